This is an optimization exercise on Yosys and OpenROAD, whose aim is small area, not a production implementation.
Function was checked by simulation only, so behaviour that the tests miss may differ from the original.
Order is by start time. A run may have started before the one above it ended, and the first run may already hold edits.
Not every run is shown, and edits may drop behaviour that the tests do not exercise.
Power and IR drop assume default switching activity.

`flow/design.v`:
```
`timescale 1ns/1ps
package decode_pkg;
    typedef enum logic [3:0] {
        OP_ADD,
        OP_SUB,
        OP_AND,
        OP_OR,
        OP_SLT,
        OP_LW,
        OP_SW,
        OP_BEQ,
        OP_BNE,
        OP_NONE
    } op_e;
    typedef enum logic [1:0] {
        PIPE_NONE,
        PIPE_ALU,
        PIPE_MEM,
        PIPE_BRU
    } pipe_e;
    typedef struct packed {
        logic [32-1:0]   pc;
        logic [31:0]            insn;
    } fetch_t;
    typedef struct packed {
        logic [32-1:0]   pc;
        pipe_e                  pipe;
        op_e                    op;
        logic [5-1:0]  src0;
        logic [5-1:0]  src1;
        logic [5-1:0]  dst;      
        logic [32-1:0]   imm;
        logic                   load;
        logic                   store;
    } uop_t;
    typedef struct packed {
        logic [4-1:0]  rob;
        logic [32-1:0]   value;
    } wb_t;
    typedef struct packed {
        logic [4-1:0]  rob;
        logic [32-1:0]   pc;
        logic [5-1:0]  dst;
        logic [32-1:0]   value;
        logic                   load;
        logic                   store;
    } commit_t;
    typedef struct packed {
        uop_t                   uop;
        logic [4-1:0]  dst_rob;
        logic [4-1:0]  src0_rob;
        logic                   src0_ready;
        logic [32-1:0]   src0_value;
        logic [4-1:0]  src1_rob;
        logic                   src1_ready;
        logic [32-1:0]   src1_value;
    } issue_t;
endpackage
`timescale 1ns/1ps
module decode_stage (
    input  logic        i_clk,
    input  logic        i_reset,
    input  logic        i_if_valid,
    input  logic [31:0] i_if_pc,
    input  logic [31:0] i_if_insn,
    output logic        o_if_readyn,
    input  logic        i_issue_readyn,
    output logic        o_issue_valid,
    output logic [31:0] o_issue_pc,
    output logic [1:0]  o_issue_pipe,
    output logic [3:0]  o_issue_op,
    output logic [4:0]  o_issue_src0,
    output logic [4:0]  o_issue_src1,
    output logic [4:0]  o_issue_dst,
    output logic [31:0] o_issue_imm,
    output logic        o_issue_load,
    output logic        o_issue_store,
    output logic [3:0]  o_issue_dst_rob,
    output logic [3:0]  o_issue_src0_rob,
    output logic        o_issue_src0_ready,
    output logic [31:0] o_issue_src0_value,
    output logic [3:0]  o_issue_src1_rob,
    output logic        o_issue_src1_ready,
    output logic [31:0] o_issue_src1_value,
    input  logic        i_wb_en,
    input  logic [3:0]  i_wb_rob,
    input  logic [31:0] i_wb_value,
    output logic        o_commit_valid,
    output logic        o_commit_ready,
    output logic [3:0]  o_commit_rob,
    output logic [31:0] o_commit_pc,
    output logic [4:0]  o_commit_dst,
    output logic [31:0] o_commit_value,
    output logic        o_commit_load,
    output logic        o_commit_store,
    input  logic        i_commit_en
);
    localparam logic [3:0] C_ADDU  = 4'd0;
    localparam logic [3:0] C_SUBU  = 4'd1;
    localparam logic [3:0] C_AND   = 4'd2;
    localparam logic [3:0] C_OR    = 4'd3;
    localparam logic [3:0] C_SLT   = 4'd4;
    localparam logic [3:0] C_LW    = 4'd5;
    localparam logic [3:0] C_SW    = 4'd6;
    localparam logic [3:0] C_BEQ   = 4'd7;
    localparam logic [3:0] C_BNE   = 4'd8;
    localparam logic [3:0] C_NONE  = 4'd9;
    localparam logic [3:0] C_ADDIU = 4'd10;
    function automatic logic [3:0] classify(input logic [31:0] w);
        logic [3:0] c;
        c = C_NONE;
        case (w[31:26])
            6'h00: begin
                case (w[5:0])
                    6'h21: c = C_ADDU;
                    6'h23: c = C_SUBU;
                    6'h24:  c = C_AND;
                    6'h25:   c = C_OR;
                    6'h2a:  c = C_SLT;
                    default:      c = C_NONE;
                endcase
            end
            6'h09: c = C_ADDIU;
            6'h23:    c = C_LW;
            6'h2b:    c = C_SW;
            6'h04:   c = C_BEQ;
            6'h05:   c = C_BNE;
            default:        c = C_NONE;
        endcase
        classify = c;
    endfunction
    function automatic logic [4:0] src0_of(input logic [3:0] c, input logic [25:0] w);
        src0_of = (c != C_NONE) ? w[25:21] : 5'd0;
    endfunction
    function automatic logic [4:0] src1_of(input logic [3:0] c, input logic [25:0] w);
        src1_of = (c == C_LW || c == C_NONE || c == C_ADDIU) ? 5'd0 : w[20:16];
    endfunction
    function automatic logic [4:0] dst_of(input logic [3:0] c, input logic [25:0] w);
        if (c <= C_SLT)                     dst_of = w[15:11];
        else if (c == C_LW || c == C_ADDIU) dst_of = w[20:16];
        else                                dst_of = 5'd0;
    endfunction
    logic        s1_v, s2_v;
    logic [31:0] s1_pc, s2_pc, s3_pc;
    logic [3:0]  s1_c, s2_c, s3_c;
    logic [25:0] s1_w, s2_w, s3_w;
    logic        s3_rdy0, s3_rdy1;
    logic [3:0]  s3_rob0, s3_rob1;
    logic [4:0]  count;
    logic [3:0]  head;
    logic [3:0]  last;         
    logic [3:0]  new_tag;
    logic        alloc;
    logic        fetch_en;
    assign alloc   = s2_v;
    assign new_tag = last + 4'd1;
    logic full;
    always_comb begin
        case (count)
            5'd16:   full = 1'b1;
            5'd15:   full = s1_v | s2_v;
            5'd14:   full = s1_v & s2_v;
            default: full = 1'b0;
        endcase
        o_if_readyn = i_issue_readyn | full;
    end
    assign fetch_en = i_if_valid & ~o_if_readyn;
    always_ff @(posedge i_clk) begin
        if (i_reset) begin
            s1_v          <= 1'b0;
            s2_v          <= 1'b0;
            o_issue_valid <= 1'b0;
            count         <= '0;
            head          <= '0;
            last          <= 4'hf;
        end else begin
            s1_v          <= fetch_en;
            s2_v          <= s1_v;
            o_issue_valid <= s2_v;
            count         <= count + 5'(alloc) - 5'(i_commit_en);
            if (i_commit_en) head <= head + 4'd1;
            if (alloc)       last <= new_tag;
        end
    end
    logic [4:0] s2_src0, s2_src1, s2_dst;
    assign s2_src0 = src0_of(s2_c, s2_w);
    assign s2_src1 = src1_of(s2_c, s2_w);
    assign s2_dst  = dst_of(s2_c, s2_w);
    logic [31:1] rdy;                
    logic [3:0]  ptag [1:31];          
    logic [31:0] ff   [1:31];          
    logic [31:1] wmatch;             
    logic [31:1] adst;               
    logic [31:0] wdata;
    assign wdata = i_wb_value & {32{~i_reset}};
    for (genvar r = 1; r < 32; r++) begin : g_reg
        assign wmatch[r] = i_wb_en & ~rdy[r] & (ptag[r] == i_wb_rob);
        assign adst[r]   = alloc & (s2_dst == 5'(r));
        always_ff @(posedge i_clk) begin
            if (i_reset || wmatch[r]) begin
                ff[r] <= wdata;
            end
            if (adst[r]) begin
                ptag[r] <= new_tag;
            end
            if (i_reset) begin
                rdy[r] <= 1'b1;
            end else if (adst[r]) begin
                rdy[r] <= 1'b0;
            end else if (wmatch[r]) begin
                rdy[r] <= 1'b1;
            end
        end
    end
    function automatic logic [31:0] dec32(input logic [4:0] a);
        dec32 = 32'd1 << a;
    endfunction
    function automatic logic [15:0] dec16(input logic [3:0] a);
        dec16 = 16'd1 << a;
    endfunction
    logic [31:0] sel0, sel1;
    logic        rdy0, rdy1;
    logic [3:0]  tag0, tag1;
    assign sel0 = dec32(s2_src0);
    assign sel1 = dec32(s2_src1);
    always_comb begin
        rdy0 = sel0[0];
        rdy1 = sel1[0];
        tag0 = '0;
        tag1 = '0;
        for (int r = 1; r < 32; r++) begin
            rdy0 = rdy0 | (sel0[r] & rdy[r]);
            rdy1 = rdy1 | (sel1[r] & rdy[r]);
            tag0 = tag0 | ({4{sel0[r]}} & ptag[r]);
            tag1 = tag1 | ({4{sel1[r]}} & ptag[r]);
        end
    end
    always_ff @(posedge i_clk) begin
        s1_pc   <= i_if_pc;
        s1_c    <= classify(i_if_insn);
        s1_w    <= i_if_insn[25:0];
        s2_pc   <= s1_pc;
        s2_c    <= s1_c;
        s2_w    <= s1_w;
        s3_pc   <= s2_pc;
        s3_c    <= s2_c;
        s3_w    <= s2_w;
        s3_rob0 <= tag0;
        s3_rob1 <= tag1;
        s3_rdy0 <= rdy0 | (i_wb_en & (i_wb_rob == tag0));
        s3_rdy1 <= rdy1 | (i_wb_en & (i_wb_rob == tag1));
    end
    logic [31:0] isel0, isel1;
    always_comb begin
        o_issue_pc       = s3_pc;
        o_issue_op       = (s3_c == C_ADDIU) ? 4'd0 : s3_c;
        case (s3_c)
            C_ADDU, C_SUBU, C_AND, C_OR, C_SLT, C_ADDIU: o_issue_pipe = decode_pkg::PIPE_ALU;
            C_LW, C_SW:   o_issue_pipe = decode_pkg::PIPE_MEM;
            C_BEQ, C_BNE: o_issue_pipe = decode_pkg::PIPE_BRU;
            default:      o_issue_pipe = decode_pkg::PIPE_NONE;
        endcase
        o_issue_src0     = src0_of(s3_c, s3_w);
        o_issue_src1     = src1_of(s3_c, s3_w);
        o_issue_dst      = dst_of(s3_c, s3_w);
        o_issue_imm      = {{16{s3_w[15]}}, s3_w[15:0]};
        o_issue_load     = (s3_c == C_LW);
        o_issue_store    = (s3_c == C_SW);
        o_issue_dst_rob  = last;
        o_issue_src0_rob = s3_rob0;
        o_issue_src1_rob = s3_rob1;
        o_issue_src0_ready = s3_rdy0;
        o_issue_src1_ready = s3_rdy1;
        isel0 = dec32(o_issue_src0);
        isel1 = dec32(o_issue_src1);
        o_issue_src0_value = '0;
        o_issue_src1_value = '0;
        for (int r = 1; r < 32; r++) begin
            o_issue_src0_value = o_issue_src0_value | ({32{isel0[r]}} & ff[r]);
            o_issue_src1_value = o_issue_src1_value | ({32{isel1[r]}} & ff[r]);
        end
    end
    logic [31:0] pc_mem  [16];
    logic [4:0]  dst_mem [16];
    logic [31:0] val_mem [16];
    logic [15:0] ld_mem, st_mem, done;
    logic [15:0] asel, wsel, hsel;
    assign asel = dec16(new_tag);
    assign wsel = dec16(i_wb_rob);
    assign hsel = dec16(head);
    for (genvar e = 0; e < 16; e++) begin : g_rob
        always_ff @(posedge i_clk) begin
            if (alloc && asel[e]) begin
                pc_mem[e]  <= s2_pc;
                dst_mem[e] <= s2_dst;
                ld_mem[e]  <= (s2_c == C_LW);
                st_mem[e]  <= (s2_c == C_SW);
            end
            if (i_wb_en && wsel[e]) begin
                val_mem[e] <= i_wb_value;
            end
            if (i_wb_en && wsel[e]) begin
                done[e] <= 1'b1;
            end else if (alloc && asel[e]) begin
                done[e] <= 1'b0;
            end
        end
    end
    logic d;
    always_comb begin
        o_commit_rob   = head;
        o_commit_pc    = '0;
        o_commit_dst   = '0;
        o_commit_value = '0;
        o_commit_load  = 1'b0;
        o_commit_store = 1'b0;
        d              = 1'b0;
        for (int e = 0; e < 16; e++) begin
            o_commit_pc    = o_commit_pc    | ({32{hsel[e]}} & pc_mem[e]);
            o_commit_dst   = o_commit_dst   | ({5{hsel[e]}}  & dst_mem[e]);
            o_commit_value = o_commit_value | ({32{hsel[e]}} & val_mem[e]);
            o_commit_load  = o_commit_load  | (hsel[e] & ld_mem[e]);
            o_commit_store = o_commit_store | (hsel[e] & st_mem[e]);
            d              = d              | (hsel[e] & done[e]);
        end
        o_commit_valid = (count != 5'd0);
        o_commit_ready = o_commit_valid & d;
    end
endmodule
```
`flow/run.sh`:
```
#!/bin/bash
# synth_recipe.tcl (not shown) runs the flow's synth.tcl, then flattens the netlist and writes it again
# the make line also repeats each setting of config.mk as NAME=value (left out here)
make -C /OpenROAD-flow-scripts/flow DESIGN_CONFIG=/design/flow/config.mk WORK_HOME=/design/flow/orfs CLKGATE_MAP_FILE= SYNTH_SCRIPT=/design/flow/synth_recipe.tcl finish
```
`flow/config.mk`:
```
export PLATFORM = sky130hd
export DESIGN_NAME = decode_stage
export DESIGN_NICKNAME = decode_stage
export VERILOG_FILES = /design/flow/design.v
export SDC_FILE = /design/flow/constraint.sdc
export NUM_CORES = 4
export LEC_CHECK = 0
export CAP_MARGIN = 20
export CORE_MARGIN = 2
export CORE_UTILIZATION = 45
export SLEW_MARGIN = 20
```
`flow/constraint.sdc`:
```
create_clock -name core_clock -period 7.0 [get_ports {i_clk}]
set_input_delay 1.4000 -clock core_clock [delete_from_list [all_inputs] [get_ports {i_clk}]]
set_output_delay 1.4000 -clock core_clock [all_outputs]
set_load 0.01 [all_outputs]
```
==> summary.md, run 1 <==
| Metric | Value |
|---|---|
| GR Overflow Total | `0` |
| Critical path class | `register to output pin` |
| P_sw | `around 7800 µW` |
| WL final | `roughly 400000 µm` |
| Critical path launch point type | `register` |
| Tcrit/Tclk final | `between 90 and 100%` |
| Finished Core Util | `a little over half` |
| # DRC | `0` |
| Commonest cells post-synth | `edfxtp_1 (2252), a22oi_1 (598), a22o_1 (448)` |
| CP peak stage delay | `~1.1 ns` |
| Fmax | `between 0.1 and 0.15 GHz` |
| Crit-path leading delay family | `simple AND/OR/NAND/NOR gates` |
| Post-synth cell types | `86` |
| Net Sw Frac | `between 20% and 30%` |
| NumNets Final | `between 6k and 7k` |
| WP data required | `between 5 and 6 ns` |
| Ys Warns | `6` |
| Clock Pin Slew Worst Setup and Hold Paths | `roughly 0.06 ns` |
| Post-synthesis xor/xnor area fraction | `0.792%` |
| Pre-antenna DRT Iters | `11` |
| Min-delay worst type | `register to register` |
| Reg power frac | `about half` |
| Synthesized Nets | `6314` |
| Synth area leaders | `edfxtp_1 (69%), dfxtp_1 (5.3%), a22oi_1 (4.6%)` |
| Pwr dens | `between 200 and 300 mW/mm²` |
| CP bufs+invs | `2` |
| Port Buffers | `between 300 and 400` |
| DRT iter0 DRCs | `approximately 14k` |
| Die ar. | `0.222 mm²` |
| Adder-cell area share of the yosys netlist | `0.298%` |
| Post-synthesis register bit count | `2513` |
| Worst setup EP type | `output pin` |
| Clk Latency, worst-skew pair | `0.98 ns` |
| Num Clock Sinks | `between 2k and 3k` |
| Hold Buf Count CTS | `0` |
| Combinational share of power | `between 6 and 7%` |
| FP Rows | `~170` |
| Slew HR | `under 10%` |
| PostCTS Resize Cnt | `0` |
| Core ar. | `approximately 0.22 mm²` |
| Synth top area share | `around 70%` |
| Setup TNS | `0 ns` |
| Post-DR wirelength/cell | `about 42 µm` |
| Root Driver | `clkbuf_16` |
| Post-synthesis sequential area ratio | `about three quarters` |
| Worst EP arrival | `between 5 and 6 ns` |
| CTS tree | `built` |
| Largest net degree at the start of global routing | `57` |
| Post-synthesis cell area | `~0.098 mm²` |
| I/O pins | `350` |
| H-tree levels | `5` |
| Antenna Nets Post-Route | `0` |
| Ys flop type | `edfxtp_1` |
| Vias in the first global route | `roughly 66k` |
| Lkg Pwr | `around 0.038 µW` |
| Fillers | `17.5k` |
| Compound-cell area share of the yosys netlist | `roughly 16%` |
| Post-synthesis simple-gate area fraction | `around 5.8%` |
| Number of flops mapped to enable cells by yosys | `~2.3k` |
| Final setup fails | `0` |
| Ratio of cells with drive above 1 in the final layout | `a little over an eighth` |
| Area leader, netlist | `edfxtp_1` |
| Status | `no timing/DRC/antenna violations` |
| Slew Viols, Final | `0` |
| Final hold viol count | `0` |
| Final Wtd Congestion | `0.994` |
| Worst Tran Pin Value | `approximately 1.4 ns` |
| Post-DP HPWL | `230000 µm` |
| Reg area | `0.0729 mm²` |
| Area of the multi-input gates | `0.0238 mm²` |
| GRT Total Usage | `a little over a third` |
| Most common cell in the netlist | `edfxtp_1` |
| Largest family of logic cells by synthesized area | `compound AO/OA/AOI/OAI gates` |
| Overall power | `approximately 34000 µW` |
| RSZ-0062 raised after global routing | `no` |
| Initial Utilization | `between 40 and 50%` |
| Max-Cap Viols | `0` |
| Die height | `about 470 µm` |
| Vias | `approximately 70k` |
| DIE WIDTH | `471 µm` |
| Worst Clk Skew | `0.0803 ns` |
| Max IR drop VDD | `roughly 0.26 mV` |
| Post-synthesis mux area share | `0.883%` |
| Post-synth ARST share | `0%` |
| Post-Syn Instances | `6186` |
| Power share of the clock group | `42.9%` |
| First-pass GRT wire length | `roughly 540000 µm` |
| Num CTS Buffers | `280` |
| Dpl ws | `0.858 ns` |
| Setup WS post-layout | `0.106 ns` |
| Critical path peak fanout | `21` |
| Worst path cell trace | `xor2_2, a2111oi_2, and3_2, buf_4, a22o_1, a221oi_1, nand4_1, or3_1, clkdlybuf4s50_1` |
| Max stage delay cell, worst path | `and3_2` |
| Clock tree buffer depth | `4` |
| Area Overhead vs Synth | `17.4%` |
| Drt via density | `about 7.2` |
| Internal Power | `~26000 µW` |
| Number of antenna violations at the first check in global routing | `17` |
| Syn Area/Cell | `around 16 µm²` |
| Final min period | `just under 7 ns` |
-- layout make-up --
cell class	instances	area share [%]
sequential	2513	63.2
multi-input combinational	3089	20.6
clock buffer	358	6.74
timing repair buffer	612	4.92
tap	2854	3.10
clock inverter	122	1.05
inverter	113	0.368
antenna	15	0.0325
-- what timing repair did --
item                                    in CTS  in global routing
setup buffers                                1                  0
endpoints found under the hold margin        0                  0
endpoints found under the setup margin       5                  0
-- flip-flops by register name (all words and copies together) (netlist names), 31 cells and up --
register,count
pc_mem,512
val_mem,512
ff,992
rdy,31
ptag,124
s2_pc,32
s3_pc,32
dst_mem,80
s1_pc,32
-- placed cells by master, fill, tap and decap left out, types with 20 or more instances in the layout --
cell type,synthesis,routed
a21oi_1,32,30
a221oi_1,438,438
a222oi_1,80,80
a22o_1,448,448
a22oi_1,598,598
a31oi_1,34,34
and3_1,100,92
buf_4,42,246
bufinv_16,0,21
clkbuf_1,303,47
clkbuf_16,0,295
clkdlybuf4s50_1,0,344
clkinv_1,1,37
clkinv_2,0,36
dfxtp_1,261,255
edfxtp_1,2252,2252
ha_1,21,20
inv_1,112,106
mux2_2,22,22
mux2i_1,44,44
nand2_1,143,123
nand2b_1,25,25
nand3_1,115,115
nand3b_1,27,27
nand4_1,199,199
nor2_1,119,95
nor2_4,0,24
nor2b_1,58,26
nor3_1,65,44
o21ai_0,50,50
o22ai_1,46,46
or3_1,31,31
xnor2_1,47,47
xor2_1,40,39
-- layer usage --
metal	GRT usage, %	wire length (µm)	vias to the layer above
met1	47.7	148000	35000
met4	18.1	26500	6
li1	-	-	26800
met5	0	185	-
met3	10.8	57300	1591
met2	51.6	172000	6504
-- power by group through the flow --
stage                     registers (µW)  clock network, µW  logic [µW]
after floorplan                    17400                  0         882
after global placement             17600                  0        2060
after CTS                          17300              14600        2080
after global routing               17300              15200        2180
final                              17300              14600        2120
after detailed placement           17600                  0        2070
-- metrics by stage --
stage	cell area, µm²	hold WS, ns	std cells
CTS	115000	0.324	9661
floorplan	98300	0.310	6186
detailed placement	106000	0.312	9180
finish	115000	0.324	9676
global route	115000	0.328	9665
global placement	106000	0.310	9179
-- worst paths after layout --
check                           startpoint               endpoint  slack [ns]  cells past startpoint
worst max-delay path               s3_c[3]  o_issue_src1_value[1]        0.11                      9
worst min-delay path               s2_w[8]                s3_w[8]        0.32                      0
worst max register to register     s2_c[0]            ptag[15][1]        2.92                      7
worst min register to register     s2_w[8]                s3_w[8]        0.32                      0
-- cell families (layout without fill, tap and decap cells) --
group           count (synthesis)  after routing
flops                        2513           2513
simple gates                 1023           1023
xor+xnor                       88             88
other cells                     0             15
compound gates               1881           1881
buf+inv                       584           1205
mux                            74             74
fa+ha+maj                      23             23
==> run 2: changes to the inputs <==
--- a/flow/design.v
+++ b/flow/design.v
@@ -143,7 +143,9 @@
     logic        s1_v, s2_v;
     logic [31:0] s1_pc, s2_pc, s3_pc;
     logic [3:0]  s1_c, s2_c, s3_c;
-    logic [25:0] s1_w, s2_w, s3_w;
+    logic [25:0] s1_w, s2_w;
+    logic [15:0] s3_imm;
+    logic [4:0]  s3_src0, s3_src1, s3_dst;
     logic        s3_rdy0, s3_rdy1;
     logic [3:0]  s3_rob0, s3_rob1;
     logic [4:0]  count;
@@ -186,55 +188,82 @@
     assign s2_src0 = src0_of(s2_c, s2_w);
     assign s2_src1 = src1_of(s2_c, s2_w);
     assign s2_dst  = dst_of(s2_c, s2_w);
-    logic [31:1] rdy;                
-    logic [3:0]  ptag [1:31];          
-    logic [31:0] ff   [1:31];          
-    logic [31:1] wmatch;             
-    logic [31:1] adst;               
-    logic [31:0] wdata;
-    assign wdata = i_wb_value & {32{~i_reset}};
-    for (genvar r = 1; r < 32; r++) begin : g_reg
-        assign wmatch[r] = i_wb_en & ~rdy[r] & (ptag[r] == i_wb_rob);
-        assign adst[r]   = alloc & (s2_dst == 5'(r));
+    function automatic logic [31:0] dec32(input logic [4:0] a);
+        dec32 = 32'd1 << a;
+    endfunction
+    function automatic logic [15:0] dec16(input logic [3:0] a);
+        dec16 = 16'd1 << a;
+    endfunction
+    function automatic logic [3:0] enc16(input logic [15:0] m);
+        enc16 = '0;
+        for (int e = 0; e < 16; e++) enc16 = enc16 | ({4{m[e]}} & 4'(e));
+    endfunction
+    logic [31:0] pc_mem  [16];
+    logic [4:0]  dst_mem [16];
+    logic [31:0] val_mem [16];
+    logic [15:0] ld_mem, st_mem, done;
+    logic [15:0] young;              
+    logic [15:0] asel, wsel, hsel;
+    logic [15:0] m0, m1, ma;         
+    assign asel = dec16(new_tag);
+    assign wsel = dec16(i_wb_rob);
+    assign hsel = dec16(head);
+    for (genvar e = 0; e < 16; e++) begin : g_rob
+        assign m0[e] = young[e] & (dst_mem[e] == s2_src0);
+        assign m1[e] = young[e] & (dst_mem[e] == s2_src1);
+        assign ma[e] = young[e] & (dst_mem[e] == s2_dst);
         always_ff @(posedge i_clk) begin
-            if (i_reset || wmatch[r]) begin
-                ff[r] <= wdata;
+            if (alloc && asel[e]) begin
+                pc_mem[e]  <= s2_pc;
+                dst_mem[e] <= s2_dst;
+                ld_mem[e]  <= (s2_c == C_LW);
+                st_mem[e]  <= (s2_c == C_SW);
+            end
+            if (i_wb_en && wsel[e]) begin
+                val_mem[e] <= i_wb_value;
             end
-            if (adst[r]) begin
-                ptag[r] <= new_tag;
+            if (i_wb_en && wsel[e]) begin
+                done[e] <= 1'b1;
+            end else if (alloc && asel[e]) begin
+                done[e] <= 1'b0;
             end
             if (i_reset) begin
-                rdy[r] <= 1'b1;
-            end else if (adst[r]) begin
-                rdy[r] <= 1'b0;
-            end else if (wmatch[r]) begin
-                rdy[r] <= 1'b1;
+                young[e] <= 1'b0;
+            end else if (alloc && asel[e]) begin
+                young[e] <= (s2_dst != 5'd0);
+            end else if ((alloc && ma[e]) || (i_commit_en && hsel[e])) begin
+                young[e] <= 1'b0;
             end
         end
     end
-    function automatic logic [31:0] dec32(input logic [4:0] a);
-        dec32 = 32'd1 << a;
-    endfunction
-    function automatic logic [15:0] dec16(input logic [3:0] a);
-        dec16 = 16'd1 << a;
-    endfunction
-    logic [31:0] sel0, sel1;
-    logic        rdy0, rdy1;
-    logic [3:0]  tag0, tag1;
-    assign sel0 = dec32(s2_src0);
-    assign sel1 = dec32(s2_src1);
+    logic [31:0] ff [1:31];
+    logic [31:0] wdata;
+    logic [4:0]  wdst;
+    logic        wyoung;
+    logic [31:0] wreg;
+    assign wdata = i_wb_value & {32{~i_reset}};
     always_comb begin
-        rdy0 = sel0[0];
-        rdy1 = sel1[0];
-        tag0 = '0;
-        tag1 = '0;
-        for (int r = 1; r < 32; r++) begin
-            rdy0 = rdy0 | (sel0[r] & rdy[r]);
-            rdy1 = rdy1 | (sel1[r] & rdy[r]);
-            tag0 = tag0 | ({4{sel0[r]}} & ptag[r]);
-            tag1 = tag1 | ({4{sel1[r]}} & ptag[r]);
+        wdst   = '0;
+        wyoung = 1'b0;
+        for (int e = 0; e < 16; e++) begin
+            wdst   = wdst   | ({5{wsel[e]}} & dst_mem[e]);
+            wyoung = wyoung | (wsel[e] & young[e]);
         end
     end
+    assign wreg = dec32(wdst) & {32{i_wb_en & wyoung}};
+    for (genvar r = 1; r < 32; r++) begin : g_reg
+        always_ff @(posedge i_clk) begin
+            if (i_reset || wreg[r]) begin
+                ff[r] <= wdata;
+            end
+        end
+    end
+    logic       rdy0, rdy1;
+    logic [3:0] tag0, tag1;
+    assign rdy0 = ~|m0 | |(m0 & done) | (i_wb_en & |(m0 & wsel));
+    assign rdy1 = ~|m1 | |(m1 & done) | (i_wb_en & |(m1 & wsel));
+    assign tag0 = enc16(m0);
+    assign tag1 = enc16(m1);
     always_ff @(posedge i_clk) begin
         s1_pc   <= i_if_pc;
         s1_c    <= classify(i_if_insn);
@@ -244,11 +273,14 @@
         s2_w    <= s1_w;
         s3_pc   <= s2_pc;
         s3_c    <= s2_c;
-        s3_w    <= s2_w;
+        s3_imm  <= s2_w[15:0];
+        s3_src0 <= s2_src0;
+        s3_src1 <= s2_src1;
+        s3_dst  <= s2_dst;
         s3_rob0 <= tag0;
         s3_rob1 <= tag1;
-        s3_rdy0 <= rdy0 | (i_wb_en & (i_wb_rob == tag0));
-        s3_rdy1 <= rdy1 | (i_wb_en & (i_wb_rob == tag1));
+        s3_rdy0 <= rdy0;
+        s3_rdy1 <= rdy1;
     end
     logic [31:0] isel0, isel1;
     always_comb begin
@@ -260,10 +292,10 @@
             C_BEQ, C_BNE: o_issue_pipe = decode_pkg::PIPE_BRU;
             default:      o_issue_pipe = decode_pkg::PIPE_NONE;
         endcase
-        o_issue_src0     = src0_of(s3_c, s3_w);
-        o_issue_src1     = src1_of(s3_c, s3_w);
-        o_issue_dst      = dst_of(s3_c, s3_w);
-        o_issue_imm      = {{16{s3_w[15]}}, s3_w[15:0]};
+        o_issue_src0     = s3_src0;
+        o_issue_src1     = s3_src1;
+        o_issue_dst      = s3_dst;
+        o_issue_imm      = {{16{s3_imm[15]}}, s3_imm};
         o_issue_load     = (s3_c == C_LW);
         o_issue_store    = (s3_c == C_SW);
         o_issue_dst_rob  = last;
@@ -280,32 +312,6 @@
             o_issue_src1_value = o_issue_src1_value | ({32{isel1[r]}} & ff[r]);
         end
     end
-    logic [31:0] pc_mem  [16];
-    logic [4:0]  dst_mem [16];
-    logic [31:0] val_mem [16];
-    logic [15:0] ld_mem, st_mem, done;
-    logic [15:0] asel, wsel, hsel;
-    assign asel = dec16(new_tag);
-    assign wsel = dec16(i_wb_rob);
-    assign hsel = dec16(head);
-    for (genvar e = 0; e < 16; e++) begin : g_rob
-        always_ff @(posedge i_clk) begin
-            if (alloc && asel[e]) begin
-                pc_mem[e]  <= s2_pc;
-                dst_mem[e] <= s2_dst;
-                ld_mem[e]  <= (s2_c == C_LW);
-                st_mem[e]  <= (s2_c == C_SW);
-            end
-            if (i_wb_en && wsel[e]) begin
-                val_mem[e] <= i_wb_value;
-            end
-            if (i_wb_en && wsel[e]) begin
-                done[e] <= 1'b1;
-            end else if (alloc && asel[e]) begin
-                done[e] <= 1'b0;
-            end
-        end
-    end
     logic d;
     always_comb begin
         o_commit_rob   = head;
--- a/flow/config.mk
+++ b/flow/config.mk
@@ -8,4 +8,6 @@
 export CAP_MARGIN = 20
 export CORE_MARGIN = 2
 export CORE_UTILIZATION = 45
+export CTS_CLUSTER_DIAMETER = 80
+export CTS_CLUSTER_SIZE = 30
 export SLEW_MARGIN = 20
==> run 2 against run 1 <==
Sequential share of layout area rose by 1.2 points. Non-clock buffer count down 13. Utilization down 1.9 points. Combinational power up 2%. Critical endpoint is now o_issue_src1_value[0]. Largest cell class unchanged. Largest power group unchanged.
==> summary.md, run 2 <==
| Metric | Value |
|---|---|
| Status | `no timing/DRC/antenna violations` |
| Ratio of cells with drive above 1 in the final layout | `about an eighth` |
| Synthesized Nets | `a little over 6k` |
| RSZ-0062 raised after global routing | `no` |
| Tcrit/Tclk final | `87.8%` |
| Num CTS Buffers | `~120` |
| Critical path peak fanout | `18` |
| Fmax | `about 0.16 GHz` |
| Most common cell after layout, fill and taps aside | `edfxtp_1` |
| Hold path start | `s1_w[8]` |
| Post-Syn Instances | `6110` |
| Max IR drop VDD | `0.239 mV` |
| Number of flops mapped to enable cells by yosys | `roughly 2.1k` |
| Post-synthesis sequential area ratio | `~73%` |
| Setup TNS | `0 ns` |
| WP data required | `about 5.6 ns` |
| Area leader, netlist | `edfxtp_1` |
| Hold slack | `0.332 ns` |
| Most common cell in the netlist | `edfxtp_1` |
| Lkg Pwr | `0.0348 µW` |
| Die ar. | `between 0.2 and 0.25 mm²` |
| Ys flop type | `edfxtp_1` |
| Worst Tran Pin Value | `between 1 and 1.5 ns` |
| Post-DP HPWL | `231000 µm` |
| Clock Pin Slew Worst Setup and Hold Paths | `~0.090 ns` |
| Antenna Nets Post-Route | `0` |
| Drt via density | `7.27` |
| H-tree levels | `3` |
| Fin cells | `~9.3k` |
| Max FFs per register | `about 1000` |
| Placed Cells | `approximately 9.0k` |
| Final setup fails | `0` |
| Final min period | `slightly above 6 ns` |
| First-pass GRT wire length | `approximately 530000 µm` |
| Min-delay worst type | `register to register` |
| Critical path launch point type | `register` |
| Hold Buf Count CTS | `0` |
| Port Buffers | `approximately 350` |
| Largest register by flop count | `ff` |
| NumNets Final | `approximately 6.5k` |
| PostCTS Resize Cnt | `0` |
| FP Rows | `between 150 and 200` |
| Num Clock Sinks | `2379` |
| Final Wtd Congestion | `between 0.9 and 1` |
| Initial Utilization | `approximately 45%` |
| Worst Setup SP | `s3_src1[1]` |
| Clock tree buffer depth | `3` |
| FF-to-FF Start | `dst_mem[8][1]` |
| DRT iter0 DRCs | `13.5k` |
| Worst EP arrival | `around 4.7 ns` |
| DIE WIDTH | `462 µm` |
| Slew HR | `10.8%` |
| Ys Warns | `5` |
| I/O pins | `350` |
| Pre-antenna DRT Iters | `13` |
| GRT Total Usage | `between 30 and 40%` |
| Syn Area/Cell | `roughly 15 µm²` |
| Post-synth cell types | `82` |
| Commonest cells post-synth | `edfxtp_1 (2128), a22oi_1 (884), clkbuf_1 (362)` |
| WL final | `approximately 390000 µm` |
| Post-DR wirelength/cell | `roughly 42 µm` |
| Area Overhead vs Synth | `13.4%` |
| Synth top area share | `67.7%` |
| GR Overflow Total | `0` |
| Vias in the first global route | `~63k` |
| Core ar. | `0.209 mm²` |
| Number of antenna violations at the first check in global routing | `28` |
| Max-Cap Viols | `0` |
| Post-CTS Setup Bufs | `0` |
| Pwr dens | `about 260 mW/mm²` |
| # DRC | `0` |
| Biggest regs | `ff x992, pc_mem x512, val_mem x512` |
| Slew Viols, Final | `0` |
| Largest net degree at the start of global routing | `59` |
| Post-synth ARST share | `0%` |
| Final hold viol count | `0` |
| Clk Latency, worst-skew pair | `0.85 ns` |
| Worst Clk Skew | `a little over 0.07 ns` |
| Worst setup EP type | `output pin` |
| Synth area leaders | `edfxtp_1 (68%), a22oi_1 (7.0%), dfxtp_1 (5.3%)` |
| Post-synthesis cell area | `between 0.09 and 0.1 mm²` |
| Vias | `about 67k` |
| Post-synthesis register bit count | `approximately 2.4k` |
| Most frequent cells in the layout | `edfxtp_1 (2128), a22oi_1 (884), clkdlybuf4s50_1 (348)` |
| Die height | `roughly 460 µm` |
| Root Driver | `clkbuf_16` |
| CTS tree | `built` |
| Critical path class | `register to output pin` |
## run 2: cell count changes in the layout (fill, tap and decap cells not counted), sizes merged, moves of 30 or more
cell / change
a22oi: +286
clkbuf: -224
a22o: -190
a221oi: -149
edfxtp: -124
mux2: +117
and3: -85
nand3: +81
or4: +56
clkinv: -43
mux2i: -40
a221o: +34
nor3: -30
## run 2: kinds of logic (layout without fill, tap and decap cells)
logic type | after synthesis | in the layout | synth area share [%]
xor gates and xnor gates | 135 | 135 | 1.25
AOI/OAI and AO/OA | 1846 | 1846 | 15.5
other | 0 | 8 | 0
adders and majority gates | 23 | 23 | 0.310
and+or+nand+nor | 1013 | 1013 | 5.84
muxes | 143 | 143 | 1.70
buffers and inverters | 571 | 915 | 2.42
DFF | 2379 | 2379 | 73.0
## run 2: routing by layer
metal	up-vias	wire length [µm]	GRT usage (%)
met5	-	247	0.271
met4	27	25800	18.0
met3	1551	57000	12.5
met2	6228	163000	51.1
met1	33700	147000	48.7
li1	25800	-	-
## run 2: final timing paths
kind                                 to  slack, ns  cells past startpoint
hold / removal                  s2_w[8]       0.33                      0
setup / recovery  o_issue_src1_value[0]       0.86                      8
hold reg to reg                 s2_w[8]       0.33                      0
setup reg to reg              ff[4][25]       2.64                      8
## run 2: final cells by class
type	count	area, µm²
Clock buffer	134	3020
Timing Repair Buffer	599	5860
Fill cell	17200	102000
Clock inverter	83	1250
Sequential cell	2379	68900
Tap cell	2805	3510
Antenna cell	8	20.0
Multi-Input combinational cell	3160	24100
Inverter	99	372
## run 2: report_power, final
part | switching (µW) | internal, µW | leakage [µW] | total [µW]
sequential | 454 | 16000 | 0.0223 | 16500
clock | 5110 | 3600 | 0.00205 | 8720
combinational | 1420 | 744 | 0.0105 | 2170
total | 6990 | 20400 | 0.0348 | 27300
## run 2: critical path: stages (launching register included)
cell,delay (ns)
dfxtp_1,0.35
nand2b_1,0.54
nor2_4,0.87
buf_4,0.67
a22o_1,0.26
a221oi_1,0.07
nand4_1,0.19
or3_1,0.35
clkdlybuf4s50_1,0.62
## run 2: stage by stage
stage               instance area (µm²)  power [µW]  setup slack, ns  util [%]
floorplan                         94400       17400             1.16         -
global placement                 103000       18800            0.727      49.1
detailed placement               103000       18900            0.794      49.1
CTS                              107000       27300            0.885      51.1
global route                     107000       28000            0.784      51.2
finish                           107000       27300            0.856      51.2
==> run 3: changes to the inputs <==
==> flow/flow/run.sh (new file) <==
#!/bin/bash
# The standard layout (standard.sh) with three changes made through ORFS
# variables: ports are buffered with buf_1 cells, and the clock tree uses
# larger sink clusters and no dummy loads.  Every tool's output goes to the
# ORFS logs under orfs/logs; make's own output goes to flow_make.log here.
set -euo pipefail
cat >> config.mk <<'MK'
export BUFFER_PORTS_ARGS = -buffer_cell sky130_fd_sc_hd__buf_1
export CTS_ARGS = -sink_clustering_enable -repair_clock_nets -sink_clustering_size 30 -sink_clustering_max_diameter 80 -dont_use_dummy_load
MK
bash standard.sh > flow_make.log 2>&1
==> flow/standard.sh (new file) <==
#!/bin/bash
# synth_recipe.tcl (not shown) runs the flow's synth.tcl, then flattens the netlist and writes it again
# the make line also repeats each setting of config.mk as NAME=value (left out here)
make -C /OpenROAD-flow-scripts/flow DESIGN_CONFIG=/design/flow/config.mk WORK_HOME=/design/flow/orfs CLKGATE_MAP_FILE= SYNTH_SCRIPT=/design/flow/synth_recipe.tcl "${@:-finish}"
--- a/flow/config.mk
+++ b/flow/config.mk
@@ -8,6 +8,6 @@
 export CAP_MARGIN = 20
 export CORE_MARGIN = 2
 export CORE_UTILIZATION = 45
-export CTS_CLUSTER_DIAMETER = 80
-export CTS_CLUSTER_SIZE = 30
 export SLEW_MARGIN = 20
+export BUFFER_PORTS_ARGS = -buffer_cell sky130_fd_sc_hd__buf_1
+export CTS_ARGS = -sink_clustering_enable -repair_clock_nets -sink_clustering_size 30 -sink_clustering_max_diameter 80 -dont_use_dummy_load
removed: flow/run.sh
==> run 3 against run 2 <==
Still clean on timing, DRC and antenna. Maximum frequency increased by 6.9%. Non-clock buffer count up 12. Flip-flop and latch count did not move. Synthesized area is the same. Cell area is 3.3% lower. First-iteration DRC count fell by 1.7%. Sequential share of layout area grew 2.2 points. Clock power shrank 17%. Routed wire length rose by 1.5%. Critical path depth stayed put. Clock-buffer cell count is 19 lower.
==> summary.md, run 3 <==
| Metric | Value |
|---|---|
| Status | `no timing/DRC/antenna violations` |
| Hold Buf Count CTS | `0` |
| Metal-1 WL | `approximately 150000 µm` |
| Final Wtd Congestion | `1.02` |
| Die ar. | `~0.21 mm²` |
| Clk Latency, worst-skew pair | `between 0.8 and 0.9 ns` |
| GRT Total Usage | `a little over a third` |
| Dpl ws | `1.25 ns` |
| Vias | `~68k` |
| Area Overhead vs Synth | `9.62%` |
| Core ar. | `about 0.21 mm²` |
| Drt via density | `roughly 7.4` |
| Clock Pin Slew Worst Setup and Hold Paths | `about 0.080 ns` |
| Critical path launch point type | `register` |
| Vias in the first global route | `between 60k and 70k` |
| Final hold viol count | `0` |
| Area leader, netlist | `edfxtp_1` |
| Worst Tran Pin Value | `1.32 ns` |
| Worst EP arrival | `around 4.4 ns` |
| RSZ-0062 raised after global routing | `no` |
| Critical path peak fanout | `19` |
| Syn Area/Cell | `~15 µm²` |
| # DRC | `0` |
| Most frequent cells in the layout | `edfxtp_1 (2128), a22oi_1 (884), buf_1 (348)` |
| Combinational share of power | `roughly 7.7%` |
| Placed Area | `just over 0.1 mm²` |
| Ys flop type | `edfxtp_1` |
| Post-CTS Setup Bufs | `0` |
| Net Sw Frac | `about 24%` |
| Final min period | `~5.7 ns` |
| CTS tree | `built` |
| NumNets Final | `6494` |
| Final setup fails | `0` |
| Internal Power | `~19000 µW` |
| Min-delay worst type | `register to register` |
| Clock tree buffer depth | `3` |
| Pwr dens | `248 mW/mm²` |
| Most common cell in the netlist | `edfxtp_1` |
| Post-synthesis register bit count | `~2.4k` |
| Biggest regs | `ff x992, pc_mem x512, val_mem x512` |
| Post-synthesis sequential area ratio | `between 70% and 80%` |
| DIE WIDTH | `462 µm` |
| Max-Cap Viols | `0` |
| Number of flops mapped to enable cells by yosys | `2128` |
| Commonest cells post-synth | `edfxtp_1 (2128), a22oi_1 (884), clkbuf_1 (362)` |
| PostCTS Resize Cnt | `0` |
| Most common cell after layout, fill and taps aside | `edfxtp_1` |
| Max IR drop VDD | `between 0.2 and 0.25 mV` |
| Initial Utilization | `a little under half` |
| Slew HR | `12.1%` |
| Pre-antenna DRT Iters | `15` |
| H-tree levels | `3` |
| Largest net degree at the start of global routing | `95` |
| Reg power frac | `64.2%` |
| Num Clock Sinks | `~2.4k` |
| I/O pins | `350` |
| First-pass GRT wire length | `533000 µm` |
| Hold slack | `between 0.3 and 0.4 ns` |
| Met3 wire length | `58000 µm` |
| Lkg Pwr | `roughly 0.033 µW` |
| Worst Clk Skew | `0.125 ns` |
| GR Overflow Total | `0` |
| Die height | `about 460 µm` |
| Root Driver | `clkbuf_16` |
| Critical path class | `register to output pin` |
| Slew Viols, Final | `0` |
| Synth top area share | `67.7%` |
| Largest register by flop count | `ff` |
| Num CTS Buffers | `115` |
| Synthesized Nets | `6238` |
| Met2 WL post-DR | `between 150000 and 200000 µm` |
| Antenna Nets Post-Route | `0` |
| Max FFs per register | `between 900 and 1k` |
| WL final | `between 300000 and 400000 µm` |
| Post-route cell area | `between 0.1 and 0.15 mm²` |
| DRT iter0 DRCs | `13.3k` |
| Setup TNS | `0 ns` |
| Post-DR wirelength/cell | `43.4 µm` |
| Top layer in use | `met5` |
| Ratio of cells with drive above 1 in the final layout | `11.3%` |
| Post-Syn Instances | `slightly above 6k` |
| Worst setup EP type | `output pin` |
| Post-synth ARST share | `0%` |
| Post-synth cell types | `between 80 and 90` |
| Power share of the clock group | `28.2%` |
| Tcrit/Tclk final | `a little over 80%` |
| Setup WS post-layout | `approximately 1.3 ns` |
| P_sw | `6190 µW` |
| Synth area leaders | `edfxtp_1 (68%), a22oi_1 (7.0%), dfxtp_1 (5.3%)` |
| Ys Warns | `5` |
| Post-DP HPWL | `approximately 230000 µm` |
| Port Buffers | `349` |
| WP data required | `5.60 ns` |
| Number of antenna violations at the first check in global routing | `34` |
| Post-synthesis cell area | `approximately 0.094 mm²` |
| FP Rows | `roughly 170` |
| Fmax | `roughly 0.17 GHz` |
| Fillers | `~18k` |
==> run 3: cell counts after synthesis <==
No cell type changed its count.
==> run 3: worst max-delay path: stages (launching register included) <==
cell and delay [ns]:
dfxtp_1 0.34, nand2b_1 0.55, nor2_4 1.08, buf_4 0.64
a22o_1 0.24, a221oi_1 0.07, nand3_1 0.13, or4_1 0.29
buf_1 0.22
==> run 3: metal layers <==
| layer | vias up | GRT usage, % |
|---|---|---|
| li1 | 25700 | - |
| met1 | 34100 | 49.7 |
| met2 | 6285 | 51.6 |
| met3 | 1597 | 13.1 |
| met4 | 40 | 16.9 |
| met5 | - | 0.611 |
==> run 3: path summary, 6_finish.rpt <==
kind	from	end	slack, ns	cells past startpoint
worst max-delay path	s3_src1[0]	o_issue_src1_value[2]	1.25	8
worst min-delay path	s1_w[15]	s2_w[15]	0.30	0
worst max register to register	s2_c[2]	s3_rdy1	2.36	8
worst min register to register	s1_w[15]	s2_w[15]	0.30	0
==> run 3: through the flow <==
stage          cells  utilization (%)  total power [µW]
3_3_place_gp    9050             48.0             18600
2_1_floorplan   6110                -             17400
4_1_cts         9167             49.4             25600
3_5_place_dp    9052             48.1             18600
6_report        9185             49.5             25600
5_1_grt         9175             49.5             26200
==> run 3: cell families after synthesis <==
logic type               count (synthesis)  share of synthesized area (%)
multiplexers                           143                           1.70
XOR/XNOR                               135                           1.25
flip-flops                            2379                           73.0
AND/OR/NAND/NOR                       1013                           5.84
adder cells (fa/ha/maj)                 23                          0.310
buffers and inverters                  571                           2.42
AO/OA/AOI/OAI                         1846                           15.5
==> run 3: layout make-up <==
cell class | count | area (µm²) | share of cell area [%]
antenna | 16 | 40.0 | 0.0387
clock buffer | 115 | 2880 | 2.78
inverter | 99 | 372 | 0.359
multi-input combinational | 3160 | 24100 | 23.3
sequential | 2379 | 68900 | 66.6
tap | 2805 | 3510 | 3.39
timing repair buffer | 611 | 3690 | 3.57
==> run 3: power groups by stage <==
stage                     sequential [µW]  clock (µW)  combinational (µW)
after CTS                           16400        7260                1900
after global placement              16700           0                1880
final                               16400        7220                1960
after detailed placement            16700           0                1890
after global routing                16500        7690                2020
after floorplan                     16500           0                 899
==> run 4: changes to the inputs <==
--- a/flow/design.v
+++ b/flow/design.v
@@ -149,7 +149,7 @@
     logic        s3_rdy0, s3_rdy1;
     logic [3:0]  s3_rob0, s3_rob1;
     logic [4:0]  count;
-    logic [3:0]  head;
+    logic [15:0] hsel;         
     logic [3:0]  last;         
     logic [3:0]  new_tag;
     logic        alloc;
@@ -173,14 +173,14 @@
             s2_v          <= 1'b0;
             o_issue_valid <= 1'b0;
             count         <= '0;
-            head          <= '0;
+            hsel          <= 16'd1;
             last          <= 4'hf;
         end else begin
             s1_v          <= fetch_en;
             s2_v          <= s1_v;
             o_issue_valid <= s2_v;
             count         <= count + 5'(alloc) - 5'(i_commit_en);
-            if (i_commit_en) head <= head + 4'd1;
+            if (i_commit_en) hsel <= {hsel[14:0], hsel[15]};
             if (alloc)       last <= new_tag;
         end
     end
@@ -203,11 +203,10 @@
     logic [31:0] val_mem [16];
     logic [15:0] ld_mem, st_mem, done;
     logic [15:0] young;              
-    logic [15:0] asel, wsel, hsel;
+    logic [15:0] asel, wsel;
     logic [15:0] m0, m1, ma;         
     assign asel = dec16(new_tag);
     assign wsel = dec16(i_wb_rob);
-    assign hsel = dec16(head);
     for (genvar e = 0; e < 16; e++) begin : g_rob
         assign m0[e] = young[e] & (dst_mem[e] == s2_src0);
         assign m1[e] = young[e] & (dst_mem[e] == s2_src1);
@@ -314,7 +313,7 @@
     end
     logic d;
     always_comb begin
-        o_commit_rob   = head;
+        o_commit_rob   = enc16(hsel);
         o_commit_pc    = '0;
         o_commit_dst   = '0;
         o_commit_value = '0;
--- a/flow/flow/run.sh
+++ b/flow/flow/run.sh
@@ -6,6 +6,6 @@
 set -euo pipefail
 cat >> config.mk <<'MK'
 export BUFFER_PORTS_ARGS = -buffer_cell sky130_fd_sc_hd__buf_1
-export CTS_ARGS = -sink_clustering_enable -repair_clock_nets -sink_clustering_size 30 -sink_clustering_max_diameter 80 -dont_use_dummy_load
+export CTS_ARGS = -sink_clustering_enable -repair_clock_nets -sink_clustering_size 24 -sink_clustering_max_diameter 80 -dont_use_dummy_load
 MK
 bash standard.sh > flow_make.log 2>&1
--- a/flow/config.mk
+++ b/flow/config.mk
@@ -10,4 +10,4 @@
 export CORE_UTILIZATION = 45
 export SLEW_MARGIN = 20
 export BUFFER_PORTS_ARGS = -buffer_cell sky130_fd_sc_hd__buf_1
-export CTS_ARGS = -sink_clustering_enable -repair_clock_nets -sink_clustering_size 30 -sink_clustering_max_diameter 80 -dont_use_dummy_load
+export CTS_ARGS = -sink_clustering_enable -repair_clock_nets -sink_clustering_size 24 -sink_clustering_max_diameter 80 -dont_use_dummy_load
==> run 4 against run 3 <==
Clock power grew 7.3%. Register-to-register slack gained 0.20 ns. Cell area shrank 0.65%. Via count shrank 1.3%. Setup slack gained 0.049 ns. Routed wire length shrank 2.4%. Sequential share of layout area grew 0.73 points. Non-clock buffer count shrank 16. Combinational power shrank 16%. Synthesized area shrank 0.81%. Utilization grew 0.17 points. Critical endpoint is now o_issue_src0_value[7].
==> summary.md, run 4 <==
| Metric | Value |
|---|---|
| Final Wtd Congestion | `around 1.0` |
| Area Overhead vs Synth | `9.79%` |
| Area leader, netlist | `edfxtp_1` |
| Critical path class | `register to output pin` |
| Critical path peak fanout | `17` |
| Slew HR | `10.3%` |
| Hold Buf Count CTS | `0` |
| Die ar. | `roughly 0.21 mm²` |
| Finished Core Util | `around half` |
| Num Clock Sinks | `~2.4k` |
| Slew Viols, Final | `0` |
| Final setup fails | `0` |
| Worst Setup EP | `o_issue_src0_value[7]` |
| WP data required | `~5.6 ns` |
| Ys flop type | `edfxtp_1` |
| GRT Total Usage | `between 30% and 40%` |
| Vias in the first global route | `62.6k` |
| Post-synth ARST share | `0%` |
| Drt via density | `7.40` |
| Synthesized Nets | `between 6k and 7k` |
| Die height | `approximately 460 µm` |
| Combinational share of power | `6.3%` |
| Worst Tran Pin Value | `roughly 1.3 ns` |
| Largest register by flop count | `ff` |
| Fillers | `17.3k` |
| I/O pins | `350` |
| RSZ-0062 raised after global routing | `no` |
| WL final | `389000 µm` |
| Port Buffers | `roughly 350` |
| Internal Power | `20000 µW` |
| Post-synthesis cell area | `~0.094 mm²` |
| Post-synthesis register bit count | `~2.4k` |
| Num CTS Buffers | `approximately 130` |
| Largest net degree at the start of global routing | `~100` |
| Commonest cells post-synth | `edfxtp_1 (2128), a22oi_1 (612), a22o_1 (474)` |
| Post-Syn Instances | `roughly 6.0k` |
| Post-CTS Setup Bufs | `0` |
| Critical path launch point type | `register` |
| Post-DP HPWL | `between 200000 and 250000 µm` |
| Max IR drop VDD | `0.296 mV` |
| Final min period | `5.70 ns` |
| Post-synth cell types | `86` |
| Reg power frac | `about 64%` |
| FF-to-FF Start | `s2_c[2]` |
| Pre-antenna DRT Iters | `22` |
| Worst Reg-to-Reg Cells | `9` |
| Fmax | `between 0.15 and 0.2 GHz` |
| Root Driver | `clkbuf_16` |
| GR Overflow Total | `0` |
| Power share of the clock group | `29.6%` |
| Biggest regs | `ff x992, pc_mem x512, val_mem x512` |
| Number of flops mapped to enable cells by yosys | `around 2.1k` |
| PostCTS Resize Cnt | `0` |
| Min-delay worst type | `register to register` |
| Overall power | `26200 µW` |
| Core ar. | `between 0.2 and 0.25 mm²` |
| Most common cell in the netlist | `edfxtp_1` |
| Setup TNS | `0 ns` |
| Placed Cells | `around 9k` |
| Clk Latency, worst-skew pair | `~0.84 ns` |
| Max FFs per register | `between 900 and 1k` |
| Post-DR wirelength/cell | `between 40 and 50 µm` |
| Ys Warns | `5` |
| Most common cell after layout, fill and taps aside | `edfxtp_1` |
| Worst EP arrival | `approximately 4.3 ns` |
| Status | `no timing/DRC/antenna violations` |
| Clock Pin Slew Worst Setup and Hold Paths | `about 0.080 ns` |
| Reg area | `0.0692 mm²` |
| Synth area leaders | `edfxtp_1 (68%), dfxtp_1 (5.6%), a22oi_1 (4.9%)` |
| Ratio of cells with drive above 1 in the final layout | `9.55%` |
| DRT iter0 DRCs | `~13k` |
| Worst setup EP type | `output pin` |
| Syn Area/Cell | `approximately 16 µm²` |
| FP Rows | `around 170` |
| Number of antenna violations at the first check in global routing | `31` |
| Final hold viol count | `0` |
| Worst Setup SP | `s3_src0[3]` |
| Vias | `between 60k and 70k` |
| P_sw | `~6200 µW` |
| NumNets Final | `~6.4k` |
| DIE WIDTH | `~460 µm` |
| Lkg Pwr | `0.0327 µW` |
| H-tree levels | `4` |
| First-pass GRT wire length | `526000 µm` |
| CTS tree | `built` |
| Post-synthesis sequential area ratio | `73.8%` |
| Area of the multi-input gates | `between 0.02 and 0.025 mm²` |
| # DRC | `0` |
| Clock tree buffer depth | `3` |
| Synth top area share | `about two thirds` |
| Antenna Nets Post-Route | `0` |
| Fin cells | `9042` |
| Pwr dens | `254 mW/mm²` |
| Most frequent cells in the layout | `edfxtp_1 (2128), a22oi_1 (612), a22o_1 (469)` |
| Initial Utilization | `a little under half` |
| Worst Clk Skew | `0.0731 ns` |
| Tcrit/Tclk final | `roughly 81%` |
| Max-Cap Viols | `0` |
| Register-to-register setup slack | `about 2.6 ns` |
| R2r endpoint | `s3_rdy0` |
| Net Sw Frac | `a little under a quarter` |
==> run 4: cells by family (layout without fill, tap and decap cells) <==
group / after synthesis / count (layout) / synth area share [%]
xor+xnor: 150 / 150 / 1.40
simple gates: 961 / 961 / 5.65
mux: 4 / 4 / 0.0468
compound gates: 1913 / 1913 / 16.5
fa+ha+maj: 17 / 17 / 0.232
other cells: 0 / 15 / 0
flops: 2391 / 2391 / 73.8
buf+inv: 543 / 803 / 2.32
==> run 4: cell type report <==
type | instances | share of cell area (%)
diodes | 15 | 0.0365
clock buffers | 131 | 3.19
inverters | 77 | 0.281
multi-input cells | 3045 | 22.5
flip-flops and latches | 2391 | 67.3
well taps | 2788 | 3.39
repair buffers | 595 | 3.24
==> run 4: how the worst min path moves through the flow <==
stage                  start        to  slack [ns]  cells past startpoint
floorplan            s1_c[0]   s2_c[0]        0.31                      0
global placement    s1_pc[5]  s2_pc[5]        0.31                      0
detailed placement  s1_pc[1]  s2_pc[1]        0.31                      0
CTS                 s1_w[12]  s2_w[12]        0.27                      0
global route        s1_w[12]  s2_w[12]        0.27                      0
finish              s1_w[12]  s2_w[12]        0.27                      0
==> run 4: power by group through the flow <==
stage / clock network (µW) / logic (µW) / registers [µW]
floorplan: 0 / 771 / 16800
global placement: 0 / 1550 / 17000
detailed placement: 0 / 1570 / 17000
CTS: 7790 / 1580 / 16700
global route: 8220 / 1690 / 16800
finish: 7750 / 1640 / 16800
==> run 4: metrics by stage <==
stage	hold slack, ns	worst slack, ns	instance area (µm²)
final	0.271	1.30	103000
after global routing	0.268	1.33	103000
after CTS	0.273	1.44	103000
after detailed placement	0.312	1.25	99500
after global placement	0.310	1.17	99400
after floorplan	0.310	1.28	93700
==> run 4: critical path, cell delays in order (launching register included) <==
cell,delay (ns)
dfxtp_1,0.51
or3b_2,0.62
nor2_4,0.99
buf_4,0.60
a22oi_1,0.15
nand4_1,0.13
or4_1,0.28
buf_1,0.20
==> run 4: metal layers <==
| layer | track usage (%) | share of wire [%] | wire length [µm] |
|---|---|---|---|
| met4 | 20.2 | 7.3 | 28300 |
| met2 | 52.3 | 42 | 164000 |
| met3 | 12.7 | 14 | 56300 |
| met5 | 0.367 | 0.090 | 351 |
| met1 | 46.6 | 36 | 140000 |
==> run 5: changes to the inputs <==
==> flow/flow/run.sh (replaced) <==
#!/bin/bash
# Own layout flow: the standard layout (standard.sh's make command) with
# these changes, made through a config and a synthesis script of its own:
#  - synthesis runs synth_recipe.tcl unchanged except that Yosys's abc call
#    uses flow/abc_area.script, an area-oriented ABC mapping with a relaxed
#    delay target, in place of ORFS's speed script.  Flip-flops are mapped
#    before abc, so the registers are exactly the standard synthesis's.
#  - ports are buffered with buf_1 cells;
#  - the clock tree uses sink clusters of up to 24 sinks within 80 um, and
#    no dummy loads.
# Every tool writes its full log under orfs/logs; make's own output goes to
# flow_make.log in this folder.
set -euo pipefail
here=$(pwd)

# synth_recipe.tcl with abc's -script argument replaced
{
  head -n 1 synth_recipe.tcl
  cat <<'TCL'
proc abc {args} {
  set i [lsearch -exact $args -script]
  if {$i >= 0} { lset args [expr {$i + 1}] $::env(OWN_ABC_SCRIPT) }
  yosys abc {*}$args
}
TCL
  tail -n +2 synth_recipe.tcl
} > own_synth.tcl

cat > own_config.mk <<MK
include $here/config.mk
export OWN_ABC_SCRIPT = $here/flow/abc_area.script
export BUFFER_PORTS_ARGS = -buffer_cell sky130_fd_sc_hd__buf_1
export CTS_ARGS = -sink_clustering_enable -repair_clock_nets -sink_clustering_size 24 -sink_clustering_max_diameter 80 -dont_use_dummy_load
MK

# standard.sh, pointed at own_config.mk and own_synth.tcl
sed -e "s#DESIGN_CONFIG=$here/config.mk#DESIGN_CONFIG=$here/own_config.mk#" \
    -e "s#SYNTH_SCRIPT=$here/synth_recipe.tcl#SYNTH_SCRIPT=$here/own_synth.tcl#" \
    standard.sh > own_standard.sh
grep -q "DESIGN_CONFIG=$here/own_config.mk" own_standard.sh
grep -q "SYNTH_SCRIPT=$here/own_synth.tcl" own_standard.sh

bash own_standard.sh > flow_make.log 2>&1
==> flow/flow/abc_area.script (new file) <==
&get -n
&st
&dch
&nf -R 1000 -a
&st
&syn2
&dch
&nf -R 1000 -a
&put
topo
==> flow/config.mk (replaced) <==
export PLATFORM = sky130hd
export DESIGN_NAME = decode_stage
export DESIGN_NICKNAME = decode_stage
export VERILOG_FILES = /design/flow/design.v
export SDC_FILE = /design/flow/constraint.sdc
export NUM_CORES = 4
export LEC_CHECK = 0
export CAP_MARGIN = 20
export CORE_MARGIN = 2
export CORE_UTILIZATION = 45
export SLEW_MARGIN = 20
==> run 5 against run 4 <==
Still clean. Register-to-register slack improved by 0.44 ns. Routed wire length fell by 4.0%. Clock power fell by 0.9%. First-iteration DRC count rose by 27%. Synthesized area fell by 4.2%. Sequential power barely moved. Cell count fell by 4.2%. Critical path type unchanged. Critical endpoint is now o_issue_src1_value[14]. Highest routed layer unchanged.
==> summary.md, run 5 <==
| Metric | Value |
|---|---|
| Status | `no timing/DRC/antenna violations` |
| Final min period | `just under 6 ns` |
| Critical path peak fanout | `20` |
| Clk Latency, worst-skew pair | `around 0.84 ns` |
| Clock Pin Slew Worst Setup and Hold Paths | `around 0.090 ns` |
| Post-DR wirelength/cell | `between 40 and 50 µm` |
| Worst EP arrival | `roughly 4.4 ns` |
| Most frequent cells in the layout | `edfxtp_1 (2128), a222oi_1 (562), a22oi_1 (454)` |
| Worst Reg-to-Reg Cells | `13` |
| DRT iter0 DRCs | `approximately 17k` |
| Clock tree buffer depth | `3` |
| Overall power | `25900 µW` |
| Number of antenna violations at the first check in global routing | `17` |
| Post-DP HPWL | `roughly 210000 µm` |
| WL final | `about 370000 µm` |
| CP Depth | `8` |
| RSZ-0062 raised after global routing | `no` |
| Post-synth ARST share | `0%` |
| Area leader, netlist | `edfxtp_1` |
| Pwr dens | `258 mW/mm²` |
| Fillers | `roughly 16k` |
| Number of flops mapped to enable cells by yosys | `2128` |
| Fmax | `~0.17 GHz` |
| Worst Setup EP | `o_issue_src1_value[14]` |
| Max stage delay cell, worst path | `nor2_4` |
| Area Overhead vs Synth | `11.9%` |
| # DRC | `0` |
| Core ar. | `about 0.20 mm²` |
| Synthesized Nets | `between 5k and 6k` |
| Most common cell after layout, fill and taps aside | `edfxtp_1` |
| Register-to-register setup slack | `about 3 ns` |
| GR Overflow Total | `0` |
| Final Wtd Congestion | `roughly 1.0` |
| Syn Area/Cell | `roughly 17 µm²` |
| FP Rows | `163` |
| Post-synth cell types | `slightly above 50` |
| Die ar. | `0.203 mm²` |
| Worst Tran Pin Value | `1.32 ns` |
| Setup TNS | `0 ns` |
| Worst setup EP type | `output pin` |
| Largest register by flop count | `ff` |
| Commonest cells post-synth | `edfxtp_1 (2128), a222oi_1 (562), a22oi_1 (457)` |
| First-pass GRT wire length | `between 500000 and 600000 µm` |
| Antenna Nets Post-Route | `0` |
| Worst Setup SP | `s3_src1[0]` |
| Worst Clk Skew | `0.115 ns` |
| Synth top area share | `a little over 70%` |
| GRT Total Usage | `roughly 36%` |
| I/O pins | `350` |
| Max IR drop VDD | `~0.26 mV` |
| CP peak stage delay | `between 0.9 and 1 ns` |
| R2r endpoint | `s3_rdy1` |
| Root Driver | `clkbuf_16` |
| Post-synthesis register bit count | `between 2k and 2.5k` |
| CP bufs+invs | `2` |
| H-tree levels | `4` |
| WP data required | `roughly 5.6 ns` |
| Drt via density | `7.51` |
| Critical path launch point type | `register` |
| Min-delay worst type | `register to register` |
| Largest net degree at the start of global routing | `62` |
| Worst path cell trace | `or3b_1, nor2_4, buf_4, a22o_1, a221oi_1, and3_1, nand4_1, buf_1` |
| Final hold viol count | `0` |
| Final setup fails | `0` |
| Vias in the first global route | `between 60k and 70k` |
| Ratio of cells with drive above 1 in the final layout | `9.27%` |
| Slew Viols, Final | `0` |
| Max-Cap Viols | `0` |
| Biggest regs | `ff x992, pc_mem x512, val_mem x512` |
| NumNets Final | `between 6k and 7k` |
| Post-CTS Setup Bufs | `0` |
| PostCTS Resize Cnt | `0` |
| Ys Warns | `5` |
| Synth area leaders | `edfxtp_1 (71%), a222oi_1 (6.3%), dfxtp_1 (5.9%)` |
| Tcrit/Tclk final | `slightly above 80%` |
| Port Buffers | `about 350` |
| DIE WIDTH | `451 µm` |
| Die height | `451 µm` |
| Initial Utilization | `a little under half` |
| Pre-antenna DRT Iters | `14` |
| Vias | `65.0k` |
| Crit-path leading delay family | `simple AND/OR/NAND/NOR gates` |
| Num CTS Buffers | `130` |
| Slew HR | `a little under an eighth` |
| Num Clock Sinks | `about 2.4k` |
| Most common cell in the netlist | `edfxtp_1` |
| FF-to-FF Start | `s2_c[1]` |
| Post-synthesis cell area | `0.0897 mm²` |
| Lkg Pwr | `approximately 0.032 µW` |
| Ys flop type | `edfxtp_1` |
| Max FFs per register | `around 1000` |
| CTS tree | `built` |
| Post-synthesis sequential area ratio | `a little under 80%` |
| Critical path class | `register to output pin` |
| Hold Buf Count CTS | `0` |
| Post-Syn Instances | `5281` |
[run 5: layout make-up]
class / count / area [µm²] / share of cell area [%]
Sequential cell: 2391 / 69200 / 68.9
Multi-Input combinational cell: 2818 / 20900 / 20.8
Timing Repair Buffer: 607 / 3490 / 3.48
Tap cell: 2640 / 3300 / 3.29
Clock buffer: 130 / 3250 / 3.24
Inverter: 54 / 203 / 0.202
Antenna cell: 20 / 50.0 / 0.0498
[run 5: stage by stage]
stage,util [%],setup slack [ns],cell area [µm²],hold slack [ns],instances
2_1_floorplan,-,2.50,89700,0.310,5281
4_1_cts,50.7,1.29,100000,0.310,8635
3_5_place_dp,49.0,1.01,97000,0.312,8505
6_report,50.8,1.23,100000,0.303,8660
3_3_place_gp,49.0,1.13,96900,0.310,8503
5_1_grt,50.8,1.32,100000,0.314,8653
[run 5: worst min path at each step]
stage / startpoint / to / slack [ns] / depth (start not counted)
6_report: s2_w[1] / s3_imm[1] / 0.30 / 0
5_1_grt: s2_w[1] / s3_imm[1] / 0.31 / 0
4_1_cts: s2_w[1] / s3_imm[1] / 0.31 / 0
3_5_place_dp: s1_pc[11] / s2_pc[11] / 0.31 / 0
3_3_place_gp: s2_w[10] / s3_imm[10] / 0.31 / 0
2_1_floorplan: s1_c[0] / s2_c[0] / 0.31 / 0
[run 5: cell families after synthesis]
kind of cell	count (synthesis)	synth area share, %
buffers and inverters	72	0.368
adder cells (fa/ha/maj)	17	0.243
AND/OR/NAND/NOR	1108	6.36
flip-flops	2391	77.1
AO/OA/AOI/OAI	1556	14.6
XOR/XNOR	137	1.34
[run 5: power by group]
group          switching (µW)  internal [µW]  total, µW
logic                    1240            425       1670
registers                 434          16100      16500
clock network            4360           3310       7680
total                    6040          19800      25900
[run 5: per-layer routing]
layer	routed length [µm]	vias to the layer above	part of all wire (%)	GRT usage [%]
met5	110	-	0.029	0.0947
met4	23700	12	6.4	17.5
met3	60800	1569	16	13.6
met2	157000	6640	42	51.1
met1	132000	32200	35	47.6
li1	-	24600	-	-
==> run 6: changes to the inputs <==
--- a/flow/flow/run.sh
+++ b/flow/flow/run.sh
@@ -6,7 +6,7 @@
 #    delay target, in place of ORFS's speed script.  Flip-flops are mapped
 #    before abc, so the registers are exactly the standard synthesis's.
 #  - ports are buffered with buf_1 cells;
-#  - the clock tree uses sink clusters of up to 24 sinks within 80 um, and
+#  - the clock tree uses sink clusters of up to 28 sinks within 80 um, and
 #    no dummy loads.
 # Every tool writes its full log under orfs/logs; make's own output goes to
 # flow_make.log in this folder.
@@ -30,7 +30,7 @@
 include $here/config.mk
 export OWN_ABC_SCRIPT = $here/flow/abc_area.script
 export BUFFER_PORTS_ARGS = -buffer_cell sky130_fd_sc_hd__buf_1
-export CTS_ARGS = -sink_clustering_enable -repair_clock_nets -sink_clustering_size 24 -sink_clustering_max_diameter 80 -dont_use_dummy_load
+export CTS_ARGS = -sink_clustering_enable -repair_clock_nets -sink_clustering_size 28 -sink_clustering_max_diameter 80 -dont_use_dummy_load
 MK
 
 # standard.sh, pointed at own_config.mk and own_synth.tcl
==> flow/flow/abc_area.script (replaced) <==
&get -n
&st
&dch
&nf -R 1000 -a
&st
&syn2
&dch
&nf -R 1000 -a
&st
&syn2
&dch
&nf -R 1000 -a
&put
topo
==> run 6 against run 5 <==
Flip-flop and latch count is the same. Largest power group unchanged. Non-clock buffer count shrank 2. Clock skew rose by 0.026 ns. Cell count shrank 0.46%. Power is 2.2% lower. Setup slack got worse by 0.091 ns. Critical endpoint is now o_issue_src0_value[16]. Synthesized area is essentially flat. Sequential share of layout area up 0.31 points. Highest routed layer unchanged. Combinational power down 5%. Critical path depth did not move. Register-to-register slack worse by 0.36 ns. Global-route usage is 0.37 points higher. Still clean on timing, DRC and antenna.
==> summary.md, run 6 <==
| Metric | Value |
|---|---|
| Status | `no timing/DRC/antenna violations` |
| Number of flops mapped to enable cells by yosys | `2128` |
| Initial Utilization | `between 40% and 50%` |
| Metal-1 WL | `about 140000 µm` |
| Pwr dens | `approximately 250 mW/mm²` |
| Top layer in use | `met5` |
| WL final | `378000 µm` |
| Max-Cap Viols | `0` |
| Largest register by flop count | `ff` |
| RSZ-0062 raised after global routing | `no` |
| Post-synth cell types | `50` |
| First-pass GRT wire length | `510000 µm` |
| Max IR drop VDD | `0.276 mV` |
| Hold path start | `s1_w[14]` |
| Crit-path leading delay family | `simple AND/OR/NAND/NOR gates` |
| PostCTS Resize Cnt | `0` |
| Lkg Pwr | `0.0315 µW` |
| Ys Warns | `5` |
| Hold Buf Count CTS | `0` |
| Commonest cells post-synth | `edfxtp_1 (2128), a222oi_1 (563), a22oi_1 (474)` |
| FF-to-FF Start | `s2_c[3]` |
| Largest net degree at the start of global routing | `55` |
| Area leader, netlist | `edfxtp_1` |
| DIE WIDTH | `450 µm` |
| Antenna Nets Post-Route | `0` |
| Post-Syn Instances | `~5.3k` |
| Num CTS Buffers | `about 110` |
| Most frequent cells in the layout | `edfxtp_1 (2128), a222oi_1 (563), a22oi_1 (470)` |
| Tcrit/Tclk final | `between 80 and 90%` |
| Synth area leaders | `edfxtp_1 (71%), a222oi_1 (6.3%), dfxtp_1 (5.9%)` |
| Clock tree buffer depth | `3` |
| Setup TNS | `0 ns` |
| Worst Clk Skew | `around 0.14 ns` |
| Placed Cells | `8493` |
| Worst setup EP type | `output pin` |
| Vias in the first global route | `between 60k and 70k` |
| Reg area | `roughly 0.07 mm²` |
| Post-DP HPWL | `approximately 220000 µm` |
| Port Buffers | `between 300 and 400` |
| Worst path cell trace | `or2_0, nor2_4, buf_12, a22oi_1, nand3_1, a211oi_1, nand4_1, buf_1` |
| Core ar. | `slightly below 0.2 mm²` |
| Slew HR | `11.9%` |
| Worst EP arrival | `4.47 ns` |
| DRT iter0 DRCs | `between 15k and 20k` |
| Post-DR wirelength/cell | `approximately 44 µm` |
| CP bufs+invs | `2` |
| NumNets Final | `just over 6k` |
| Syn Area/Cell | `between 15 and 20 µm²` |
| Final Wtd Congestion | `around 1` |
| Final hold viol count | `0` |
| WP data required | `5.60 ns` |
| Post-synthesis cell area | `0.0897 mm²` |
| Final min period | `5.87 ns` |
| Met2 WL post-DR | `159000 µm` |
| Clock Pin Slew Worst Setup and Hold Paths | `approximately 0.080 ns` |
| Synth top area share | `a little under three quarters` |
| Num Clock Sinks | `approximately 2.4k` |
| Synthesized Nets | `5390` |
| GR Overflow Total | `0` |
| Final setup fails | `0` |
| I/O pins | `350` |
| Area Overhead vs Synth | `11.5%` |
| Critical path launch point type | `register` |
| Overall power | `25300 µW` |
| FP Rows | `approximately 160` |
| Fmax | `approximately 0.17 GHz` |
| Critical path peak fanout | `20` |
| Ys flop type | `edfxtp_1` |
| Min-delay worst type | `register to register` |
| H-tree levels | `3` |
| Worst Tran Pin Value | `1.32 ns` |
| Most common cell in the netlist | `edfxtp_1` |
| Worst Setup SP | `s3_src0[3]` |
| Ratio of cells with drive above 1 in the final layout | `8.96%` |
| Biggest regs | `ff x992, pc_mem x512, val_mem x512` |
| Root Driver | `clkbuf_16` |
| Pre-antenna DRT Iters | `19` |
| Post-synthesis register bit count | `~2.4k` |
| CP peak stage delay | `about 0.87 ns` |
| Slew Viols, Final | `0` |
| Critical path class | `register to output pin` |
| Drt via density | `between 7 and 8` |
| Most common cell after layout, fill and taps aside | `edfxtp_1` |
| Post-synthesis sequential area ratio | `between 70% and 80%` |
| Fillers | `between 15k and 20k` |
| Fin cells | `roughly 8.6k` |
| Post-synth ARST share | `0%` |
| CTS tree | `built` |
| Vias | `around 65k` |
| Die ar. | `around 0.20 mm²` |
| Max stage delay cell, worst path | `or2_0` |
| # DRC | `0` |
| Area of the multi-input gates | `0.0208 mm²` |
| Post-CTS Setup Bufs | `0` |
| Number of antenna violations at the first check in global routing | `21` |
| Max FFs per register | `between 900 and 1k` |
| GRT Total Usage | `between 30% and 40%` |
| Clk Latency, worst-skew pair | `~0.86 ns` |
| Die height | `around 450 µm` |
| Met3 wire length | `59600 µm` |
run 6: worst register-to-register path, delay by kind of cell, from the launching register on:
kind	cells	cell delay, ns
AOI/OAI and AO/OA	5	1.67
and+or+nand+nor	5	1.63
DFF	1	0.41
buffers and inverters	1	0.35
run 6: final timing paths:
| kind | end | slack, ns | depth (start not counted) |
|---|---|---|---|
| worst min register to register | s2_w[14] | 0.32 | 0 |
| worst max-delay path | o_issue_src0_value[16] | 1.13 | 8 |
| worst max register to register | s3_rdy0 | 2.64 | 11 |
| worst min-delay path | s2_w[14] | 0.32 | 0 |
run 6: cell type report:
| class | count | share of cell area, % |
|---|---|---|
| diodes | 11 | 0.0275 |
| repair buffers | 605 | 3.56 |
| multi-input cells | 2811 | 20.8 |
| clock buffers | 114 | 2.85 |
| inverters | 48 | 0.180 |
| well taps | 2640 | 3.30 |
| flip-flops and latches | 2391 | 69.2 |
run 6: per-layer routing:
metal | track usage (%) | up-vias
li1 | - | 24600
met1 | 48.4 | 32500
met2 | 51.9 | 6641
met3 | 13.1 | 1524
met4 | 17.4 | 22
met5 | 0 | -
run 6: per-stage QoR:
step                      cell area, µm²  worst slack [ns]  util (%)  hold WS, ns
after detailed placement           97000              1.10      49.1        0.312
after floorplan                    89700              2.47         -        0.310
after CTS                          99900              1.34      50.5        0.323
final                             100000              1.13      50.6        0.322
after global routing              100000              1.11      50.6        0.330
after global placement             96900              1.20      49.0        0.310
run 6: cells by family (layout without fill, tap and decap cells):
family | after synthesis | after routing | synth area share [%]
flops | 2391 | 2391 | 77.1
compound gates | 1578 | 1578 | 14.8
simple gates | 1090 | 1090 | 6.24
xor+xnor | 126 | 126 | 1.23
buf+inv | 66 | 767 | 0.343
fa+ha+maj | 17 | 17 | 0.243
other cells | 0 | 11 | 0
run 6: report_power, final:
part	total, µW	switching (µW)	internal, µW	leakage (µW)
clock	7200	4310	2890	0.00140
sequential	16500	429	16100	0.0224
combinational	1590	1180	401	0.00767

## re-timing with driven ports
In the flow no input, the clock included, has a driving cell. The finished layouts below were timed again as built, in two steps. Step 1, drivers: a clkbuf_16 drives i_clk and a buf_2 each remaining input, both assumed. Step 2 adds t to the input delays and takes it off the output delays; t is the mean of the earliest and latest rising clock arrival at the registers after step 1. Input paths then give back, and output paths get back, about the clock's delay inside the block. a / b / c = no drivers / after step 1 / after step 2; a / b = the first two.
run | shift t [ns] | setup WS [ns] | worst register clock-pin slew, ns
run 1 | 1.027 | 0.106 / 0.018 / 1.045 | 0.07 / 0.07
run 2 | 0.919 | 0.856 / 0.767 / 0.521 | 0.12 / 0.12
run 3 | 0.897 | 1.254 / 1.151 / 1.038 | 0.12 / 0.12
run 4 | 0.900 | 1.303 / 1.210 / 0.975 | 0.10 / 0.10
run 5 | 0.884 | 1.225 / 1.125 / 0.621 | 0.10 / 0.10
run 6 | 0.891 | 1.135 / 1.033 / 0.848 | 0.11 / 0.11
After both steps every run listed still meets setup and hold. The setup slack of run 5, which loses most, moves by -0.100 ns with the drivers and by -0.604 ns with both steps.
